Context: an optimization exercise on an open-source flow, tuned for small area and a short achievable clock period. The choices shown serve that exercise and are no tape-out recipe. Where RTL was checked, it was by simulation tests only, not by an equivalence proof against the original. Runs are listed by start time; runs that overlapped did not see each other's results, and the first one shown may already differ from the original design. The series may have gaps, and a smaller design here may also do less where the tests do not look. Only the layout flow was run in runs 2 and 3; the RTL was not checked for function there. Power figures rest on the tool's default switching activity, not on a simulated workload.

<file path="flow/run.sh">
#!/bin/bash
# synth_recipe.tcl (not shown) runs the flow's synth.tcl, then flattens the netlist and writes it again
# the make line also repeats each setting of config.mk as NAME=value (left out here)
make -C /OpenROAD-flow-scripts/flow DESIGN_CONFIG=/design/flow/config.mk WORK_HOME=/design/flow/orfs CLKGATE_MAP_FILE= SYNTH_SCRIPT=/design/flow/synth_recipe.tcl finish
</file>
<file path="flow/constraint.sdc">
create_clock -name core_clock -period 5.0 [get_ports {CLK}]
set_input_delay 1.0000 -clock core_clock [delete_from_list [all_inputs] [get_ports {CLK}]]
set_output_delay 1.0000 -clock core_clock [all_outputs]
set_load 0.01 [all_outputs]
</file>
<file path="flow/design.v">
package inst_mem_pkg;
    localparam int unsigned IW_DEF = 9;
    localparam int unsigned AW_DEF = 8;
    typedef logic [IW_DEF-1:0] inst_t;
    typedef logic [AW_DEF-1:0] addr_t;
    localparam inst_t NOP_DEFAULT = '0;
    typedef enum logic [1:0] {
        IDLE = 2'd0,
        LOAD = 2'd1,
        RUN  = 2'd2
    } state_t;
endpackage
module inst_mem_array #(
    parameter int unsigned IW    = 9,
    parameter int unsigned AW    = 8,
    parameter int unsigned DEPTH = 2**AW
) (
    input  logic          clk,
    input  logic          we,
    input  logic [AW-1:0] waddr,
    input  logic [IW-1:0] wdata,
    input  logic          re,
    input  logic [AW-1:0] raddr,
    output logic [IW-1:0] rdata
);
    logic [IW-1:0] mem [DEPTH];
    always_ff @(posedge clk) begin
        if (we)
            mem[waddr] <= wdata;
        if (re)
            rdata <= mem[raddr];
    end
endmodule
module inst_mem_loader #(
    parameter int unsigned   IW    = 9,
    parameter int unsigned   AW    = 8,
    parameter int unsigned   DEPTH = 2**AW,
    parameter logic [IW-1:0] NOP   = '0
) (
    input  logic          CLK,
    input  logic          Reset,
    input  logic          load_start,
    input  logic          prog_valid,
    input  logic [IW-1:0] prog_data,
    input  logic          prog_last,
    output logic          prog_ready,
    output logic          load_done,
    output logic [AW:0]   loaded_count,
    input  logic          fetch_en,
    input  logic [AW-1:0] Address,
    output logic [IW-1:0] Instruction,
    output logic          inst_valid,
    output logic          addr_fault
);
    localparam logic [AW:0] LAST_IDX = (AW+1)'(DEPTH-1);
    inst_mem_pkg::state_t state;
    logic [AW-1:0] wp;
    logic          we;
    logic          in_range;
    logic          fetch_ok;
    logic          re;
    logic          sel_nop;
    logic [IW-1:0] rdata;
    assign we       = prog_ready & prog_valid & ~load_start;
    assign in_range = {1'b0, Address} < loaded_count;
    assign fetch_ok = fetch_en & (state == inst_mem_pkg::RUN);
    assign re       = fetch_ok & in_range;
    inst_mem_array #(
        .IW    (IW),
        .AW    (AW),
        .DEPTH (DEPTH)
    ) u_array (
        .clk   (CLK),
        .we    (we),
        .waddr (wp),
        .wdata (prog_data),
        .re    (re),
        .raddr (Address),
        .rdata (rdata)
    );
    always_ff @(posedge CLK or posedge Reset) begin
        if (Reset) begin
            state        <= inst_mem_pkg::IDLE;
            wp           <= '0;
            prog_ready   <= 1'b0;
            load_done    <= 1'b0;
            loaded_count <= '0;
        end else begin
            case (state)
                inst_mem_pkg::IDLE, inst_mem_pkg::RUN: begin
                    if (load_start) begin
                        state        <= inst_mem_pkg::LOAD;
                        wp           <= '0;
                        prog_ready   <= 1'b1;
                        load_done    <= 1'b0;
                        loaded_count <= '0;
                    end
                end
                inst_mem_pkg::LOAD: begin
                    if (load_start) begin
                        wp <= '0;
                    end else if (prog_valid) begin
                        wp <= wp + 1'b1;
                        if (prog_last || ({1'b0, wp} == LAST_IDX)) begin
                            state        <= inst_mem_pkg::RUN;
                            prog_ready   <= 1'b0;
                            load_done    <= 1'b1;
                            loaded_count <= {1'b0, wp} + 1'b1;
                        end
                    end
                end
                default: begin
                    state      <= inst_mem_pkg::IDLE;
                    prog_ready <= 1'b0;
                end
            endcase
        end
    end
    always_ff @(posedge CLK or posedge Reset) begin
        if (Reset) begin
            inst_valid <= 1'b0;
            addr_fault <= 1'b0;
            sel_nop    <= 1'b1;
        end else begin
            inst_valid <= fetch_ok;
            addr_fault <= fetch_ok & ~in_range;
            if (fetch_en)
                sel_nop <= ~re;
        end
    end
    assign Instruction = sel_nop ? NOP : rdata;
endmodule
</file>
<file path="flow/config.mk">
export PLATFORM = sky130hd
export DESIGN_NAME = inst_mem_loader
export DESIGN_NICKNAME = inst_mem_loader
export VERILOG_FILES = /design/flow/design.v
export SDC_FILE = /design/flow/constraint.sdc
export NUM_CORES = 4
export LEC_CHECK = 0
export CAP_MARGIN = 20
export CORE_MARGIN = 2
export CORE_UTILIZATION = 40
export SLEW_MARGIN = 20
</file>
==> run summary, run 1 <==
Die Width=479.5 um; Tcrit/Tclk final=74.16%; hold slack=485.6 ps; dpl ws=between 300 and 400 ps; setup bufs post-CTS=0; CP Capture Type=flip-flop; async set-reset flop share out of synthesis=1.027%; Finished Layout Cells=7730; EDFF count, synth=between 2000 and 2500; FF-to-FF Start=wp[0]$_DFFE_PP0P_; setup violators final=0; Final ANT Viol Nets=0; Syn Nets=approximately 4200; Post-DP Area=96270 sq um; Hold WC Path Type=reg -> reg; floorplan die height=479.5 um; vias post-DR=44355; DRC viols=0; Tmin final=3708 ps; first-pass iteration count of the detailed router=6; yosys warns=2; IO Pins=45; most frequent cells in the layout=edfxtp_1, mux4_2, buf_4, nor2_1, clkbuf_16; CTS sink count=2337; Fin. Hold Viols=0; Arrival @ worst endpoint=4260 ps; CTS Root Cell=clkbuf_16; core area=224700 sq um; most common cell after layout, fill and taps aside=edfxtp_1; CP required=roughly 5600 ps; Hold Path End=load_done$_DFFE_PP0P_; Final Max Slew Viols=0; antenna violations before repair=5; post-DR wirelength/cell=~29 um; run status=no timing/DRC/antenna violations; Inst Count DP=7321; Mapped Area=~90000 sq um; H-tree depth=4; largest net degree at the start of global routing=140; internal power=31.60 mW; CTS max path bufs=3; NumNets Final=between 4000 and 5000; first-pass GRT wire length=325.2 mm; Hold-fix buffers, CTS=0; vias in the first global route=44215; R2R depth=4; max frequency=269.7 MHz; static leakage=32.24 nW; hold path start=load_done$_DFFE_PP0P_; DRT iter0 DRCs=approximately 5400; Seq/Total Area, Yosys=approximately 77%; skew final=38.55 ps; global route overflow=0; pwr dens=approximately 390 nW/um^2; Worst-Skew Late Latency=840 ps; Total Wirelength=227.4 mm; MaxCap Viol Count=0; NetSw=8.360 mW; synthesized flop and latch total=2337; sw frac=20.92%; die area=229900 sq um; Design Area, Final=103400 sq um; DPL Wire Length=141.7 mm; GRT Resource Usage Total=19.55%; worst rel slew slack=18.69%; Hold Crit Depth=2; Worst-path clk slew=70 ps; Worst R2R Setup Slack=1630 ps; Layout Utilization=between 40% and 50%; post_cts resized=0; R2R Path End=u_array.mem[63][0]$_DFFE_PP_; CTS tree=done; crit path kind=in -> reg; top cell type's share of synthesized area=between 70% and 80%; initial core utilization=40.25%; top_reg_cell synth=edfxtp_1; Via-to-Cell Ratio=5.738; Worst Max-Slew Pin Slew=around 1200 ps; Synth cell types=62; area grow syn2layout=14.30%; gpl congestion=approximately 0.84; post-route setup TNS=0 ps; row count=174; startpoint class of the critical path=input pin; Seq pwr share=54.0%; clock share of power=between 40% and 50%; worst setup margin=roughly 1300 ps; Synth Instances=4178; CTS buffer count=221; Peak VDD IR=0.3546 mV; RSZ-0062 raised after global routing=false; crit path max fanout=40; syn_area_per_cell=roughly 22 sq um; fraction of layout cells with a size suffix above 1=about a quarter; Port Buf Inserts=44; Combinational Power Share=under 10%; Yosys top cell by area=edfxtp_1; Synth area leaders=edfxtp_1, mux4_2, mux2i_1; Power Total=about 40 mW
worst max-delay path, stage by stage:
cell and delay (ps):
buf_8 410, buf_12 360, buf_4 360, mux4_2 580, a22oi_1 220, o211ai_1 210
nor3_1 940, nor4b_2 120
logic make-up after synthesis:
family          count (synthesis)  synth area share (%)
compound gates                356                 2.877
xor+xnor                        6               0.05812
buf+inv                       259                 1.648
simple gates                  523                 2.630
flops                        2337                 77.48
mux                           686                 15.16
fa+ha+maj                      11                0.1522
routing by layer:
layer / part of all wire [%] / global-route usage, % / wire length [um]
met5: 0 / 0 / 0
met4: 2.6 / 5.043 / 6016
met3: 6.8 / 2.922 / 15460
met2: 49 / 31.93 / 112200
met1: 41 / 27.65 / 93770
power by group through the flow:
stage	clock network, mW	logic, mW	registers (mW)
4_1_cts	16.8	1.89	21.6
2_1_floorplan	0	0.999	22.0
6_report	16.5	1.87	21.6
3_5_place_dp	0	1.89	22.0
3_3_place_gp	0	1.87	22.0
5_1_grt	17.5	1.97	21.5
synthesized netlist by cell type (all sizes together), types with 3 or more instances:
cell type and number:
a22oi 71, a211o 5, nand4 9, dfrtp 23
o211ai 39, mux2i 135, clkbuf 89, a31oi 4
buf 154, nand2 63, nand3b 3, o21ai 23
nor2 287, mux4 546, nand2b 13, or2 6
o31ai 3, nor4 20, mux2 5, and3 5
a32o 4, o22ai 87, nor3 55, a21oi 26
a221oi 39, inv 16, o311ai 4, a22o 40
ha 11, edfxtp 2313, and2 3, nand3 27
nor2b 26, xnor2 4
worst max-delay path by stage:
| stage | startpoint | end | depth (start not counted) |
|---|---|---|---|
| global placement | Address[0] | u_array.rdata[5]$_DFFE_PP_ | 8 |
| global route | Address[0] | u_array.rdata[2]$_DFFE_PP_ | 8 |
| detailed placement | Address[0] | u_array.rdata[7]$_DFFE_PP_ | 8 |
| floorplan | Address[0] | u_array.rdata[0]$_DFFE_PP_ | 8 |
| CTS | sel_nop$_DFFE_PP1P_ | Instruction[4] | 2 |
| finish | Address[0] | u_array.rdata[7]$_DFFE_PP_ | 8 |
cell type report:
class                      instances  area (sq um)
multi-input combinational       1582         18930
timing repair buffer             394          3473
clock inverter                   139          1245
clock buffer                     267          5831
antenna                            3         7.507
fill                           18741        121300
tap                             2992          3744
sequential                      2337         70060
inverter                          16         60.06
registers in the layout, indices dropped and copies added (netlist names), 2 cells and up:
register,cells
u_array.mem,2304
loaded_count,9
u_array.rdata,9
wp,8
state,2
==> run 2, diff against run 1 <==
==> flow/design.v (replaced) <==
package inst_mem_pkg;
    localparam int unsigned IW_DEF = 9;
    localparam int unsigned AW_DEF = 8;
    typedef logic [IW_DEF-1:0] inst_t;
    typedef logic [AW_DEF-1:0] addr_t;
    localparam inst_t NOP_DEFAULT = '0;
    typedef enum logic [1:0] {
        IDLE = 2'd0,
        LOAD = 2'd1,
        RUN  = 2'd2
    } state_t;
endpackage
module inst_mem_word #(
    parameter int unsigned IW = 9
) (
    input  logic          clk,
    input  logic          we,
    input  logic          hold,
    input  logic [IW-1:0] wd,
    output logic [IW-1:0] q
);
    always_ff @(posedge clk)
        q <= ~((q | {IW{we}}) & (wd | {IW{hold}}));
endmodule
module inst_mem_rgroup #(
    parameter int unsigned IW = 9,
    parameter int unsigned GW = 16
) (
    input  logic [GW-1:0]    sel_n,
    input  logic [GW*IW-1:0] q,
    output logic [IW-1:0]    y
);
    always_comb begin
        y = '1;
        for (int k = 0; k < GW; k++)
            y = y & (q[k*IW +: IW] | {IW{sel_n[k]}});
    end
endmodule
module inst_mem_array #(
    parameter int unsigned IW    = 9,
    parameter int unsigned AW    = 8,
    parameter int unsigned DEPTH = 2**AW
) (
    input  logic          clk,
    input  logic          we,
    input  logic [AW-1:0] waddr,
    input  logic [IW-1:0] wd,
    input  logic [AW-1:0] raddr,
    output logic [IW-1:0] rq
);
    localparam int unsigned GW = 16;
    localparam int unsigned NG = DEPTH / GW;
    logic [DEPTH-1:0]    wsel;
    logic [DEPTH*IW-1:0] q;
    logic [NG*IW-1:0]    gy;
    for (genvar i = 0; i < DEPTH; i++) begin : g_word
        assign wsel[i] = we && waddr == AW'(i);
        inst_mem_word #(.IW(IW)) u_word (
            .clk  (clk),
            .we   (wsel[i]),
            .hold (~wsel[i]),
            .wd   (wd),
            .q    (q[i*IW +: IW])
        );
    end
    for (genvar g = 0; g < NG; g++) begin : g_grp
        logic [GW-1:0] sel_n;
        for (genvar k = 0; k < GW; k++) begin : g_sel
            assign sel_n[k] = raddr != AW'(g*GW + k);
        end
        inst_mem_rgroup #(.IW(IW), .GW(GW)) u_rgroup (
            .sel_n (sel_n),
            .q     (q[g*GW*IW +: GW*IW]),
            .y     (gy[g*IW +: IW])
        );
    end
    always_comb begin
        rq = '1;
        for (int g = 0; g < NG; g++)
            rq = rq & gy[g*IW +: IW];
    end
endmodule
module inst_mem_loader #(
    parameter int unsigned   IW    = 9,
    parameter int unsigned   AW    = 8,
    parameter int unsigned   DEPTH = 2**AW,
    parameter logic [IW-1:0] NOP   = '0
) (
    input  logic          CLK,
    input  logic          Reset,
    input  logic          load_start,
    input  logic          prog_valid,
    input  logic [IW-1:0] prog_data,
    input  logic          prog_last,
    output logic          prog_ready,
    output logic          load_done,
    output logic [AW:0]   loaded_count,
    input  logic          fetch_en,
    input  logic [AW-1:0] Address,
    output logic [IW-1:0] Instruction,
    output logic          inst_valid,
    output logic          addr_fault
);
    logic [AW-1:0] wp;
    logic          ph;
    logic          we;
    logic          in_range;
    logic          fetch_ok;
    logic [IW-1:0] rq;
    assign we       = prog_ready & prog_valid & ~load_start;
    assign in_range = {1'b0, Address} < loaded_count;
    assign fetch_ok = fetch_en & load_done;
    inst_mem_array #(
        .IW    (IW),
        .AW    (AW),
        .DEPTH (DEPTH)
    ) u_array (
        .clk   (CLK),
        .we    (we),
        .waddr (wp),
        .wd    (prog_data ^ {IW{ph}}),
        .raddr (Address),
        .rq    (rq)
    );
    always_ff @(posedge CLK or posedge Reset) begin
        if (Reset)
            ph <= 1'b0;
        else
            ph <= ~ph;
    end
    always_ff @(posedge CLK) begin
        if (load_start)
            wp <= '0;
        else if (we)
            wp <= wp + 1'b1;
    end
    always_ff @(posedge CLK or posedge Reset) begin
        if (Reset) begin
            prog_ready   <= 1'b0;
            load_done    <= 1'b0;
            loaded_count <= '0;
        end else if (load_start) begin
            prog_ready   <= 1'b1;
            load_done    <= 1'b0;
            loaded_count <= '0;
        end else if (we && (prog_last || wp == AW'(DEPTH-1))) begin
            prog_ready   <= 1'b0;
            load_done    <= 1'b1;
            loaded_count <= {1'b0, wp} + 1'b1;
        end
    end
    always_ff @(posedge CLK or posedge Reset) begin
        if (Reset) begin
            inst_valid  <= 1'b0;
            addr_fault  <= 1'b0;
            Instruction <= NOP;
        end else begin
            inst_valid <= fetch_ok;
            addr_fault <= fetch_ok & ~in_range;
            if (fetch_en)
                Instruction <= (fetch_ok & in_range) ? (rq ^ {IW{ph}}) : NOP;
        end
    end
endmodule
--- a/flow/config.mk
+++ b/flow/config.mk
@@ -11 +11,3 @@
 export SLEW_MARGIN = 20
+export SYNTH_HIERARCHICAL = 1
+export SYNTH_MINIMUM_KEEP_SIZE = 0
==> run summary, run 2 <==
run status=no timing/DRC/antenna violations; Most flops, register=u_array.g_word.u_word.q; die area=217300 sq um; hold slack=441.6 ps; vias post-DR=74858; Total Wirelength=324.8 mm; Worst-Skew Late Latency=870 ps; Post-DP Area=84710 sq um; met3 Use GR=under 10%; clock share of power=46.4%; DRT iter0 DRCs=10223; RSZ-0062 raised after global routing=false; Arrival @ worst endpoint=5220 ps; largest net degree at the start of global routing=140; Worst R2R Setup Slack=1310 ps; worst rel slew slack=18.36%; first-pass iteration count of the detailed router=6; antenna violations before repair=10; CP Capture Type=flip-flop; max FFs per register=2304; top flop regs=u_array.g_word.u_word.q: 2304 flops, Instruction: 9 flops, loaded_count: 9 flops; max frequency=225.3 MHz; Fin. Hold Viols=0; Fillers=between 20000 and 25000; top-count cell post-synth=o22ai_1; Synth Instances=~8600; GRT Resource Usage Total=28.35%; startpoint class of the critical path=input pin; Design Area, Final=92560 sq um; Hold WC Path Type=reg -> reg; Mapped Area=85440 sq um; Seq pwr share=49.0%; Final Max Slew Viols=0; post-DR wirelength/cell=29.38 um; Port Buf Inserts=between 40 and 50; Worst Max-Slew Pin Slew=1225 ps; most common cell after layout, fill and taps aside=o22ai_1; setup bufs post-CTS=0; static leakage=between 30 and 40 nW; NumNets Final=8079; vias in the first global route=71127; area grow syn2layout=8.338%; MaxCap Viol Count=0; post_cts resized=0; initial core utilization=40.24%; yosys warns=10; R2R depth=4; syn_area_per_cell=9.992 sq um; CP required=5780 ps; CTS buffer count=~220; Final ANT Viol Nets=0; CTS tree=done; setup violators final=0; top_reg_cell synth=dfxtp_1; H-tree depth=4; fraction of layout cells with a size suffix above 1=8.926%; Combinational Power Share=about 4.7%; core area=212300 sq um; CTS max path bufs=3; NetSw=8.934 mW; async set-reset flop share out of synthesis=0.9850%; first-pass GRT wire length=about 470 mm; internal power=29.55 mW; Multi-input gate area=around 31000 sq um; pwr dens=415.7 nW/um^2; most frequent cells in the layout=o22ai_1, dfxtp_1, nor2_1, nand2_1, nand3_1; Synth cell types=58; crit path from=Address[1]; Seq/Total Area, Yosys=54.85%; Tcrit/Tclk final=88.78%; row count=169; Critical Path End=Instruction[3]$_DFFE_PP0P_; Yosys top cell by area=dfxtp_1; IO Pins=45; crit path kind=in -> reg; DPL Wire Length=just over 200 mm; Hold-fix buffers, CTS=0; synth cell count leaders=o22ai_1, dfxtp_1, nor2_1, buf_6, buf_2; Synth area leaders=dfxtp_1, o22ai_1, buf_6; FF-to-FF Start=wp[7]$_SDFFE_PP0P_; Tmin final=4439 ps; CTS sink count=2335; synthesized flop and latch total=2335; sw frac=about 23%; gr busiest metal=met2; crit path max fanout=14; Syn Nets=~8600; Via-to-Cell Ratio=6.771; global route overflow=0; Peak VDD IR=0.3503 mV; GR Util met1=a little under two fifths; CTS Root Cell=clkbuf_16; Reg area=46870 sq um; gpl congestion=0.9396; top cell type's share of synthesized area=54.17%; EDFF count, synth=0; DRC viols=0; Worst-path clk slew=70 ps; Die Width=466.2 um; M2 GR Usage=43.62%; floorplan die height=around 470 um; skew final=37.14 ps; R2R Path End=u_array.g_word[186].u_word.q[5]$_DFF_P_; Power Total=38.48 mW
[run 2: cell types whose count changed in the layout (fill, tap and decap cells not counted), sizes merged, moves of 147 or more]
| cell | delta |
|---|---|
| and4 | +147 |
| dfxtp | +2312 |
| edfxtp | -2313 |
| mux4 | -546 |
| nand2 | +208 |
| nand3 | +235 |
| nor2 | +302 |
| nor3 | +205 |
| o22ai | +3378 |
[run 2: worst min-delay path by stage]
stage	startpoint	endpoint	slack, ps	cells past startpoint
after floorplan	u_array.g_word[104].u_word.q[7]$_DFF_P_	u_array.g_word[104].u_word.q[7]$_DFF_P_	420	1
after global placement	u_array.g_word[8].u_word.q[7]$_DFF_P_	u_array.g_word[8].u_word.q[7]$_DFF_P_	430	1
after detailed placement	u_array.g_word[12].u_word.q[0]$_DFF_P_	u_array.g_word[12].u_word.q[0]$_DFF_P_	440	1
after CTS	u_array.g_word[91].u_word.q[3]$_DFF_P_	u_array.g_word[91].u_word.q[3]$_DFF_P_	450	1
after global routing	u_array.g_word[199].u_word.q[1]$_DFF_P_	u_array.g_word[199].u_word.q[1]$_DFF_P_	450	1
final	u_array.g_word[230].u_word.q[0]$_DFF_P_	u_array.g_word[230].u_word.q[0]$_DFF_P_	440	1
[run 2: kinds of logic (layout without fill, tap and decap cells)]
logic type | after synthesis | in the layout | synth area share, %
simple gates | 1658 | 1658 | 10.07
fa+ha+maj | 8 | 8 | 0.1172
flops | 2335 | 2335 | 54.85
compound gates | 3483 | 3483 | 25.58
mux | 2 | 2 | 0.02343
xor+xnor | 31 | 31 | 0.3178
buf+inv | 1034 | 717 | 9.044
other cells | 0 | 1 | 0
[run 2: cell type report]
type                    instances  area share [%]
diodes                          1        0.002703
repair buffers                288           3.158
clock buffers                 319           7.029
flip-flops and latches       2335           50.63
inverters                      20         0.08110
well taps                    2821           3.813
multi-input cells            5182           33.91
clock inverters                90           1.368
[run 2: power by group through the flow]
stage	clock network (mW)	logic, mW	registers, mW
after floorplan	0	0.792	19.2
after global placement	0	1.70	19.2
after detailed placement	0	1.71	19.2
after CTS	17.9	1.71	18.8
after global routing	18.7	1.78	18.8
final	17.8	1.79	18.8
[run 2: worst max-delay path: stages]
cell	delay [ps]
clkdlybuf4s50_1	630
and4b_2	790
buf_4	350
nand2_1	360
o22ai_1	130
nor2_1	230
and4_1	390
nand4_1	440
nor4_1	460
xor2_1	180
nand2_1	70
o22ai_1	150
[run 2: per-layer routing]
layer	wire (um)	vias to the layer above
li1	-	32420
met1	129700	36631
met2	142900	4737
met3	32610	1054
met4	19530	16
met5	148	-
[run 2: metrics by stage]
stage          cells  utilization, %  setup WS, ps  setup TNS [ps]
3_5_place_dp   10641           39.90        -143.7          -184.2
2_1_floorplan   8551               -         -1860        -4286110
5_1_grt        11056           43.60         600.9               0
6_report       11056           43.60         560.9               0
4_1_cts        11050           43.56         748.1               0
3_3_place_gp   10640           39.90        -181.4          -295.3
==> run 3, diff against run 2 <==
--- a/flow/design.v
+++ b/flow/design.v
@@ -24,15 +24,61 @@
 endmodule
-module inst_mem_rgroup #(
-    parameter int unsigned IW = 9,
-    parameter int unsigned GW = 16
-) (
-    input  logic [GW-1:0]    sel_n,
-    input  logic [GW*IW-1:0] q,
-    output logic [IW-1:0]    y
-);
-    always_comb begin
-        y = '1;
-        for (int k = 0; k < GW; k++)
-            y = y & (q[k*IW +: IW] | {IW{sel_n[k]}});
-    end
+module inst_mem_wsel (
+    input  logic wr,
+    input  logic wc,
+    input  logic wr_n,
+    input  logic wc_n,
+    output logic we,
+    output logic hold
+);
+    assign hold = ~(wr & wc);
+    assign we   = ~(wr_n | wc_n);
+endmodule
+module inst_mem_rsel (
+    input  logic hi,
+    input  logic lo,
+    output logic sel_n
+);
+    assign sel_n = ~(hi & lo);
+endmodule
+module inst_mem_rpair #(
+    parameter int unsigned IW = 9
+) (
+    input  logic          sel0_n,
+    input  logic          sel1_n,
+    input  logic [IW-1:0] q0,
+    input  logic [IW-1:0] q1,
+    output logic [IW-1:0] y
+);
+    assign y = ~((q0 | {IW{sel0_n}}) & (q1 | {IW{sel1_n}}));
+endmodule
+module inst_mem_nor2 #(
+    parameter int unsigned IW = 9
+) (
+    input  logic [IW-1:0] a,
+    input  logic [IW-1:0] b,
+    output logic [IW-1:0] y
+);
+    assign y = ~(a | b);
+endmodule
+module inst_mem_nand4 #(
+    parameter int unsigned IW = 9
+) (
+    input  logic [IW-1:0] a,
+    input  logic [IW-1:0] b,
+    input  logic [IW-1:0] c,
+    input  logic [IW-1:0] d,
+    output logic [IW-1:0] y
+);
+    assign y = ~(a & b & c & d);
+endmodule
+module inst_mem_nor4 #(
+    parameter int unsigned IW = 9
+) (
+    input  logic [IW-1:0] a,
+    input  logic [IW-1:0] b,
+    input  logic [IW-1:0] c,
+    input  logic [IW-1:0] d,
+    output logic [IW-1:0] y
+);
+    assign y = ~(a | b | c | d);
 endmodule
@@ -44,39 +90,48 @@
     input  logic          clk,
-    input  logic          we,
-    input  logic [AW-1:0] waddr,
+    input  logic [15:0]   wr,       
+    input  logic [15:0]   wc,       
     input  logic [IW-1:0] wd,
-    input  logic [AW-1:0] raddr,
-    output logic [IW-1:0] rq
-);
-    localparam int unsigned GW = 16;
-    localparam int unsigned NG = DEPTH / GW;
-    logic [DEPTH-1:0]    wsel;
-    logic [DEPTH*IW-1:0] q;
-    logic [NG*IW-1:0]    gy;
+    input  logic [15:0]   rhi,      
+    input  logic [15:0]   rlo,      
+    output logic [IW-1:0] rq_n      
+);
+    logic [DEPTH-1:0]      we, hold, sel_n;
+    logic [IW-1:0]         q  [DEPTH];
+    logic [IW-1:0]         y1 [DEPTH/2];    
+    logic [IW-1:0]         y2 [DEPTH/4];    
+    logic [IW-1:0]         y3 [DEPTH/16];   
+    logic [IW-1:0]         y4 [DEPTH/64];   
     for (genvar i = 0; i < DEPTH; i++) begin : g_word
-        assign wsel[i] = we && waddr == AW'(i);
+        inst_mem_wsel u_wsel (
+            .wr (wr[i/16]), .wc (wc[i%16]), .wr_n (~wr[i/16]), .wc_n (~wc[i%16]), .we (we[i]), .hold (hold[i])
+        );
         inst_mem_word #(.IW(IW)) u_word (
-            .clk  (clk),
-            .we   (wsel[i]),
-            .hold (~wsel[i]),
-            .wd   (wd),
-            .q    (q[i*IW +: IW])
-        );
-    end
-    for (genvar g = 0; g < NG; g++) begin : g_grp
-        logic [GW-1:0] sel_n;
-        for (genvar k = 0; k < GW; k++) begin : g_sel
-            assign sel_n[k] = raddr != AW'(g*GW + k);
-        end
-        inst_mem_rgroup #(.IW(IW), .GW(GW)) u_rgroup (
-            .sel_n (sel_n),
-            .q     (q[g*GW*IW +: GW*IW]),
-            .y     (gy[g*IW +: IW])
-        );
-    end
-    always_comb begin
-        rq = '1;
-        for (int g = 0; g < NG; g++)
-            rq = rq & gy[g*IW +: IW];
-    end
+            .clk (clk), .we (we[i]), .hold (hold[i]), .wd (wd), .q (q[i])
+        );
+        inst_mem_rsel u_rsel (
+            .hi (rhi[i/16]), .lo (rlo[i%16]), .sel_n (sel_n[i])
+        );
+    end
+    for (genvar i = 0; i < DEPTH/2; i++) begin : g_y1
+        inst_mem_rpair #(.IW(IW)) u_pair (
+            .sel0_n (sel_n[2*i]), .sel1_n (sel_n[2*i+1]),
+            .q0 (q[2*i]), .q1 (q[2*i+1]), .y (y1[i])
+        );
+    end
+    for (genvar i = 0; i < DEPTH/4; i++) begin : g_y2
+        inst_mem_nor2 #(.IW(IW)) u_nor (.a (y1[2*i]), .b (y1[2*i+1]), .y (y2[i]));
+    end
+    for (genvar i = 0; i < DEPTH/16; i++) begin : g_y3
+        inst_mem_nand4 #(.IW(IW)) u_nand (
+            .a (y2[4*i]), .b (y2[4*i+1]), .c (y2[4*i+2]), .d (y2[4*i+3]), .y (y3[i])
+        );
+    end
+    for (genvar i = 0; i < DEPTH/64; i++) begin : g_y4
+        inst_mem_nor4 #(.IW(IW)) u_nor (
+            .a (y3[4*i]), .b (y3[4*i+1]), .c (y3[4*i+2]), .d (y3[4*i+3]), .y (y4[i])
+        );
+    end
+    inst_mem_nand4 #(.IW(IW)) u_out (
+        .a (y4[0]), .b (y4[1]), .c (y4[2]), .d (y4[3]), .y (rq_n)
+    );
 endmodule
@@ -108,3 +163,4 @@
     logic          fetch_ok;
-    logic [IW-1:0] rq;
+    logic [IW-1:0] rq_n;
+    logic [15:0]   wr, wc, rhi, rlo;
     assign we       = prog_ready & prog_valid & ~load_start;
@@ -118,8 +174,15 @@
         .clk   (CLK),
-        .we    (we),
-        .waddr (wp),
+        .wr    (wr),
+        .wc    (wc),
         .wd    (prog_data ^ {IW{ph}}),
-        .raddr (Address),
-        .rq    (rq)
+        .rhi   (rhi),
+        .rlo   (rlo),
+        .rq_n  (rq_n)
     );
+    for (genvar k = 0; k < 16; k++) begin : g_dec
+        assign wr[k]  = we && wp[7:4] == 4'(k);
+        assign wc[k]  = wp[3:0] == 4'(k);
+        assign rhi[k] = Address[7:4] == 4'(k);
+        assign rlo[k] = Address[3:0] == 4'(k);
+    end
     always_ff @(posedge CLK or posedge Reset) begin
@@ -160,3 +223,3 @@
             if (fetch_en)
-                Instruction <= (fetch_ok & in_range) ? (rq ^ {IW{ph}}) : NOP;
+                Instruction <= (fetch_ok & in_range) ? (~rq_n ^ {IW{ph}}) : NOP;
         end
--- a/flow/config.mk
+++ b/flow/config.mk
@@ -9,3 +9,4 @@
 export CORE_MARGIN = 2
-export CORE_UTILIZATION = 40
+export CORE_UTILIZATION = 60
+export SETUP_SLACK_MARGIN = 2.4
 export SLEW_MARGIN = 20
@@ -13 +14,2 @@
 export SYNTH_MINIMUM_KEEP_SIZE = 0
+export TNS_END_PERCENT = 5
==> run summary, run 3 <==
first-pass GRT wire length=between 400 and 500 mm; Buf/Inv on CP=3; met3 wire len=about 44 mm; CTS tree=done; DRT iter0 DRCs=11319; async set-reset flop share out of synthesis=less than 1%; Most flops, register=u_array.g_word.u_word.q; row count=136; synthesized flop and latch total=2335; DPL Wire Length=191.0 mm; global route overflow=0; largest net degree at the start of global routing=~150; Fin. Hold Viols=0; Via-to-Cell Ratio=about 7.3; top routing layer in use=met5; Finished Layout Cells=just over 10000; Worst R2R Setup Slack=2060 ps; max frequency=306.8 MHz; Total Wirelength=321.1 mm; top flop regs=u_array.g_word.u_word.q: 2304 flops, Instruction: 9 flops, loaded_count: 9 flops; CTS Root Cell=clkbuf_16; CTS max path bufs=3; H-tree depth=4; syn_area_per_cell=roughly 10 sq um; pwr dens=407.1 nW/um^2; crit path kind=in -> reg; post-DR wirelength/cell=31.55 um; yosys warns=14; most frequent cells in the layout=o22ai_1, dfxtp_1, nor2_1, nand2_1, nor2_2; Die Width=~380 um; DR WL met2=130.8 mm; most common cell after layout, fill and taps aside=o22ai_1; Tmin final=3259 ps; Seq/Total Area, Yosys=56.60%; Hold-fix buffers, CTS=0; Final ANT Viol Nets=0; initial core utilization=between 60 and 70%; Peak VDD IR=about 0.37 mV; Syn Nets=8393; top_reg_cell synth=dfxtp_1; Arrival @ worst endpoint=4010 ps; Mapped Area=82790 sq um; Worst-Skew Late Latency=840 ps; run status=no timing/DRC/antenna violations; static leakage=35.09 nW; crit path from=Address[0]; fraction of layout cells with a size suffix above 1=15.67%; Critical Path End=Instruction[1]$_DFFE_PP0P_; synth cell count leaders=o22ai_1, dfxtp_1, nor2_1, nand2_1, buf_2; wl on met1=126.2 mm; worst rel slew slack=12.40%; setup violators final=0; MaxCap Viol Count=0; NumNets Final=8227; R2R Path End=u_array.g_word[32].u_word.q[8]$_DFF_P_; max FFs per register=2304; Worst-path clk slew=70 ps; CP max-delay cell=nor4_4; CTS sink count=2335; FF-to-FF Start=wp[3]$_SDFFE_PP0P_; core area=137200 sq um; Worst Max-Slew Pin Slew=1312 ps; hold slack=~440 ps; Inst Count DP=around 9600; startpoint class of the critical path=input pin; Synth area leaders=dfxtp_1, o22ai_1, buf_6; Final Max Slew Viols=0; Synth Instances=8359; Synth cell types=46; Levels on crit path=13; skew final=between 20 and 25 ps; GRT Resource Usage Total=between 40% and 50%; floorplan die height=375.5 um; vias in the first global route=approximately 70000; RSZ-0062 raised after global routing=true; gpl congestion=around 0.97; DRC viols=0; top cell type's share of synthesized area=55.91%; IO Pins=45; CTS buffer count=220; CP Capture Type=flip-flop; CP top delay family=simple AND/OR/NAND/NOR gates; vias post-DR=74648; EDFF count, synth=0; first-pass iteration count of the detailed router=6; R2R depth=6; top-count cell post-synth=o22ai_1; crit path max fanout=16; Yosys top cell by area=dfxtp_1; die area=~140000 sq um; CP required=5750 ps; Fillers=10694; Port Buf Inserts=44; Tcrit/Tclk final=approximately 65%; Hold WC Path Type=reg -> reg; antenna violations before repair=15; area grow syn2layout=13.51%; Largest stage delay, worst path=a little under 900 ps; worst-path cell chain=buf_8 -> nand2b_4 -> buf_8 -> nor2_4 -> buf_12 -> nand2_8 -> o22ai_1 -> nor2_1 -> nand4_1 -> nor4_4 -> nand4_1 -> xor2_1 -> o22ai_1
run 3: cell types whose count changed after synthesis, moves of 114 or more:
| cell | delta |
|---|---|
| nand4_1 | +114 |
| nor2_1 | +288 |
| nor3_1 | -199 |
| nand3_1 | -253 |
| and4_1 | -147 |
| buf_4 | -160 |
| nand2_1 | +258 |
| clkbuf_1 | -121 |
run 3: kinds of logic after synthesis:
logic type,Yosys count,share of synthesized area (%)
compound gates,3478,26.31
xor+xnor,30,0.3174
fa+ha+maj,11,0.1662
buf+inv,835,7.874
flops,2335,56.60
mux,8,0.09824
simple gates,1662,8.628
run 3: Yosys stat by module (local to each module, per instance), a selection:
module,flip-flops and latches,cells
inst_mem_loader,31,266
inst_mem_wsel,0,2
inst_mem_rsel,0,1
run 3: metal layers:
| metal | track usage [%] | vias to the layer above |
|---|---|---|
| li1 | - | 32056 |
| met1 | 59.14 | 36266 |
| met2 | 60.48 | 5195 |
| met3 | 14.66 | 1117 |
| met4 | 23.51 | 14 |
| met5 | 0 | - |
run 3: per-stage QoR:
stage / setup WS (ps) / setup TNS [ps] / utilization, % / power [mW] / instance area (sq um)
2_1_floorplan: 328.9 / 0 / - / 19.87 / 82960
3_3_place_gp: -301.9 / -1233 / 59.31 / 20.70 / 81350
3_5_place_dp: -72.61 / -76.05 / 59.37 / 20.72 / 81420
4_1_cts: 1980 / 0 / 67.46 / 38.11 / 92520
5_1_grt: 1791 / 0 / 68.50 / 39.02 / 93950
6_report: 1741 / 0 / 68.52 / 38.25 / 93970
run 3: area by class of cell:
| type | instances | area (sq um) | share of cell area (%) |
|---|---|---|---|
| clock inverter | 75 | 1130 | 1.202 |
| inverter | 56 | 297.8 | 0.3169 |
| sequential | 2335 | 46870 | 49.87 |
| clock buffer | 326 | 6494 | 6.910 |
| timing repair buffer | 385 | 4539 | 4.831 |
| multi-input combinational | 5195 | 32370 | 34.45 |
| antenna | 11 | 27.53 | 0.02929 |
| tap | 1794 | 2245 | 2.389 |
run 3: worst reg2reg max path, cell delays in order, from the launching register on:
cell and delay, ps:
dfxtp_1 690, nor2_1 200, and2_2 260, inv_2 920, buf_4 440, nor2_2 150, o22ai_1 190
run 3: power breakdown:
group	internal, mW	leakage, nW	switching (mW)	total [mW]
Sequential	18.7	21.5	0.0846	18.8
Clock	10.4	3.75	7.25	17.6
Combinational	0.517	9.83	1.28	1.80
run 3: worst min path at each step:
stage / start / to / slack [ps] / depth (start not counted)
2_1_floorplan: u_array.g_word[101].u_word.q[7]$_DFF_P_ / u_array.g_word[101].u_word.q[7]$_DFF_P_ / 420 / 1
3_3_place_gp: u_array.g_word[30].u_word.q[1]$_DFF_P_ / u_array.g_word[30].u_word.q[1]$_DFF_P_ / 430 / 1
3_5_place_dp: u_array.g_word[101].u_word.q[3]$_DFF_P_ / u_array.g_word[101].u_word.q[3]$_DFF_P_ / 440 / 1
4_1_cts: u_array.g_word[177].u_word.q[2]$_DFF_P_ / u_array.g_word[177].u_word.q[2]$_DFF_P_ / 450 / 1
5_1_grt: u_array.g_word[178].u_word.q[2]$_DFF_P_ / u_array.g_word[178].u_word.q[2]$_DFF_P_ / 450 / 1
6_report: u_array.g_word[129].u_word.q[8]$_DFF_P_ / u_array.g_word[129].u_word.q[8]$_DFF_P_ / 440 / 1
run 3: repair_timing:
action	CTS	global route
pin swaps	109	84
cloned	7	4
endpoints found under the setup margin	2335	2335
hold endpoints to repair	0	0
setup buffers	105	41
resized for setup	630	221
==> run 4, diff against run 3 <==
--- a/flow/design.v
+++ b/flow/design.v
@@ -84,2 +84,13 @@
 endmodule
+module inst_mem_or4 #(
+    parameter int unsigned IW = 9
+) (
+    input  logic [IW-1:0] a,
+    input  logic [IW-1:0] b,
+    input  logic [IW-1:0] c,
+    input  logic [IW-1:0] d,
+    output logic [IW-1:0] y
+);
+    assign y = a | b | c | d;
+endmodule
 module inst_mem_array #(
@@ -95,3 +106,3 @@
     input  logic [15:0]   rlo,      
-    output logic [IW-1:0] rq_n      
+    output logic [IW-1:0] rq        
 );
@@ -129,3 +140,3 @@
     for (genvar i = 0; i < DEPTH/64; i++) begin : g_y4
-        inst_mem_nor4 #(.IW(IW)) u_nor (
+        inst_mem_or4 #(.IW(IW)) u_or (
             .a (y3[4*i]), .b (y3[4*i+1]), .c (y3[4*i+2]), .d (y3[4*i+3]), .y (y4[i])
@@ -133,4 +144,4 @@
     end
-    inst_mem_nand4 #(.IW(IW)) u_out (
-        .a (y4[0]), .b (y4[1]), .c (y4[2]), .d (y4[3]), .y (rq_n)
+    inst_mem_nor4 #(.IW(IW)) u_out (
+        .a (y4[0]), .b (y4[1]), .c (y4[2]), .d (y4[3]), .y (rq)
     );
@@ -163,3 +174,3 @@
     logic          fetch_ok;
-    logic [IW-1:0] rq_n;
+    logic [IW-1:0] rq;
     logic [15:0]   wr, wc, rhi, rlo;
@@ -179,3 +190,3 @@
         .rlo   (rlo),
-        .rq_n  (rq_n)
+        .rq    (rq)
     );
@@ -223,3 +234,3 @@
             if (fetch_en)
-                Instruction <= (fetch_ok & in_range) ? (~rq_n ^ {IW{ph}}) : NOP;
+                Instruction <= (fetch_ok & in_range) ? (rq ^ {IW{ph}}) : NOP;
         end
--- a/flow/config.mk
+++ b/flow/config.mk
@@ -10,2 +10,5 @@
 export CORE_UTILIZATION = 60
+export CTS_BUF_LIST = sky130_fd_sc_hd__clkbuf_16
+export CTS_CLUSTER_DIAMETER = 60
+export CTS_CLUSTER_SIZE = 24
 export SETUP_SLACK_MARGIN = 2.4
==> run summary, run 4 <==
Synth Instances=8364; GRT Resource Usage Total=a little over two fifths; Post-DP Area=82200 sq um; max frequency=304.2 MHz; Power Total=33.57 mW; synth cell count leaders=o22ai_1, dfxtp_1, nor2_1, nand2_1, buf_2; yosys warns=14; EDFF count, synth=0; IO Pins=45; CTS buffer count=143; Port Buf Inserts=44; H-tree depth=4; most common cell after layout, fill and taps aside=o22ai_1; Syn Nets=8398; first-pass iteration count of the detailed router=8; pwr dens=364.8 nW/um^2; fraction of layout cells with a size suffix above 1=16.03%; DRC viols=0; post-DR wirelength/cell=31.11 um; DRT iter0 DRCs=~11000; CP dominant cell by count=buf_6; Worst Max-Slew Pin Slew=1075 ps; area grow syn2layout=11.36%; DPL Wire Length=a little under 200 mm; most frequent cells in the layout=o22ai_1, dfxtp_1, nor2_1, nand2_1, buf_4; Peak VDD IR=0.3823 mV; Worst-path clk slew=80 ps; gpl congestion=1.005; Mapped Area=82650 sq um; CTS max path bufs=3; setup violators final=0; top cell type's share of synthesized area=between 50 and 60%; Total Wirelength=315.0 mm; hold slack=around 450 ps; Largest stage delay, worst path=590 ps; first-pass GRT wire length=between 400 and 500 mm; antenna violations before repair=18; max FFs per register=about 2300; CTS sink count=2335; top_reg_cell synth=dfxtp_1; NumNets Final=~8300; vias post-DR=roughly 74000; Final Max Slew Viols=0; Via-to-Cell Ratio=approximately 7.3; Seq/Total Area, Yosys=a little under three fifths; CP required=5620 ps; synthesized flop and latch total=2335; Tmin final=3287 ps; row count=around 140; die area=140700 sq um; Worst-Skew Late Latency=800 ps; worst rel slew slack=28.10%; Final ANT Viol Nets=0; RSZ-0062 raised after global routing=true; MaxCap Viol Count=0; Hold WC Path Type=reg -> reg; Finished Layout Cells=10123; core area=137200 sq um; worst-path cell chain=buf_8 -> buf_6 -> nand2b_4 -> buf_6 -> buf_6 -> nor2_4 -> buf_6 -> nand2_2 -> buf_6 -> buf_12 -> o22ai_1 -> nor2_1 -> nand4_1 -> or4_4 -> buf_12 -> nor4_4 -> xnor2_1 -> o22ai_1; CTS tree=done; Synth area leaders=dfxtp_1, o22ai_1, buf_6; async set-reset flop share out of synthesis=0.9850%; largest net degree at the start of global routing=121; CTS Root Cell=clkbuf_16; Fillers=about 11000; Synth cell types=45; Fin. Hold Viols=0; syn_area_per_cell=9.881 sq um; vias in the first global route=66904; floorplan die height=375.1 um; run status=no timing/DRC/antenna violations; initial core utilization=60.26%; skew final=31.19 ps; Die Width=375.1 um; top-count cell post-synth=o22ai_1; Design Area, Final=92030 sq um; Arrival @ worst endpoint=3910 ps; Most flops, register=u_array.g_word.u_word.q; crit path kind=in -> reg; Inst Count DP=9709; crit path max fanout=5; Tcrit/Tclk final=65.74%; CP max-delay cell=or4_4; top flop regs=u_array.g_word.u_word.q: 2304 flops, Instruction: 9 flops, loaded_count: 9 flops; static leakage=34.56 nW; Yosys top cell by area=dfxtp_1; CP Capture Type=flip-flop; startpoint class of the critical path=input pin; global route overflow=0
==> run 4: final timing paths <==
| kind | from | endpoint | slack, ps | cells after the start |
|---|---|---|---|---|
| setup / recovery | Address[0] | Instruction[2]$_DFFE_PP0P_ | 1710 | 18 |
| max in group asynchronous | Reset | ph$_DFF_PP0_ | 3930 | 3 |
| hold reg to reg | u_array.g_word[122].u_word.q[2]$_DFF_P_ | u_array.g_word[122].u_word.q[2]$_DFF_P_ | 450 | 1 |
| hold / removal | u_array.g_word[122].u_word.q[2]$_DFF_P_ | u_array.g_word[122].u_word.q[2]$_DFF_P_ | 450 | 1 |
| setup reg to reg | wp[0]$_SDFFE_PP0P_ | u_array.g_word[243].u_word.q[5]$_DFF_P_ | 2080 | 6 |
| min in group asynchronous | Reset | Instruction[3]$_DFFE_PP0P_ | 670 | 3 |
==> run 4: area by class of cell <==
class | instances | area (sq um) | share of cell area (%)
clock buffers | 145 | 3628 | 3.943
repair buffers | 488 | 5398 | 5.865
inverters | 56 | 289.0 | 0.3141
clock inverters | 100 | 1087 | 1.181
flip-flops and latches | 2335 | 46870 | 50.93
well taps | 1794 | 2245 | 2.439
diodes | 9 | 22.52 | 0.02447
multi-input cells | 5196 | 32490 | 35.30
==> run 4: repair_timing <==
item                       in CTS  in global routing
hold buffers                    0                  0
gates resized for setup       851                125
setup endpoints to repair    2335               2315
pin swaps                     196                 53
cloned                         21                  0
setup buffers                 100                 38
==> run 4: stage by stage <==
| step | worst slack [ps] | TNS [ps] | util (%) |
|---|---|---|---|
| global route | 1737 | 0 | 67.09 |
| floorplan | 328.9 | 0 | - |
| global placement | -232.8 | -1211 | 59.91 |
| CTS | 1931 | 0 | 66.48 |
| finish | 1713 | 0 | 67.10 |
| detailed placement | -235.9 | -1476 | 59.93 |
==> run 4: worst max-delay path: cells and delay by family <==
kind            cells  cell delay [ps]
simple gates        7             1550
buf+inv             8              970
xor+xnor            1              180
compound gates      2              170
==> run 4: per-layer routing <==
layer  wire (um)  GRT usage (%)
met3       39470          12.00
met4       21530          25.03
met5          62              0
met1      123500          58.15
met2      130400          60.95
==> run 4: Yosys stat by module, one instance, submodules excluded, excerpt <==
module	copies in the design	flops+latches	cell area, sq um
inst_mem_loader	1	31	2206
inst_mem_wsel	256	0	7.507
inst_mem_rsel	256	0	3.754
==> run 4: cell families (layout without fill, tap and decap cells) <==
logic type               Yosys count  after routing  synth area share, %
multiplexers                       4              4              0.04845
other                              0              9                    0
adder cells (fa/ha/maj)           11             11               0.1665
flip-flops                      2335           2335                56.70
AO/OA/AOI/OAI                   3490           3490                26.44
XOR/XNOR                          28             28               0.2967
buffers and inverters            836            789                7.875
AND/OR/NAND/NOR                 1660           1663                8.475
==> run 4: report_power, final <==
| part | internal (mW) | switching, mW |
|---|---|---|
| combinational | 0.591 | 1.27 |
| sequential | 18.7 | 0.0907 |
| clock | 6.13 | 6.77 |
| total | 25.4 | 8.13 |
==> run 5, diff against run 4 <==
--- a/flow/config.mk
+++ b/flow/config.mk
@@ -10,5 +10,2 @@
 export CORE_UTILIZATION = 60
-export CTS_BUF_LIST = sky130_fd_sc_hd__clkbuf_16
-export CTS_CLUSTER_DIAMETER = 60
-export CTS_CLUSTER_SIZE = 24
 export SETUP_SLACK_MARGIN = 2.4
==> run summary, run 5 <==
CP top delay family=simple AND/OR/NAND/NOR gates; Buf/Inv on CP=4; hold path start=u_array.g_word[122].u_word.q[2]$_DFF_P_; Compound-Gate Fraction of Synth Area=about a quarter; fraction of layout cells with a size suffix above 1=17.47%; Adder-Cell Fraction of Synth Area=0.1665%; crit path max fanout=16; Fin. Hold Viols=0; Tcrit/Tclk final=66.38%; Worst R2R Setup Slack=1790 ps; max FFs per register=~2300; static leakage=36.56 nW; setup violators final=0; GRT Resource Usage Total=43.39%; FF-to-FF Start=wp[0]$_SDFFE_PP0P_; R2R Path End=u_array.g_word[83].u_word.q[2]$_DFF_P_; Final Max Slew Viols=0; Mapped Area=slightly above 80000 sq um; Worst-Skew Late Latency=850 ps; synth cell count leaders=o22ai_1, dfxtp_1, nor2_1, nand2_1, buf_2; synthesized flop and latch total=about 2300; Design Area, Final=95070 sq um; top flop regs=u_array.g_word.u_word.q: 2304 flops, Instruction: 9 flops, loaded_count: 9 flops; CP max-delay cell=or4_4; Die Width=375.1 um; Port Buf Inserts=44; die area=140700 sq um; skew final=29.59 ps; MaxCap Viol Count=0; vias post-DR=75647; vias in the first global route=slightly below 70000; top cell type's share of synthesized area=56.00%; DPL Wire Length=193.7 mm; area grow syn2layout=15.04%; Post-DP Area=82200 sq um; top_reg_cell synth=dfxtp_1; Arrival @ worst endpoint=4000 ps; XOR/XNOR Fraction of Synth Area=less than 1%; CTS tree=done; Synth cell types=45; Hold Crit Depth=1; Most flops, register=u_array.g_word.u_word.q; Tmin final=3319 ps; floorplan die height=around 380 um; global route overflow=0; Final ANT Viol Nets=0; startpoint class of the critical path=input pin; Layout Utilization=69.32%; RSZ-0062 raised after global routing=true; CTS max path bufs=3; NumNets Final=8385; core area=between 100000 and 150000 sq um; most frequent cells in the layout=o22ai_1, dfxtp_1, nor2_1, nand2_1, buf_4; Yosys top cell by area=dfxtp_1; first-pass GRT wire length=457.8 mm; Via-to-Cell Ratio=7.305; most common cell after layout, fill and taps aside=o22ai_1; Synth area leaders=dfxtp_1, o22ai_1, buf_6; row count=136; Hold Path End=u_array.g_word[122].u_word.q[2]$_DFF_P_; run status=no timing/DRC/antenna violations; top-count cell post-synth=o22ai_1; syn_area_per_cell=9.881 sq um; CTS sink count=around 2300; CP Capture Type=flip-flop; CTS buffer count=223; Largest stage delay, worst path=630 ps; crit path kind=in -> reg; Inst Count DP=just under 10000; worst rel slew slack=21.32%; gpl congestion=about 1; H-tree depth=4; Peak VDD IR=0.3057 mV; Hold-fix buffers, CTS=0; Seq/Total Area, Yosys=56.70%; Worst-path clk slew=~60 ps; Syn Nets=8398; Power Total=between 30 and 40 mW; Synth Instances=8364; pwr dens=402.8 nW/um^2; R2R depth=6; Finished Layout Cells=about 10000; initial core utilization=around three fifths; DRT iter0 DRCs=10671; Total Wirelength=320.7 mm; async set-reset flop share out of synthesis=0.9850%; yosys warns=14; first-pass iteration count of the detailed router=7; worst-path cell chain=buf_6 -> buf_12 -> buf_6 -> nand2b_4 -> buf_4 -> nor2_4 -> nand2_1 -> o22ai_1 -> nor2_1 -> nand4_1 -> or4_4 -> nor4_4 -> xnor2_1 -> o22ai_1; EDFF count, synth=0; CTS Root Cell=clkbuf_16; largest family of logic cells by synthesized area=compound AO/OA/AOI/OAI gates; max frequency=301.3 MHz; antenna violations before repair=16; IO Pins=45; CP required=5680 ps; Worst Max-Slew Pin Slew=1178 ps; post-DR wirelength/cell=30.97 um; Simple-Gate Fraction of Synth Area=roughly 8.5%; mux cell area share after synthesis=0.04845%; Hold WC Path Type=reg -> reg; DRC viols=0; largest net degree at the start of global routing=121
run 5: cell counts after synthesis:
No cell type changed its count.
run 5: modules after synthesis, one instance, submodules excluded, excerpt:
module           area [sq um]  flops+latches  cells inside
inst_mem_loader          2206             31           271
inst_mem_rsel           3.754              0             1
inst_mem_wsel           7.507              0             2
run 5: how the worst max path moves through the flow:
stage	startpoint	end	slack, ps	cells past startpoint
global route	Address[7]	Instruction[4]$_DFFE_PP0P_	1770	15
global placement	Address[0]	Instruction[4]$_DFFE_PP0P_	-230	13
floorplan	prog_data[0]	u_array.g_word[207].u_word.q[0]$_DFF_P_	330	2
detailed placement	Address[0]	Instruction[4]$_DFFE_PP0P_	-240	13
finish	Address[7]	Instruction[4]$_DFFE_PP0P_	1680	14
CTS	Instruction[7]$_DFFE_PP0P_	Instruction[7]	1860	1
run 5: repair_timing:
item,CTS,global route
gates resized for setup,756,153
hold endpoints to repair,0,0
pin swaps,184,95
gates cloned,21,4
endpoints found under the setup margin,2335,2257
setup buffers,100,86
run 5: per-stage QoR:
step	setup WS [ps]	setup TNS, ps	hold WS, ps
2_1_floorplan	328.9	0	422.5
3_3_place_gp	-232.8	-1211	429.7
3_5_place_dp	-235.9	-1476	437.4
4_1_cts	1862	0	445.7
5_1_grt	1770	0	451.6
6_report	1681	0	442.0
run 5: layout make-up:
class | count | area (sq um)
Antenna cell | 20 | 50.05
Clock buffer | 321 | 6533
Clock inverter | 95 | 1139
Fill cell | 10586 | 42080
Inverter | 56 | 276.5
Multi-Input combinational cell | 5199 | 32260
Sequential cell | 2335 | 46870
Tap cell | 1794 | 2245
Timing Repair Buffer | 536 | 5695
run 5: kinds of logic after synthesis:
logic type,after synthesis
fa+ha+maj,11
compound gates,3490
flops,2335
simple gates,1660
xor+xnor,28
buf+inv,836
mux,4
run 5: where the power goes:
group | total, mW | leakage [nW] | switching [mW] | internal, mW
Sequential | 18.8 | 21.5 | 0.0920 | 18.7
Combinational | 1.87 | 11.3 | 1.28 | 0.595
Clock | 17.6 | 3.81 | 7.39 | 10.2
Total | 38.3 | 36.6 | 8.76 | 29.5
run 5: layer usage:
| layer | track usage [%] | wire length (um) |
|---|---|---|
| met1 | 57.33 | 123900 |
| met2 | 60.87 | 132000 |
| met3 | 14.43 | 41640 |
| met4 | 27.40 | 23090 |
| met5 | 0 | 69 |
==> run 6, diff against run 5 <==
--- a/flow/design.v
+++ b/flow/design.v
@@ -176,2 +176,4 @@
     logic [15:0]   wr, wc, rhi, rlo;
+    logic [IW-1:0] wd;
+    logic          byp;
     assign we       = prog_ready & prog_valid & ~load_start;
@@ -187,3 +189,3 @@
         .wc    (wc),
-        .wd    (prog_data ^ {IW{ph}}),
+        .wd    (wd),
         .rhi   (rhi),
@@ -192,5 +194,10 @@
     );
+    always_ff @(posedge CLK) begin
+        for (int k = 0; k < 16; k++) begin
+            wr[k] <= we && wp[7:4] == 4'(k);
+            wc[k] <= wp[3:0] == 4'(k);
+        end
+        wd <= prog_data ^ {IW{~ph}};
+    end
     for (genvar k = 0; k < 16; k++) begin : g_dec
-        assign wr[k]  = we && wp[7:4] == 4'(k);
-        assign wc[k]  = wp[3:0] == 4'(k);
         assign rhi[k] = Address[7:4] == 4'(k);
@@ -198,2 +205,3 @@
     end
+    assign byp = |(rhi & wr) && |(rlo & wc);
     always_ff @(posedge CLK or posedge Reset) begin
@@ -225,7 +233,15 @@
     end
+    logic [IW-1:0] raw;
+    logic [IW-1:0] held;
+    logic          live;
+    logic          hit;
+    always_ff @(posedge CLK)
+        raw <= (byp ? wd : rq) ^ {IW{ph}};
     always_ff @(posedge CLK or posedge Reset) begin
         if (Reset) begin
-            inst_valid  <= 1'b0;
-            addr_fault  <= 1'b0;
-            Instruction <= NOP;
+            inst_valid <= 1'b0;
+            addr_fault <= 1'b0;
+            live       <= 1'b0;
+            hit        <= 1'b0;
+            held       <= NOP;
         end else begin
@@ -233,6 +249,15 @@
             addr_fault <= fetch_ok & ~in_range;
-            if (fetch_en)
-                Instruction <= (fetch_ok & in_range) ? (rq ^ {IW{ph}}) : NOP;
+            live       <= fetch_en;
+            hit        <= fetch_ok & in_range;
+            held       <= Instruction;
         end
     end
-endmodule
+    always_comb begin
+        if (!live)
+            Instruction = held;
+        else if (hit)
+            Instruction = raw;
+        else
+            Instruction = NOP;
+    end
+endmodule
--- a/flow/config.mk
+++ b/flow/config.mk
@@ -10,2 +10,5 @@
 export CORE_UTILIZATION = 60
+export CTS_BUF_LIST = sky130_fd_sc_hd__clkbuf_16
+export CTS_CLUSTER_DIAMETER = 60
+export CTS_CLUSTER_SIZE = 24
 export SETUP_SLACK_MARGIN = 2.4
@@ -14,2 +17,2 @@
 export SYNTH_MINIMUM_KEEP_SIZE = 0
-export TNS_END_PERCENT = 5
+export TNS_END_PERCENT = 100
==> run summary, run 6 <==
run status=no timing/DRC/antenna violations; post-DR wirelength/cell=31.57 um; R2R Path End=raw[1]$_DFF_P_; crit path max fanout=7; clock share of power=39.4%; Combinational Power Share=under 10%; M2 GR Usage=between 60% and 70%; Power Total=34.17 mW; CP required=5680 ps; row count=137; Die Width=roughly 380 um; synth cell count leaders=o22ai_1, dfxtp_1, nor2_1, nand2_1, buf_2; first-pass GRT wire length=464.3 mm; EDFF count, synth=0; antenna violations before repair=11; Tcrit/Tclk final=68.70%; most common cell after layout, fill and taps aside=o22ai_1; global route overflow=0; DRT iter0 DRCs=10870; Most flops, register=u_array.g_word.u_word.q; startpoint class of the critical path=input pin; skew final=32.14 ps; top cell type's share of synthesized area=56.24%; crit path kind=in -> reg; CP top delay family=simple AND/OR/NAND/NOR gates; CTS max path bufs=3; Hold WC Path Type=reg -> reg; Peak VDD IR=approximately 0.33 mV; R2R depth=8; IO Pins=between 40 and 50; H-tree depth=4; CP Capture Type=flip-flop; top flop regs=u_array.g_word.u_word.q: 2304 flops, wc: 16 flops, wr: 16 flops; core area=139400 sq um; Post-DP Area=about 83000 sq um; worst setup margin=1565 ps; sw frac=around a quarter; Syn Nets=8516; gpl congestion=1.033; FF-to-FF Start=wc[6]$_DFF_P_; CTS Root Cell=clkbuf_16; Tmin final=3435 ps; NumNets Final=8372; worst rel slew slack=15.21%; Seq/Total Area, Yosys=56.99%; Finished Layout Cells=10343; Critical Path End=raw[0]$_DFF_P_; Worst-Skew Late Latency=a little over 800 ps; dpl ws=80.22 ps; worst-path cell chain=buf_6 -> buf_8 -> nand2b_4 -> nor3_4 -> buf_12 -> buf_12 -> nand2_2 -> buf_8 -> buf_4 -> o22ai_2 -> nor2_1 -> nand4_1 -> or4_4 -> nor4_4 -> mux2i_1 -> xnor2_1; Buf/Inv on CP=6; Via-to-Cell Ratio=between 7 and 8; fraction of layout cells with a size suffix above 1=approximately 14%; RSZ-0062 raised after global routing=true; Layout Utilization=between 60% and 70%; Worst-path clk slew=around 90 ps; die area=143100 sq um; max frequency=between 200 and 300 MHz; Final ANT Viol Nets=0; Port Buf Inserts=44; Final Max Slew Viols=0; Synth cell types=49; first-pass iteration count of the detailed router=9; area grow syn2layout=10.09%; DPL Wire Length=198.8 mm; Largest stage delay, worst path=820 ps; syn_area_per_cell=9.912 sq um; max FFs per register=about 2300; largest net degree at the start of global routing=127; top-count cell post-synth=o22ai_1; Worst Max-Slew Pin Slew=about 1300 ps; Mapped Area=around 84000 sq um; Worst R2R Setup Slack=1990 ps; setup violators final=0; Total Wirelength=about 330 mm; Synth Instances=8482; hold slack=roughly 450 ps; async set-reset flop share out of synthesis=1.047%; CP max-delay cell=or4_4; internal power=25.97 mW; yosys warns=14; CTS sink count=2387; gr busiest metal=met2; DRC viols=0; Synth area leaders=dfxtp_1, o22ai_1, buf_6; top_reg_cell synth=dfxtp_1; vias in the first global route=68827; Seq pwr share=56.9%; pwr dens=369.2 nW/um^2; met3 Use GR=approximately an eighth; Arrival @ worst endpoint=4110 ps; initial core utilization=60.33%; static leakage=33.49 nW; MaxCap Viol Count=0; GRT Resource Usage Total=43.58%; crit path from=Address[3]; most frequent cells in the layout=o22ai_1, dfxtp_1, nor2_1, nand2_1, buf_4; post-route setup TNS=0 ps; NetSw=roughly 8 mW; CTS buffer count=145; Inst Count DP=9807; Fin. Hold Viols=0; Yosys top cell by area=dfxtp_1; Levels on crit path=16; synthesized flop and latch total=2387; vias post-DR=76032; CTS tree=done; GR Util met1=between 50% and 60%; Design Area, Final=~90000 sq um; floorplan die height=378.3 um
run 6: changes by cell type after synthesis, moves of 6 or more:
cell / before / now
dfxtp_1: 2312 / 2362
o21ai_1: 0 / 14
nand3b_1: 1 / 13
clkbuf_1: 6 / 16
mux2i_1: 4 / 14
o22ai_1: 3465 / 3456
xor2_1: 12 / 5
o21ai_0: 7 / 13
xnor2_1: 16 / 22
run 6: layer usage:
layer | routed length (um) | part of all wire, % | vias to the layer above
li1 | - | - | 32465
met2 | 134300 | 41 | 5310
met1 | 127000 | 39 | 37052
met5 | 92 | 0.028 | -
met3 | 41480 | 13 | 1191
met4 | 23590 | 7.2 | 14
run 6: cell families (layout without fill, tap and decap cells):
| family | Yosys count | count (layout) | share of synthesized area (%) |
|---|---|---|---|
| AOI/OAI and AO/OA | 3507 | 3507 | 26.08 |
| DFF | 2387 | 2387 | 56.99 |
| and+or+nand+nor | 1683 | 1691 | 8.455 |
| buffers and inverters | 851 | 813 | 7.816 |
| xor gates and xnor gates | 27 | 27 | 0.2813 |
| muxes | 16 | 16 | 0.2202 |
| adders and majority gates | 11 | 11 | 0.1637 |
| other | 0 | 15 | 0 |
run 6: worst min path at each step:
stage / from / endpoint / slack (ps) / depth (start not counted)
global placement: u_array.g_word[213].u_word.q[1]$_DFF_P_ / u_array.g_word[213].u_word.q[1]$_DFF_P_ / 430 / 1
finish: u_array.g_word[203].u_word.q[8]$_DFF_P_ / u_array.g_word[203].u_word.q[8]$_DFF_P_ / 450 / 1
global route: u_array.g_word[245].u_word.q[1]$_DFF_P_ / u_array.g_word[245].u_word.q[1]$_DFF_P_ / 450 / 1
CTS: u_array.g_word[72].u_word.q[3]$_DFF_P_ / u_array.g_word[72].u_word.q[3]$_DFF_P_ / 450 / 1
detailed placement: u_array.g_word[101].u_word.q[5]$_DFF_P_ / u_array.g_word[101].u_word.q[5]$_DFF_P_ / 440 / 1
floorplan: u_array.g_word[160].u_word.q[7]$_DFF_P_ / u_array.g_word[160].u_word.q[7]$_DFF_P_ / 420 / 1
run 6: layout make-up:
cell class	count	area [sq um]
diodes	15	37.54
clock buffers	158	3954
clock inverters	103	1066
fillers	11160	46800
inverters	60	225.2
multi-input cells	5252	31720
flip-flops and latches	2387	47980
well taps	1876	2347
repair buffers	492	5226
run 6: what timing repair did:
item / 4_1_cts / 5_1_grt
pin swaps: 163 / 117
gates resized for setup: 510 / 197
gates cloned: 22 / 3
setup endpoints to repair: 175 / 277
setup buffers: 142 / 93
hold buffers: 0 / 0
run 6: per-module statistics from Yosys, one instance, submodules excluded, a selection:
module / cells inside / area (sq um) / times used / flip-flops and latches
inst_mem_loader: 389 / 3635 / 1 / 83
inst_mem_rsel: 1 / 3.754 / 256 / 0
inst_mem_wsel: 2 / 7.507 / 256 / 0
run 6: power by group through the flow:
| stage | combinational (mW) | sequential, mW | clock, mW |
|---|---|---|---|
| floorplan | 0.317 | 19.9 | 0 |
| global placement | 0.988 | 19.8 | 0 |
| detailed placement | 0.999 | 19.8 | 0 |
| CTS | 1.15 | 19.4 | 13.5 |
| global route | 1.27 | 19.4 | 14.2 |
| finish | 1.27 | 19.4 | 13.5 |
run 6: worst reg2reg max path, cell delays in order, from the launching register on:
cell,delay [ps]
dfxtp_2,710
buf_4,540
mux2i_1,200
o221ai_1,300
a222oi_1,250
a22oi_1,190
buf_4,290
mux2i_1,280
xnor2_1,110
==> run 7, diff against run 6 <==
--- a/flow/design.v
+++ b/flow/design.v
@@ -73,24 +73,2 @@
 endmodule
-module inst_mem_nor4 #(
-    parameter int unsigned IW = 9
-) (
-    input  logic [IW-1:0] a,
-    input  logic [IW-1:0] b,
-    input  logic [IW-1:0] c,
-    input  logic [IW-1:0] d,
-    output logic [IW-1:0] y
-);
-    assign y = ~(a | b | c | d);
-endmodule
-module inst_mem_or4 #(
-    parameter int unsigned IW = 9
-) (
-    input  logic [IW-1:0] a,
-    input  logic [IW-1:0] b,
-    input  logic [IW-1:0] c,
-    input  logic [IW-1:0] d,
-    output logic [IW-1:0] y
-);
-    assign y = a | b | c | d;
-endmodule
 module inst_mem_array #(
@@ -113,3 +91,4 @@
     logic [IW-1:0]         y3 [DEPTH/16];   
-    logic [IW-1:0]         y4 [DEPTH/64];   
+    logic [IW-1:0]         y4 [DEPTH/32];   
+    logic [IW-1:0]         y5 [DEPTH/128];  
     for (genvar i = 0; i < DEPTH; i++) begin : g_word
@@ -139,10 +118,11 @@
     end
-    for (genvar i = 0; i < DEPTH/64; i++) begin : g_y4
-        inst_mem_or4 #(.IW(IW)) u_or (
-            .a (y3[4*i]), .b (y3[4*i+1]), .c (y3[4*i+2]), .d (y3[4*i+3]), .y (y4[i])
-        );
-    end
-    inst_mem_nor4 #(.IW(IW)) u_out (
-        .a (y4[0]), .b (y4[1]), .c (y4[2]), .d (y4[3]), .y (rq)
-    );
+    for (genvar i = 0; i < DEPTH/32; i++) begin : g_y4
+        inst_mem_nor2 #(.IW(IW)) u_nor (.a (y3[2*i]), .b (y3[2*i+1]), .y (y4[i]));
+    end
+    for (genvar i = 0; i < DEPTH/128; i++) begin : g_y5
+        inst_mem_nand4 #(.IW(IW)) u_nand (
+            .a (y4[4*i]), .b (y4[4*i+1]), .c (y4[4*i+2]), .d (y4[4*i+3]), .y (y5[i])
+        );
+    end
+    inst_mem_nor2 #(.IW(IW)) u_out (.a (y5[0]), .b (y5[1]), .y (rq));
 endmodule
==> run summary, run 7 <==
Fin. Hold Viols=0; row count=about 140; synthesized flop and latch total=between 2000 and 2500; Adder-Cell Fraction of Synth Area=0.1636%; Worst-Skew Late Latency=between 800 and 900 ps; Tmin final=between 3000 and 4000 ps; Worst-path clk slew=80 ps; RSZ-0062 raised after global routing=true; FF-to-FF Start=wc[3]$_DFF_P_; top_reg_cell synth=dfxtp_1; Synth Instances=8536; largest family of logic cells by synthesized area=compound AO/OA/AOI/OAI gates; Final Max Slew Viols=0; Synth cell types=48; setup violators final=0; Syn Nets=about 8600; DPL Wire Length=197.0 mm; Compound-Gate Fraction of Synth Area=26.07%; met3 wire len=37.36 mm; DRC viols=0; crit path max fanout=6; MaxCap Viol Count=0; yosys warns=15; dpl ws=-268.2 ps; die area=143200 sq um; area grow syn2layout=8.439%; initial core utilization=between 60% and 70%; mux cell area share after synthesis=0.2202%; post-DR wirelength/cell=30.92 um; DR WL met2=128.6 mm; Most flops, register=u_array.g_word.u_word.q; global route overflow=0; CTS buffer count=145; top flop regs=u_array.g_word.u_word.q: 2304 flops, wc: 16 flops, wr: 16 flops; EDFF count, synth=0; GRT Resource Usage Total=42.32%; Yosys top cell by area=dfxtp_1; most frequent cells in the layout=o22ai_1, dfxtp_1, nor2_1, nand2_1, buf_4; R2R Path End=u_array.g_word[147].u_word.q[7]$_DFF_P_; IO Pins=45; worst rel slew slack=12.64%; top routing layer in use=met5; Port Buf Inserts=44; first-pass iteration count of the detailed router=9; wl on met1=roughly 130 mm; fraction of layout cells with a size suffix above 1=between 10 and 15%; antenna violations before repair=13; floorplan die height=378.4 um; CP Capture Type=flip-flop; async set-reset flop share out of synthesis=between 1 and 1.5%; worst setup margin=slightly below 2000 ps; XOR/XNOR Fraction of Synth Area=0.2812%; static leakage=32.58 nW; crit path from=Address[0]; skew final=25.32 ps; Die Width=378.4 um; Hold WC Path Type=reg -> reg; Layout Utilization=65.45%; R2R depth=4; Synth area leaders=dfxtp_1, o22ai_1, buf_6; vias in the first global route=67463; Reg area=about 48000 sq um; largest net degree at the start of global routing=117; Simple-Gate Fraction of Synth Area=8.491%; DRT iter0 DRCs=~11000; Final ANT Viol Nets=0; CTS Root Cell=clkbuf_16; top cell type's share of synthesized area=roughly 56%; Tcrit/Tclk final=61.31%; Worst R2R Setup Slack=2270 ps; Total Wirelength=315.9 mm; Multi-input gate area=roughly 32000 sq um; CP required=5680 ps; startpoint class of the critical path=input pin; max frequency=326.2 MHz; max FFs per register=2304; crit path kind=in -> reg; Seq/Total Area, Yosys=56.96%; Via-to-Cell Ratio=7.331; top-count cell post-synth=o22ai_1; CTS max path bufs=3; H-tree depth=4; synth cell count leaders=o22ai_1, dfxtp_1, nor2_1, nand2_1, buf_2; core area=around 140000 sq um; run status=no timing/DRC/antenna violations; CTS sink count=2387; first-pass GRT wire length=453.4 mm; Arrival @ worst endpoint=between 3000 and 4000 ps; Fillers=11330; gpl congestion=1.029; Worst Max-Slew Pin Slew=1310 ps; Peak VDD IR=0.3471 mV; vias post-DR=74890; most common cell after layout, fill and taps aside=o22ai_1; Critical Path End=raw[6]$_DFF_P_; syn_area_per_cell=9.853 sq um; NumNets Final=8253; pwr dens=374.2 nW/um^2; CTS tree=done; Mapped Area=about 84000 sq um; Hold-fix buffers, CTS=0
## run 7: cell types whose count changed in the layout (fill, tap and decap cells not counted), sizes merged, moves of 4 or more
| cell | delta |
|---|---|
| nand2 | +4 |
| clkinv | -6 |
| bufinv | +4 |
| nor2 | +78 |
| buf | -168 |
| nand4 | +18 |
| nor4 | -9 |
| or4 | -36 |
| diode | -6 |
## run 7: how the worst min path moves through the flow
stage | start | to | slack [ps] | cells past startpoint
2_1_floorplan | u_array.g_word[0].u_word.q[2]$_DFF_P_ | u_array.g_word[0].u_word.q[2]$_DFF_P_ | 420 | 1
3_3_place_gp | u_array.g_word[68].u_word.q[7]$_DFF_P_ | u_array.g_word[68].u_word.q[7]$_DFF_P_ | 430 | 1
4_1_cts | u_array.g_word[221].u_word.q[1]$_DFF_P_ | u_array.g_word[221].u_word.q[1]$_DFF_P_ | 450 | 1
6_report | u_array.g_word[39].u_word.q[7]$_DFF_P_ | u_array.g_word[39].u_word.q[7]$_DFF_P_ | 450 | 1
3_5_place_dp | u_array.g_word[48].u_word.q[5]$_DFF_P_ | u_array.g_word[48].u_word.q[5]$_DFF_P_ | 440 | 1
5_1_grt | u_array.g_word[92].u_word.q[3]$_DFF_P_ | u_array.g_word[92].u_word.q[3]$_DFF_P_ | 460 | 1
## run 7: routing by layer
metal  up-vias  track usage (%)
met1     36412            57.84
li1      32233                -
met3      1098            11.40
met2      5129            59.13
met4        18            26.50
met5         -                0
## run 7: stage by stage
step           total power [mW]  area [sq um]  hold WS [ps]  instances  setup TNS (ps)
4_1_cts                   34.08         90590         448.4      10180               0
5_1_grt                   34.92         91180         455.6      10207               0
6_report                  34.13         91210         445.6      10216               0
2_1_floorplan             20.17         84500         422.0       8536               0
3_3_place_gp              20.76         82240         429.6       9802           -2051
3_5_place_dp              20.77         82300         437.3       9804           -1725
## run 7: layout make-up
cell class	instances	area share [%]
clock inverter	102	1.269
antenna	9	0.02469
inverter	60	0.2552
timing repair buffer	321	3.955
sequential	2387	52.60
clock buffer	157	4.308
multi-input combinational	5304	35.01
tap	1876	2.574
## run 7: logic make-up after synthesis
kind of cell             count (synthesis)
adder cells (fa/ha/maj)                 11
buffers and inverters                  851
AND/OR/NAND/NOR                       1737
AO/OA/AOI/OAI                         3507
XOR/XNOR                                27
multiplexers                            16
flip-flops                            2387
## run 7: per-module statistics from Yosys (local to each module, per instance), a selection
module | flops+latches | area (sq um)
inst_mem_wsel | 0 | 7.507
inst_mem_rsel | 0 | 3.754
inst_mem_loader | 83 | 3635
## run 7: where the power goes
part / leakage (nW) / internal [mW] / total (mW) / switching (mW)
Sequential: 20.2 / 19.2 / 19.4 / 0.208
Clock: 2.48 / 6.59 / 13.6 / 6.98
Combinational: 9.86 / 0.344 / 1.19 / 0.849
Total: 32.6 / 26.1 / 34.1 / 8.04
## run 7: critical path, stage by stage
cell     delay (ps)
buf_6           120
or2b_4          250
buf_6           130
nor2_4           70
buf_12          170
buf_12          150
nand2_8          70
o22ai_1          70
nor2_1          220
nand4_1         370
nor2_4          340
nand4_1         320
nor2_1          190
mux2i_1         100
xnor2_1         160
## run 7: timing repair
| action | CTS | global route |
|---|---|---|
| endpoints found under the hold margin | 0 | 0 |
| setup buffers | 106 | 27 |
| pin swaps | 145 | 69 |
| cloned | 11 | 0 |
| endpoints found under the setup margin | 75 | 148 |
| gates resized for setup | 601 | 100 |
==> run 8, diff against run 7 <==
--- a/flow/design.v
+++ b/flow/design.v
@@ -35,9 +35,2 @@
 endmodule
-module inst_mem_rsel (
-    input  logic hi,
-    input  logic lo,
-    output logic sel_n
-);
-    assign sel_n = ~(hi & lo);
-endmodule
 module inst_mem_rpair #(
@@ -73,2 +66,12 @@
 endmodule
+module inst_mem_mux2 #(
+    parameter int unsigned IW = 9
+) (
+    input  logic [IW-1:0] s,
+    input  logic [IW-1:0] a,
+    input  logic [IW-1:0] b,
+    output logic [IW-1:0] y
+);
+    assign y = (s & a) | (~s & b);
+endmodule
 module inst_mem_array #(
@@ -82,7 +85,7 @@
     input  logic [IW-1:0] wd,
-    input  logic [15:0]   rhi,      
-    input  logic [15:0]   rlo,      
+    input  logic [15:0]   rhi_n,    
+    input  logic [15:0]   rlo_n,    
     output logic [IW-1:0] rq        
 );
-    logic [DEPTH-1:0]      we, hold, sel_n;
+    logic [DEPTH-1:0]      we, hold;
     logic [IW-1:0]         q  [DEPTH];
@@ -92,6 +95,7 @@
     logic [IW-1:0]         y4 [DEPTH/32];   
-    logic [IW-1:0]         y5 [DEPTH/128];  
+    logic [IW-1:0]         y5 [DEPTH/64];   
     for (genvar i = 0; i < DEPTH; i++) begin : g_word
         inst_mem_wsel u_wsel (
-            .wr (wr[i/16]), .wc (wc[i%16]), .wr_n (~wr[i/16]), .wc_n (~wc[i%16]), .we (we[i]), .hold (hold[i])
+            .wr (wr[i/16]), .wc (wc[i%16]), .wr_n (~wr[i/16]), .wc_n (~wc[i%16]),
+            .we (we[i]), .hold (hold[i])
         );
@@ -100,5 +104,2 @@
         );
-        inst_mem_rsel u_rsel (
-            .hi (rhi[i/16]), .lo (rlo[i%16]), .sel_n (sel_n[i])
-        );
     end
@@ -106,3 +107,3 @@
         inst_mem_rpair #(.IW(IW)) u_pair (
-            .sel0_n (sel_n[2*i]), .sel1_n (sel_n[2*i+1]),
+            .sel0_n (rlo_n[(2*i)%16]), .sel1_n (rlo_n[(2*i+1)%16]),
             .q0 (q[2*i]), .q1 (q[2*i+1]), .y (y1[i])
@@ -119,10 +120,13 @@
     for (genvar i = 0; i < DEPTH/32; i++) begin : g_y4
-        inst_mem_nor2 #(.IW(IW)) u_nor (.a (y3[2*i]), .b (y3[2*i+1]), .y (y4[i]));
-    end
-    for (genvar i = 0; i < DEPTH/128; i++) begin : g_y5
-        inst_mem_nand4 #(.IW(IW)) u_nand (
-            .a (y4[4*i]), .b (y4[4*i+1]), .c (y4[4*i+2]), .d (y4[4*i+3]), .y (y5[i])
-        );
-    end
-    inst_mem_nor2 #(.IW(IW)) u_out (.a (y5[0]), .b (y5[1]), .y (rq));
+        inst_mem_rpair #(.IW(IW)) u_pair (
+            .sel0_n (rhi_n[2*i]), .sel1_n (rhi_n[2*i+1]),
+            .q0 (y3[2*i]), .q1 (y3[2*i+1]), .y (y4[i])
+        );
+    end
+    for (genvar i = 0; i < DEPTH/64; i++) begin : g_y5
+        inst_mem_nor2 #(.IW(IW)) u_nor (.a (y4[2*i]), .b (y4[2*i+1]), .y (y5[i]));
+    end
+    inst_mem_nand4 #(.IW(IW)) u_out (
+        .a (y5[0]), .b (y5[1]), .c (y5[2]), .d (y5[3]), .y (rq)
+    );
 endmodule
@@ -170,4 +174,4 @@
         .wd    (wd),
-        .rhi   (rhi),
-        .rlo   (rlo),
+        .rhi_n (~rhi),
+        .rlo_n (~rlo),
         .rq    (rq)
@@ -214,7 +218,10 @@
     logic [IW-1:0] raw;
-    logic [IW-1:0] held;
-    logic          live;
+    logic [IW-1:0] other;
     logic          hit;
+    logic [IW-1:0] raw_1, raw_0, raw_d;
+    assign raw_1 = byp ? (wd ^ {IW{ph}}) : {IW{~ph}};
+    assign raw_0 = byp ? (wd ^ {IW{ph}}) : {IW{ph}};
+    inst_mem_mux2 #(.IW(IW)) u_raw (.s (rq), .a (raw_1), .b (raw_0), .y (raw_d));
     always_ff @(posedge CLK)
-        raw <= (byp ? wd : rq) ^ {IW{ph}};
+        raw <= raw_d;
     always_ff @(posedge CLK or posedge Reset) begin
@@ -223,5 +230,4 @@
             addr_fault <= 1'b0;
-            live       <= 1'b0;
             hit        <= 1'b0;
-            held       <= NOP;
+            other      <= NOP;
         end else begin
@@ -229,15 +235,7 @@
             addr_fault <= fetch_ok & ~in_range;
-            live       <= fetch_en;
             hit        <= fetch_ok & in_range;
-            held       <= Instruction;
+            other      <= fetch_en ? NOP : Instruction;
         end
     end
-    always_comb begin
-        if (!live)
-            Instruction = held;
-        else if (hit)
-            Instruction = raw;
-        else
-            Instruction = NOP;
-    end
-endmodule
+    assign Instruction = (raw & {IW{hit}}) | other;
+endmodule
==> run summary, run 8 <==
max frequency=around 340 MHz; setup violators final=0; hold path start=u_array.g_word[5].u_word.q[3]$_DFF_P_; static leakage=33.93 nW; syn_area_per_cell=10.07 sq um; crit path max fanout=35; MaxCap Viol Count=0; CP required=~5700 ps; Seq/Total Area, Yosys=57.05%; RSZ-0062 raised after global routing=true; FF-to-FF Start=wc[2]$_DFF_P_; Worst-Skew Late Latency=around 840 ps; floorplan die height=between 300 and 400 um; Die Width=378.0 um; Seq pwr share=55.7%; Synth area leaders=dfxtp_1, o22ai_1, buf_6; most frequent cells in the layout=o22ai_1, dfxtp_1, nor2_1, nand2_1, clkbuf_16; CTS tree=done; clock share of power=39.3%; CTS Root Cell=clkbuf_16; IO Pins=45; post-DR wirelength/cell=33.26 um; top-count cell post-synth=o22ai_1; skew final=around 28 ps; Port Buf Inserts=44; Final Max Slew Viols=0; startpoint class of the critical path=input pin; top cell type's share of synthesized area=roughly 56%; Syn Nets=around 8400; die area=142900 sq um; Finished Layout Cells=10124; EDFF count, synth=0; R2R Path End=u_array.g_word[146].u_word.q[3]$_DFF_P_; Synth Instances=8335; most common cell after layout, fill and taps aside=o22ai_1; CP Capture Type=flip-flop; H-tree depth=4; Hold Path End=u_array.g_word[5].u_word.q[3]$_DFF_P_; Arrival @ worst endpoint=3620 ps; hold slack=444.9 ps; run status=no timing/DRC/antenna violations; GRT Resource Usage Total=~45%; Tcrit/Tclk final=58.32%; internal power=26.26 mW; Worst Max-Slew Pin Slew=1304 ps; post-route setup TNS=0 ps; vias post-DR=76336; Total Wirelength=about 340 mm; NetSw=8.463 mW; async set-reset flop share out of synthesis=1.006%; Hold-fix buffers, CTS=0; first-pass GRT wire length=472.9 mm; CTS buffer count=146; row count=137; Yosys top cell by area=dfxtp_1; global route overflow=0; pwr dens=368.7 nW/um^2; yosys warns=15; Final ANT Viol Nets=0; DPL Wire Length=188.1 mm; Mapped Area=83940 sq um; DRC viols=0; antenna violations before repair=14; Hold WC Path Type=reg -> reg; sw frac=24.37%; Worst R2R Setup Slack=2220 ps; area grow syn2layout=12.20%; gpl congestion=0.9599; worst rel slew slack=12.96%; Peak VDD IR=~0.31 mV; Fin. Hold Viols=0; Fillers=11012; core area=139200 sq um; Synth cell types=56; crit path kind=in -> reg; vias in the first global route=approximately 68000; Design Area, Final=around 94000 sq um; top_reg_cell synth=dfxtp_1; Tmin final=2916 ps; first-pass iteration count of the detailed router=6; Worst-path clk slew=80 ps; synthesized flop and latch total=roughly 2400; largest net degree at the start of global routing=133; R2R depth=3; fraction of layout cells with a size suffix above 1=13.77%; top flop regs=u_array.g_word.u_word.q: 2304 flops, wc: 16 flops, wr: 16 flops; DRT iter0 DRCs=11589; CTS sink count=2386; Inst Count DP=9611; Most flops, register=u_array.g_word.u_word.q; Via-to-Cell Ratio=roughly 7.5; Combinational Power Share=5.0%; Hold Crit Depth=1; max FFs per register=2304; initial core utilization=60.31%; Post-DP Area=82440 sq um; CTS max path bufs=3; NumNets Final=8144; synth cell count leaders=o22ai_1, dfxtp_1, nor2_1, buf_2, buf_6
run 8: cell count changes after synthesis, sizes merged, moves of 10 or more:
| cell | before | now |
|---|---|---|
| buf | 775 | 801 |
| inv | 60 | 47 |
| mux2 | 0 | 15 |
| mux2i | 14 | 0 |
| nand2 | 532 | 291 |
| nor2 | 957 | 902 |
| nor2b | 4 | 18 |
| nor3 | 14 | 4 |
| o22ai | 3456 | 3529 |
run 8: repair_timing:
action,4_1_cts,5_1_grt
endpoints found under the setup margin,335,329
resized for setup,629,91
cloned,65,11
setup buffers,140,11
pin swaps,216,75
run 8: cells by family (layout without fill, tap and decap cells):
kind of cell | count (synthesis) | after routing | share of synthesized area [%]
DFF | 2386 | 2386 | 57.05
muxes | 15 | 15 | 0.2415
xor gates and xnor gates | 36 | 36 | 0.3846
adders and majority gates | 11 | 11 | 0.1640
other | 0 | 20 | 0
buffers and inverters | 856 | 733 | 8.000
and+or+nand+nor | 1452 | 1468 | 7.459
AOI/OAI and AO/OA | 3579 | 3579 | 26.70
run 8: area by class of cell:
cell class	instances	area, sq um	area share [%]
flip-flops and latches	2386	47960	50.92
repair buffers	420	6344	6.735
inverters	47	183.9	0.1953
well taps	1876	2347	2.492
diodes	20	50.05	0.05314
clock inverters	106	1111	1.180
multi-input cells	5109	32190	34.17
clock buffers	160	4004	4.251
run 8: worst max-delay path by stage:
stage / cells past startpoint / endpoint / from / slack, ps
global placement: 7 / raw[2]$_DFF_P_ / Address[5] / 230
CTS: 3 / Instruction[5] / hit$_DFF_PP0_ / 2200
finish: 13 / raw[6]$_DFF_P_ / Address[2] / 2080
detailed placement: 7 / raw[2]$_DFF_P_ / Address[5] / 210
global route: 16 / raw[4]$_DFF_P_ / Address[1] / 2140
floorplan: 12 / raw[7]$_DFF_P_ / Address[0] / 2110
run 8: routing by layer:
| metal | wire, um | GRT usage (%) |
|---|---|---|
| met1 | 130200 | 60.88 |
| met2 | 137800 | 62.41 |
| met3 | 44830 | 12.68 |
| met4 | 23870 | 27.12 |
| met5 | 80 | 0 |
run 8: critical path, stage by stage:
cell and delay, ps:
buf_12 110, nor2_4 180, buf_12 170, nand3_4 110, buf_16 200, buf_4 250, o22ai_1 270, nor2_1 150
nand4_1 270, o22ai_1 150, nor2_2 210, nand4_1 150, mux2_4 310
run 8: modules after synthesis (local to each module, per instance), excerpt:
module	cells inside	flops+latches	copies in the design
inst_mem_wsel	2	0	256
inst_mem_loader	401	82	1
run 8: power groups by stage:
| stage | clock (mW) | combinational [mW] | sequential (mW) |
|---|---|---|---|
| 5_1_grt | 14.3 | 1.74 | 19.3 |
| 3_3_place_gp | 0 | 1.26 | 19.8 |
| 2_1_floorplan | 0 | 0.538 | 19.8 |
| 4_1_cts | 13.6 | 1.63 | 19.3 |
| 3_5_place_dp | 0 | 1.27 | 19.8 |
| 6_report | 13.6 | 1.75 | 19.3 |
run 8: per-stage QoR:
stage / total power [mW] / worst slack, ps / utilization (%)
finish: 34.72 / 2084 / 67.67
global route: 35.39 / 2144 / 67.63
CTS: 34.52 / 2203 / 67.05
detailed placement: 21.03 / 209.8 / 59.23
global placement: 21.01 / 233.7 / 59.23
floorplan: 20.38 / 2107 / -
==> run 9, diff against run 8 <==
--- a/flow/design.v
+++ b/flow/design.v
@@ -65,12 +65,2 @@
     assign y = ~(a & b & c & d);
-endmodule
-module inst_mem_mux2 #(
-    parameter int unsigned IW = 9
-) (
-    input  logic [IW-1:0] s,
-    input  logic [IW-1:0] a,
-    input  logic [IW-1:0] b,
-    output logic [IW-1:0] y
-);
-    assign y = (s & a) | (~s & b);
 endmodule
@@ -161,3 +151,2 @@
     logic [IW-1:0] wd;
-    logic          byp;
     assign we       = prog_ready & prog_valid & ~load_start;
@@ -178,10 +167,6 @@
     );
-    always_ff @(posedge CLK) begin
-        for (int k = 0; k < 16; k++) begin
-            wr[k] <= we && wp[7:4] == 4'(k);
-            wc[k] <= wp[3:0] == 4'(k);
-        end
-        wd <= prog_data ^ {IW{~ph}};
-    end
+    assign wd = prog_data ^ {IW{ph}};
     for (genvar k = 0; k < 16; k++) begin : g_dec
+        assign wr[k]  = we && wp[7:4] == 4'(k);
+        assign wc[k]  = wp[3:0] == 4'(k);
         assign rhi[k] = Address[7:4] == 4'(k);
@@ -189,3 +174,2 @@
     end
-    assign byp = |(rhi & wr) && |(rlo & wc);
     always_ff @(posedge CLK or posedge Reset) begin
@@ -220,8 +204,4 @@
     logic          hit;
-    logic [IW-1:0] raw_1, raw_0, raw_d;
-    assign raw_1 = byp ? (wd ^ {IW{ph}}) : {IW{~ph}};
-    assign raw_0 = byp ? (wd ^ {IW{ph}}) : {IW{ph}};
-    inst_mem_mux2 #(.IW(IW)) u_raw (.s (rq), .a (raw_1), .b (raw_0), .y (raw_d));
     always_ff @(posedge CLK)
-        raw <= raw_d;
+        raw <= rq ^ {IW{ph}};
     always_ff @(posedge CLK or posedge Reset) begin
==> run summary, run 9 <==
Hold Crit Depth=1; startpoint class of the critical path=input pin; setup violators final=0; yosys warns=15; crit path max fanout=18; Worst Max-Slew Pin Slew=1211 ps; IO Pins=45; DRT iter0 DRCs=11899; gpl congestion=0.9953; static leakage=~34 nW; Syn Nets=8241; crit path kind=in -> reg; R2R Path End=u_array.g_word[250].u_word.q[7]$_DFF_P_; row count=135; Worst-path clk slew=about 90 ps; Worst-Skew Late Latency=810 ps; Mapped Area=a little over 80000 sq um; synth cell count leaders=o22ai_1, dfxtp_1, nor2_1, buf_2, buf_6; floorplan die height=374.4 um; Design Area, Final=93330 sq um; R2R depth=6; Peak VDD IR=0.3291 mV; CTS max path bufs=3; Die Width=roughly 370 um; syn_area_per_cell=approximately 10 sq um; DPL Wire Length=between 150 and 200 mm; synthesized flop and latch total=2345; initial core utilization=60.61%; post-route setup TNS=0 ps; max frequency=356.8 MHz; skew final=25.27 ps; core area=between 100000 and 150000 sq um; Hold Path End=u_array.g_word[243].u_word.q[3]$_DFF_P_; Total Wirelength=332.7 mm; Tcrit/Tclk final=56.06%; Tmin final=2803 ps; CTS tree=done; global route overflow=0; Combinational Power Share=7.7%; Seq/Total Area, Yosys=57.18%; first-pass iteration count of the detailed router=9; Post-DP Area=81010 sq um; EDFF count, synth=0; max FFs per register=approximately 2300; Via-to-Cell Ratio=about 7.6; Synth area leaders=dfxtp_1, o22ai_1, buf_6; CP Capture Type=flip-flop; CTS Root Cell=clkbuf_16; top-count cell post-synth=o22ai_1; DRC viols=0; async set-reset flop share out of synthesis=1.023%; Worst R2R Setup Slack=roughly 2400 ps; worst rel slew slack=between 10% and 20%; hold path start=u_array.g_word[243].u_word.q[3]$_DFF_P_; run status=no timing/DRC/antenna violations; CP required=around 5700 ps; Seq pwr share=between 50% and 60%; RSZ-0062 raised after global routing=true; fraction of layout cells with a size suffix above 1=15.75%; Arrival @ worst endpoint=3500 ps; vias in the first global route=68384; Final ANT Viol Nets=0; post-DR wirelength/cell=33.45 um; CTS sink count=2345; MaxCap Viol Count=0; Yosys top cell by area=dfxtp_1; Port Buf Inserts=44; die area=140200 sq um; first-pass GRT wire length=roughly 470 mm; dpl ws=18.56 ps; top cell type's share of synthesized area=56.45%; Fin. Hold Viols=0; antenna violations before repair=16; area grow syn2layout=13.39%; Most flops, register=u_array.g_word.u_word.q; top_reg_cell synth=dfxtp_1; H-tree depth=4; pwr dens=between 300 and 400 nW/um^2; NumNets Final=8065; FF-to-FF Start=wp[3]$_SDFFE_PP0P_; most common cell after layout, fill and taps aside=o22ai_1; clock share of power=approximately two fifths; NetSw=9.032 mW; CTS buffer count=145; largest net degree at the start of global routing=between 150 and 200; worst setup margin=between 2000 and 2500 ps; vias post-DR=between 70000 and 80000; most frequent cells in the layout=o22ai_1, dfxtp_1, nor2_1, nand2_1, nor2_4; internal power=26.16 mW; GRT Resource Usage Total=44.56%; Synth Instances=8207; Final Max Slew Viols=0; Synth cell types=42; sw frac=25.66%; Hold WC Path Type=reg -> reg
[run 9: critical path, stage by stage]
cell	delay (ps)
buf_8	100
buf_8	130
nor2b_4	110
buf_6	140
buf_12	110
buf_12	100
nand2_8	140
buf_16	240
buf_4	160
o22ai_2	200
nor2_4	90
nand4_1	200
o22ai_4	140
nor2_4	270
nand4_1	160
xor2_1	160
[run 9: cell families (layout without fill, tap and decap cells)]
logic type | count (synthesis) | in the layout | share of synthesized area, %
xor+xnor | 27 | 27 | 0.2873
fa+ha+maj | 11 | 11 | 0.1672
flops | 2345 | 2345 | 57.18
simple gates | 1408 | 1442 | 7.116
other cells | 0 | 16 | 0
buf+inv | 844 | 753 | 8.042
compound gates | 3572 | 3572 | 27.21
[run 9: power groups by stage]
stage	sequential, mW	clock, mW	combinational (mW)
final	18.9	13.6	2.71
after global routing	18.9	14.2	2.69
after CTS	18.9	13.5	2.46
after detailed placement	19.3	0	2.12
after global placement	19.3	0	2.11
after floorplan	19.3	0	1.19
[run 9: final cells by class]
cell class	instances	area (sq um)
diodes	16	40.04
clock buffers	159	3979
clock inverters	107	1160
fillers	10594	42470
inverters	48	290.3
multi-input cells	5052	32550
flip-flops and latches	2345	47080
well taps	1781	2228
repair buffers	439	6006
[run 9: per-module statistics from Yosys, one instance, submodules excluded, a selection]
module / cell area (sq um) / copies in the design
inst_mem_loader: 2440 / 1
inst_mem_wsel: 7.507 / 256
[run 9: per-stage QoR]
| stage | power (mW) | std cells | hold slack (ps) | util (%) |
|---|---|---|---|---|
| floorplan | 20.48 | 8207 | 422.5 | - |
| global route | 35.84 | 9933 | 455.2 | 68.70 |
| CTS | 34.88 | 9866 | 448.2 | 67.60 |
| finish | 35.20 | 9947 | 445.9 | 68.72 |
| detailed placement | 21.44 | 9429 | 437.4 | 59.65 |
| global placement | 21.43 | 9429 | 429.6 | 59.65 |
[run 9: repair_timing]
| item | CTS | global route |
|---|---|---|
| hold buffers | 0 | 0 |
| resized for setup | 888 | 179 |
| endpoints found under the setup margin | 2336 | 1816 |
| cloned | 51 | 27 |
| pin swaps | 127 | 119 |
| setup buffers | 120 | 38 |
[run 9: worst max-delay path by stage]
stage                        from                                 endpoint  slack [ps]
finish                 Address[3]                           raw[5]$_DFF_P_        2200
global route        hit$_DFF_PP0_                           Instruction[0]        2200
CTS                 hit$_DFF_PP0_                           Instruction[2]        2200
detailed placement     Address[0]                           raw[3]$_DFF_P_          20
global placement       Address[0]                           raw[3]$_DFF_P_          40
floorplan            prog_data[0]  u_array.g_word[211].u_word.q[0]$_DFF_P_         320
[run 9: routing by layer]
layer | vias to the layer above | global-route usage, % | routed length (um)
met3 | 1175 | 16.45 | 49390
met1 | 36847 | 59.89 | 127100
li1 | 31698 | - | -
met2 | 5666 | 61.10 | 134900
met4 | 14 | 25.60 | 21070
met5 | - | 0.7890 | 241
==> run 10, diff against run 9 <==
--- a/flow/design.v
+++ b/flow/design.v
@@ -66,2 +66,10 @@
 endmodule
+module inst_mem_dec4 (
+    input  logic [3:0]  a,
+    output logic [15:0] y_n
+);
+    for (genvar k = 0; k < 16; k++) begin : g_y
+        assign y_n[k] = a != 4'(k);
+    end
+endmodule
 module inst_mem_array #(
@@ -76,3 +84,3 @@
     input  logic [15:0]   rhi_n,    
-    input  logic [15:0]   rlo_n,    
+    input  logic [63:0]   rlo_n,    
     output logic [IW-1:0] rq        
@@ -97,3 +105,3 @@
         inst_mem_rpair #(.IW(IW)) u_pair (
-            .sel0_n (rlo_n[(2*i)%16]), .sel1_n (rlo_n[(2*i+1)%16]),
+            .sel0_n (rlo_n[(2*i)/64*16 + (2*i)%16]), .sel1_n (rlo_n[(2*i)/64*16 + (2*i+1)%16]),
             .q0 (q[2*i]), .q1 (q[2*i+1]), .y (y1[i])
@@ -149,3 +157,4 @@
     logic [IW-1:0] rq;
-    logic [15:0]   wr, wc, rhi, rlo;
+    logic [15:0]   wr, wc, rhi;
+    logic [63:0]   rlo_n;
     logic [IW-1:0] wd;
@@ -164,3 +173,3 @@
         .rhi_n (~rhi),
-        .rlo_n (~rlo),
+        .rlo_n (rlo_n),
         .rq    (rq)
@@ -172,3 +181,5 @@
         assign rhi[k] = Address[7:4] == 4'(k);
-        assign rlo[k] = Address[3:0] == 4'(k);
+    end
+    for (genvar c = 0; c < 4; c++) begin : g_rlo
+        inst_mem_dec4 u_dec (.a (Address[3:0]), .y_n (rlo_n[c*16 +: 16]));
     end
==> run summary, run 10 <==
MaxCap Viol Count=0; worst setup margin=between 2000 and 2500 ps; syn_area_per_cell=10.04 sq um; Fillers=11046; NetSw=8.791 mW; top_reg_cell synth=dfxtp_1; antenna violations before repair=16; Yosys top cell by area=dfxtp_1; FF-to-FF Start=wp[4]$_SDFFE_PP0P_; Worst-Skew Late Latency=820 ps; largest net degree at the start of global routing=about 120; vias in the first global route=67043; clock share of power=38.0%; Arrival @ worst endpoint=3540 ps; Hold-fix buffers, CTS=0; crit path from=Address[1]; Layout Utilization=66.33%; Most flops, register=u_array.g_word.u_word.q; static leakage=32.68 nW; CP Capture Type=flip-flop; CTS buffer count=143; top routing layer in use=met5; Hold WC Path Type=reg -> reg; Combinational Power Share=7.4%; first-pass GRT wire length=447.3 mm; setup violators final=0; core area=137300 sq um; Synth area leaders=dfxtp_1, o22ai_1, buf_6; fraction of layout cells with a size suffix above 1=a little over an eighth; synth cell count leaders=o22ai_1, dfxtp_1, nor2_1, buf_6, buf_2; RSZ-0062 raised after global routing=true; sw frac=25.38%; async set-reset flop share out of synthesis=1.023%; synthesized flop and latch total=2345; top cell type's share of synthesized area=56.03%; CTS Root Cell=clkbuf_16; worst rel slew slack=26.71%; Mapped Area=82930 sq um; floorplan die height=375.8 um; gpl congestion=0.9661; Via-to-Cell Ratio=7.467; GRT Resource Usage Total=42.03%; Tcrit/Tclk final=56.88%; Tmin final=2844 ps; dpl ws=281.9 ps; first-pass iteration count of the detailed router=8; Finished Layout Cells=9890; CP required=roughly 5700 ps; EDFF count, synth=0; Seq/Total Area, Yosys=56.75%; area grow syn2layout=9.837%; Power Total=34.63 mW; internal power=approximately 26 mW; DRC viols=0; Worst-path clk slew=90 ps; CTS tree=done; skew final=a little under 30 ps; Peak VDD IR=0.3727 mV; H-tree depth=4; post-route setup TNS=0 ps; IO Pins=45; Final Max Slew Viols=0; Worst Max-Slew Pin Slew=about 1100 ps; post-DR wirelength/cell=31.75 um; Port Buf Inserts=44; Inst Count DP=approximately 9500; Post-DP Area=81100 sq um; hold path start=u_array.g_word[177].u_word.q[2]$_DFF_P_; crit path max fanout=29; max FFs per register=approximately 2300; crit path kind=in -> reg; hold slack=around 440 ps; Synth Instances=8257; yosys warns=15; run status=no timing/DRC/antenna violations; Seq pwr share=54.6%; Final ANT Viol Nets=0; initial core utilization=60.39%; die area=141200 sq um; max frequency=around 350 MHz; Total Wirelength=roughly 310 mm; startpoint class of the critical path=input pin; most common cell after layout, fill and taps aside=o22ai_1; met3 wire len=about 38 mm; Die Width=375.8 um; top-count cell post-synth=o22ai_1; NumNets Final=8003; Syn Nets=8291; pwr dens=380.2 nW/um^2; wl on met1=about 120 mm; CTS max path bufs=3; Synth cell types=42; most frequent cells in the layout=o22ai_1, dfxtp_1, nor2_1, nor2_4, nand2_1; DPL Wire Length=about 180 mm; Fin. Hold Viols=0; global route overflow=0; DRT iter0 DRCs=10080; row count=136; DR WL met2=~130 mm; Design Area, Final=roughly 91000 sq um; vias post-DR=73846; CTS sink count=2345
-- run 10: layout make-up --
| type | count | area, sq um | share of cell area (%) |
|---|---|---|---|
| Clock inverter | 107 | 1094 | 1.201 |
| Sequential cell | 2345 | 47100 | 51.70 |
| Antenna cell | 12 | 30.03 | 0.03297 |
| Tap cell | 1794 | 2245 | 2.464 |
| Timing Repair Buffer | 335 | 3989 | 4.379 |
| Multi-Input combinational cell | 5097 | 32540 | 35.72 |
| Inverter | 47 | 271.5 | 0.2981 |
| Clock buffer | 153 | 3829 | 4.203 |
-- run 10: power groups by stage --
stage / Sequential [mW] / Combinational [mW] / Clock (mW)
6_report: 18.9 / 2.56 / 13.2
5_1_grt: 18.9 / 2.56 / 13.9
4_1_cts: 18.9 / 2.34 / 13.2
3_5_place_dp: 19.3 / 2.16 / 0
3_3_place_gp: 19.3 / 2.14 / 0
2_1_floorplan: 19.3 / 1.23 / 0
-- run 10: modules after synthesis, one instance, submodules excluded, a selection --
module	times used	cells inside	area (sq um)	flip-flops and latches
inst_mem_wsel	256	2	7.507	0
inst_mem_dec4	4	20	186.4	0
inst_mem_loader	1	252	2316	41
-- run 10: timing repair --
item / 4_1_cts / 5_1_grt
pin swaps: 54 / 46
resized for setup: 810 / 115
endpoints found under the hold margin: 0 / 0
setup buffers: 56 / 33
cloned: 48 / 15
setup endpoints to repair: 2335 / 2163
-- run 10: worst max-delay path, cell delays in order --
cell	delay (ps)
buf_16	150
buf_16	210
or4b_4	570
buf_12	180
buf_4	200
o22ai_1	150
nor2_1	100
nand4_1	190
o22ai_2	120
nor2_4	270
nand4_1	160
xor2_1	170
-- run 10: path summary, 6_finish.rpt --
| path | slack (ps) | depth (start not counted) | to |
|---|---|---|---|
| max | 2160 | 12 | raw[5]$_DFF_P_ |
| min | 440 | 1 | u_array.g_word[177].u_word.q[2]$_DFF_P_ |
| max reg2reg | 2390 | 7 | u_array.g_word[152].u_word.q[4]$_DFF_P_ |
| min reg2reg | 440 | 1 | u_array.g_word[177].u_word.q[2]$_DFF_P_ |
| max in group asynchronous | 3950 | 2 | ph$_DFF_PP0_ |
| min in group asynchronous | 580 | 2 | addr_fault$_DFF_PP0_ |
-- run 10: logic make-up (layout without fill, tap and decap cells) --
kind of cell,count (synthesis),in the layout,share of synthesized area [%]
AO/OA/AOI/OAI,3552,3552,26.81
XOR/XNOR,29,29,0.3063
adder cells (fa/ha/maj),11,11,0.1660
buffers and inverters,858,642,8.110
flip-flops,2345,2345,56.75
multiplexers,8,8,0.1026
other,0,12,0
AND/OR/NAND/NOR,1454,1497,7.749
-- run 10: routing by layer --
metal / global-route usage, % / vias up
met1: 57.76 / 36230
met2: 59.87 / 4864
met5: 0 / -
met3: 11.11 / 1019
met4: 23.48 / 6
li1: - / 31727
==> run 11, diff against run 10 <==
--- a/flow/design.v
+++ b/flow/design.v
@@ -66,10 +66,2 @@
 endmodule
-module inst_mem_dec4 (
-    input  logic [3:0]  a,
-    output logic [15:0] y_n
-);
-    for (genvar k = 0; k < 16; k++) begin : g_y
-        assign y_n[k] = a != 4'(k);
-    end
-endmodule
 module inst_mem_array #(
@@ -84,3 +76,3 @@
     input  logic [15:0]   rhi_n,    
-    input  logic [63:0]   rlo_n,    
+    input  logic [15:0]   rlo_n,    
     output logic [IW-1:0] rq        
@@ -105,3 +97,3 @@
         inst_mem_rpair #(.IW(IW)) u_pair (
-            .sel0_n (rlo_n[(2*i)/64*16 + (2*i)%16]), .sel1_n (rlo_n[(2*i)/64*16 + (2*i+1)%16]),
+            .sel0_n (rlo_n[(2*i)%16]), .sel1_n (rlo_n[(2*i+1)%16]),
             .q0 (q[2*i]), .q1 (q[2*i+1]), .y (y1[i])
@@ -157,4 +149,3 @@
     logic [IW-1:0] rq;
-    logic [15:0]   wr, wc, rhi;
-    logic [63:0]   rlo_n;
+    logic [15:0]   wr, wc, rhi, rlo;
     logic [IW-1:0] wd;
@@ -173,3 +164,3 @@
         .rhi_n (~rhi),
-        .rlo_n (rlo_n),
+        .rlo_n (~rlo),
         .rq    (rq)
@@ -181,5 +172,3 @@
         assign rhi[k] = Address[7:4] == 4'(k);
-    end
-    for (genvar c = 0; c < 4; c++) begin : g_rlo
-        inst_mem_dec4 u_dec (.a (Address[3:0]), .y_n (rlo_n[c*16 +: 16]));
+        assign rlo[k] = Address[3:0] == 4'(k);
     end
--- a/flow/config.mk
+++ b/flow/config.mk
@@ -13,3 +13,3 @@
 export CTS_CLUSTER_SIZE = 24
-export SETUP_SLACK_MARGIN = 2.4
+export SETUP_SLACK_MARGIN = 2.2
 export SLEW_MARGIN = 20
==> run summary, run 11 <==
CTS Root Cell=clkbuf_16; synthesized flop and latch total=approximately 2300; yosys warns=15; Tmin final=2938 ps; Worst Max-Slew Pin Slew=1153 ps; Adder-Cell Fraction of Synth Area=less than 1%; NetSw=8.928 mW; vias in the first global route=67685; crit path kind=in -> reg; CTS buffer count=145; DRC viols=0; CP required=5670 ps; R2R depth=6; Hold WC Path Type=reg -> reg; CTS sink count=2345; global route overflow=0; GRT Resource Usage Total=43.42%; Mapped Area=82310 sq um; Reg area=47080 sq um; Worst-Skew Late Latency=820 ps; Simple-Gate Fraction of Synth Area=just over 7%; async set-reset flop share out of synthesis=1.023%; Worst R2R Setup Slack=2180 ps; XOR/XNOR Fraction of Synth Area=0.2873%; Layout Utilization=about 67%; top_reg_cell synth=dfxtp_1; FF-to-FF Start=wp[0]$_SDFFE_PP0P_; Critical Path End=raw[2]$_DFF_P_; R2R Path End=u_array.g_word[235].u_word.q[5]$_DFF_P_; largest net degree at the start of global routing=177; CP Capture Type=flip-flop; H-tree depth=4; post-route setup TNS=0 ps; Compound-Gate Fraction of Synth Area=27.21%; max frequency=340.4 MHz; Synth cell types=42; mux cell area share after synthesis=0%; area grow syn2layout=10.80%; startpoint class of the critical path=input pin; CTS max path bufs=3; CP max-delay cell=o22ai_1; DRT iter0 DRCs=11472; max FFs per register=approximately 2300; Worst-path clk slew=80 ps; Synth area leaders=dfxtp_1, o22ai_1, buf_6; EDFF count, synth=0; Arrival @ worst endpoint=between 3000 and 4000 ps; Peak VDD IR=0.3298 mV; Fillers=10892; clock share of power=between 30% and 40%; first-pass iteration count of the detailed router=7; most frequent cells in the layout=o22ai_1, dfxtp_1, nor2_1, nand2_1, buf_4; top-count cell post-synth=o22ai_1; Seq pwr share=53.9%; pwr dens=384.0 nW/um^2; vias post-DR=74902; Total Wirelength=325.9 mm; Final Max Slew Viols=0; Multi-input gate area=31410 sq um; Syn Nets=8241; MaxCap Viol Count=0; Largest stage delay, worst path=310 ps; worst rel slew slack=23.16%; synth cell count leaders=o22ai_1, dfxtp_1, nor2_1, buf_2, buf_6; Seq/Total Area, Yosys=57.18%; most common cell after layout, fill and taps aside=o22ai_1; fraction of layout cells with a size suffix above 1=about 14%; Tcrit/Tclk final=58.75%; die area=140200 sq um; Fin. Hold Viols=0; setup violators final=0; syn_area_per_cell=10.03 sq um; antenna violations before repair=18; worst-path cell chain=buf_6 -> nor2b_1 -> buf_6 -> nand3_4 -> buf_12 -> buf_4 -> buf_16 -> o22ai_1 -> nor2_1 -> nand4_1 -> o22ai_1 -> nor2_1 -> nand4_1 -> xor2_1; Port Buf Inserts=44; RSZ-0062 raised after global routing=true; Most flops, register=u_array.g_word.u_word.q; Via-to-Cell Ratio=7.573; largest family of logic cells by synthesized area=compound AO/OA/AOI/OAI gates; static leakage=33.20 nW; floorplan die height=374.4 um; top cell type's share of synthesized area=56.45%; run status=no timing/DRC/antenna violations; CTS tree=done; initial core utilization=roughly three fifths; internal power=26.09 mW; DPL Wire Length=between 150 and 200 mm; Final ANT Viol Nets=0; Synth Instances=slightly above 8000; NumNets Final=roughly 8000; Die Width=374.4 um; first-pass GRT wire length=about 460 mm; sw frac=25.49%; crit path max fanout=49; crit path from=Address[0]; Combinational Power Share=7.3%; core area=135800 sq um; gpl congestion=0.9953; row count=135; Yosys top cell by area=dfxtp_1; post-DR wirelength/cell=32.95 um; Hold-fix buffers, CTS=0; IO Pins=45; skew final=24.87 ps
## run 11: cell types whose count changed after synthesis, moves of 8 or more
| cell | delta |
|---|---|
| nand2_1 | +9 |
| buf_6 | -8 |
| or4b_1 | -12 |
| nand4b_1 | -16 |
| clkbuf_1 | -10 |
| nand4bb_1 | -24 |
## run 11: worst max-delay path: cells and delay by family
| family | cells | cell delay [ps] |
|---|---|---|
| and+or+nand+nor | 6 | 1010 |
| buffers and inverters | 5 | 950 |
| AOI/OAI and AO/OA | 2 | 460 |
| xor gates and xnor gates | 1 | 160 |
## run 11: worst min path at each step
stage,from,end,slack (ps),depth (start not counted)
floorplan,u_array.g_word[101].u_word.q[7]$_DFF_P_,u_array.g_word[101].u_word.q[7]$_DFF_P_,420,1
global placement,u_array.g_word[118].u_word.q[0]$_DFF_P_,u_array.g_word[118].u_word.q[0]$_DFF_P_,430,1
detailed placement,u_array.g_word[155].u_word.q[0]$_DFF_P_,u_array.g_word[155].u_word.q[0]$_DFF_P_,440,1
CTS,u_array.g_word[255].u_word.q[0]$_DFF_P_,u_array.g_word[255].u_word.q[0]$_DFF_P_,450,1
global route,u_array.g_word[76].u_word.q[7]$_DFF_P_,u_array.g_word[76].u_word.q[7]$_DFF_P_,460,1
finish,u_array.g_word[77].u_word.q[5]$_DFF_P_,u_array.g_word[77].u_word.q[5]$_DFF_P_,450,1
## run 11: modules after synthesis (local to each module, per instance), a selection
module | cell area (sq um) | cells inside | flip-flops and latches
inst_mem_loader | 2440 | 282 | 41
inst_mem_wsel | 7.507 | 2 | 0
## run 11: power by group through the flow
stage | Sequential (mW) | Clock [mW] | Combinational (mW)
2_1_floorplan | 19.3 | 0 | 1.19
3_3_place_gp | 19.3 | 0 | 2.11
3_5_place_dp | 19.3 | 0 | 2.12
4_1_cts | 18.9 | 13.5 | 2.35
5_1_grt | 18.9 | 14.2 | 2.56
6_report | 18.9 | 13.6 | 2.57
## run 11: final cells by class
cell class,count,share of cell area [%]
Clock inverter,107,1.272
Clock buffer,159,4.363
Multi-Input combinational cell,5046,34.44
Tap cell,1781,2.444
Inverter,48,0.2922
Sequential cell,2345,51.63
Antenna cell,21,0.05762
Timing Repair Buffer,384,5.504
## run 11: layer usage
metal | vias up | global-route usage, % | wire (um) | part of all wire (%)
li1 | 31558 | - | - | -
met1 | 36641 | 59.43 | 125900 | 39
met2 | 5586 | 60.73 | 132800 | 41
met3 | 1109 | 14.34 | 47430 | 15
met4 | 8 | 22.60 | 19790 | 6.1
met5 | - | 0 | 53 | 0.016
## run 11: stage by stage
step,cells,instance area (sq um),setup slack [ps],hold slack (ps),power (mW)
after floorplan,8207,82480,324.0,422.5,20.48
after global routing,9871,91150,2122,455.2,35.70
after CTS,9822,90110,2115,448.2,34.77
after detailed placement,9429,81010,18.56,437.4,21.44
final,9891,91200,2062,445.1,35.02
after global placement,9429,81010,40.37,429.6,21.43
## run 11: timing repair
action | CTS | global route
gates cloned | 49 | 14
pin swaps | 74 | 41
gates resized for setup | 660 | 109
setup endpoints to repair | 2254 | 706
setup buffers | 78 | 33
## run 11: logic make-up (layout without fill, tap and decap cells)
group,count (synthesis),count (layout)
AOI/OAI and AO/OA,3572,3572
xor gates and xnor gates,27,27
adders and majority gates,11,11
buffers and inverters,844,698
DFF,2345,2345
other,0,21
and+or+nand+nor,1408,1436
==> run 12, diff against run 11 <==
--- a/flow/design.v
+++ b/flow/design.v
@@ -66,2 +66,10 @@
 endmodule
+module inst_mem_dec4 (
+    input  logic [3:0]  a,
+    output logic [15:0] y_n
+);
+    for (genvar k = 0; k < 16; k++) begin : g_y
+        assign y_n[k] = a != 4'(k);
+    end
+endmodule
 module inst_mem_array #(
@@ -76,3 +84,3 @@
     input  logic [15:0]   rhi_n,    
-    input  logic [15:0]   rlo_n,    
+    input  logic [63:0]   rlo_n,    
     output logic [IW-1:0] rq        
@@ -97,3 +105,3 @@
         inst_mem_rpair #(.IW(IW)) u_pair (
-            .sel0_n (rlo_n[(2*i)%16]), .sel1_n (rlo_n[(2*i+1)%16]),
+            .sel0_n (rlo_n[(2*i)/64*16 + (2*i)%16]), .sel1_n (rlo_n[(2*i)/64*16 + (2*i+1)%16]),
             .q0 (q[2*i]), .q1 (q[2*i+1]), .y (y1[i])
@@ -149,3 +157,4 @@
     logic [IW-1:0] rq;
-    logic [15:0]   wr, wc, rhi, rlo;
+    logic [15:0]   wr, wc, rhi;
+    logic [63:0]   rlo_n;
     logic [IW-1:0] wd;
@@ -164,3 +173,3 @@
         .rhi_n (~rhi),
-        .rlo_n (~rlo),
+        .rlo_n (rlo_n),
         .rq    (rq)
@@ -172,3 +181,5 @@
         assign rhi[k] = Address[7:4] == 4'(k);
-        assign rlo[k] = Address[3:0] == 4'(k);
+    end
+    for (genvar c = 0; c < 4; c++) begin : g_rlo
+        inst_mem_dec4 u_dec (.a (Address[3:0]), .y_n (rlo_n[c*16 +: 16]));
     end
--- a/flow/config.mk
+++ b/flow/config.mk
@@ -13,3 +13,3 @@
 export CTS_CLUSTER_SIZE = 24
-export SETUP_SLACK_MARGIN = 2.2
+export SETUP_SLACK_MARGIN = 2.7
 export SLEW_MARGIN = 20
==> run summary, run 12 <==
run status=no timing/DRC/antenna violations; NumNets Final=8329; Final ANT Viol Nets=0; top_reg_cell synth=dfxtp_1; top-count cell post-synth=o22ai_1; synthesized flop and latch total=approximately 2300; first-pass GRT wire length=~460 mm; Worst Max-Slew Pin Slew=950.1 ps; Seq pwr share=a little over half; Synth Instances=8257; CTS tree=done; Yosys top cell by area=dfxtp_1; area grow syn2layout=19.40%; static leakage=35.28 nW; Synth cell types=42; synth cell count leaders=o22ai_1, dfxtp_1, nor2_1, buf_6, buf_2; top cell type's share of synthesized area=56.03%; Tmin final=around 2900 ps; Post-DP Area=81100 sq um; Most flops, register=u_array.g_word.u_word.q; floorplan die height=approximately 380 um; startpoint class of the critical path=input pin; skew final=between 30 and 40 ps; pwr dens=354.7 nW/um^2; Peak VDD IR=0.3724 mV; internal power=between 20 and 30 mW; Die Width=375.8 um; sw frac=roughly a quarter; row count=136; most common cell after layout, fill and taps aside=o22ai_1; post-DR wirelength/cell=33.15 um; max frequency=350.0 MHz; GRT Resource Usage Total=a little over two fifths; DRC viols=0; largest net degree at the start of global routing=115; crit path max fanout=9; CTS sink count=2345; Hold WC Path Type=in -> async; Seq/Total Area, Yosys=56.75%; vias post-DR=a little under 80000; IO Pins=45; post-route setup TNS=0 ps; syn_area_per_cell=~10 sq um; async set-reset flop share out of synthesis=1.023%; clock share of power=37.7%; Final Max Slew Viols=0; MaxCap Viol Count=0; Power Total=35.12 mW; CP required=about 5800 ps; Total Wirelength=338.5 mm; initial core utilization=about three fifths; Worst-path clk slew=90 ps; Synth area leaders=dfxtp_1, o22ai_1, buf_6; RSZ-0062 raised after global routing=true; core area=~140000 sq um; Worst-Skew Late Latency=840 ps; DPL Wire Length=183.8 mm; NetSw=9.092 mW; Syn Nets=8291; gpl congestion=0.9661; fraction of layout cells with a size suffix above 1=23.57%; first-pass iteration count of the detailed router=8; CTS buffer count=about 140; H-tree depth=4; yosys warns=15; worst rel slew slack=36.66%; crit path kind=in -> reg; vias in the first global route=between 60000 and 70000; CP Capture Type=flip-flop; Inst Count DP=roughly 9500; DRT iter0 DRCs=11545; Via-to-Cell Ratio=7.618; die area=about 140000 sq um; max FFs per register=2304; Mapped Area=82930 sq um; Finished Layout Cells=10211; Design Area, Final=a little under 100000 sq um; Arrival @ worst endpoint=around 3600 ps; Combinational Power Share=8.4%; CTS Root Cell=clkbuf_16; Fin. Hold Viols=0; most frequent cells in the layout=o22ai_1, dfxtp_1, nor2_1, nor2_4, o22ai_2; antenna violations before repair=13; CTS max path bufs=3; Port Buf Inserts=44; Tcrit/Tclk final=57.14%; global route overflow=0; setup violators final=0; EDFF count, synth=0
==> run 12: changes by cell type in the layout (fill, tap and decap cells not counted), sizes merged, moves of 8 or more <==
cell           before   now
diode              21     7
clkdlybuf4s50      22    14
nand4b              1    17
nand2             285   277
or4b                0    29
nand4bb             0    24
buf               333   458
nor2              919  1073
or4                 2    17
==> run 12: per-layer routing <==
| layer | track usage [%] | wire (um) | up-vias |
|---|---|---|---|
| met4 | 25.71 | 24580 | 8 |
| met5 | 0 | 48 | - |
| met3 | 12.90 | 44810 | 1388 |
| met2 | 61.96 | 141000 | 5728 |
| li1 | - | - | 32640 |
| met1 | 58.70 | 128100 | 38019 |
==> run 12: path summary, 6_finish.rpt <==
kind	start	to	slack, ps	cells after the start
max	Address[6]	raw[5]$_DFF_P_	2140	8
max in group asynchronous	Reset	loaded_count[3]$_DFFE_PP0P_	4130	3
max reg2reg	prog_ready$_DFFE_PP0P_	u_array.g_word[20].u_word.q[8]$_DFF_P_	2340	11
min	Reset	other[4]$_DFF_PP0_	430	2
min in group core_clock	u_array.g_word[177].u_word.q[2]$_DFF_P_	u_array.g_word[177].u_word.q[2]$_DFF_P_	450	1
min reg2reg	u_array.g_word[177].u_word.q[2]$_DFF_P_	u_array.g_word[177].u_word.q[2]$_DFF_P_	450	1
==> run 12: power groups by stage <==
| stage | clock network (mW) | logic (mW) | registers (mW) |
|---|---|---|---|
| 2_1_floorplan | 0 | 1.23 | 19.3 |
| 3_3_place_gp | 0 | 2.14 | 19.3 |
| 3_5_place_dp | 0 | 2.16 | 19.3 |
| 4_1_cts | 13.2 | 2.58 | 18.9 |
| 5_1_grt | 13.9 | 2.92 | 18.9 |
| 6_report | 13.2 | 2.94 | 18.9 |
==> run 12: cells by family after synthesis <==
| kind of cell | after synthesis | synth area share [%] |
|---|---|---|
| multiplexers | 8 | 0.1026 |
| AO/OA/AOI/OAI | 3552 | 26.81 |
| adder cells (fa/ha/maj) | 11 | 0.1660 |
| flip-flops | 2345 | 56.75 |
| buffers and inverters | 858 | 8.110 |
| XOR/XNOR | 29 | 0.3063 |
| AND/OR/NAND/NOR | 1454 | 7.749 |
==> run 12: stage by stage <==
| stage | worst slack, ps | utilization [%] | hold slack [ps] |
|---|---|---|---|
| floorplan | 324.0 | - | 422.5 |
| global placement | 358.5 | 59.06 | 429.6 |
| detailed placement | 281.9 | 59.06 | 437.4 |
| CTS | 2285 | 67.55 | 448.3 |
| global route | 2234 | 72.09 | 456.8 |
| finish | 2143 | 72.10 | 434.2 |
==> run 12: cell type report <==
class | count | area, sq um
repair buffers | 503 | 6942
well taps | 1794 | 2245
fillers | 9993 | 38310
inverters | 47 | 292.8
multi-input cells | 5255 | 37490
clock inverters | 107 | 1094
flip-flops and latches | 2345 | 47100
clock buffers | 153 | 3829
diodes | 7 | 17.52
==> run 12: per-module statistics from Yosys, one instance, submodules excluded, a selection <==
module,cell area (sq um),cells inside
inst_mem_loader,2316,252
inst_mem_dec4,186.4,20
inst_mem_wsel,7.507,2
==> run 12: critical path, stage by stage <==
cell and delay (ps):
clkdlybuf4s50_1 830, nor2b_1 490, nand2_1 240, buf_4 280, o22ai_4 300, nor2_4 130
nand4_1 140, xor2_1 150
==> run 12: repair_timing <==
item / CTS / global route
pin swaps: 186 / 998
endpoints found under the setup margin: 2335 / 2122
resized for setup: 1093 / 807
hold buffers: 0 / 0
cloned: 88 / 173
setup buffers: 142 / 74
==> run 13, diff against run 12 <==
--- a/flow/config.mk
+++ b/flow/config.mk
@@ -13,3 +13,3 @@
 export CTS_CLUSTER_SIZE = 24
-export SETUP_SLACK_MARGIN = 2.7
+export SETUP_SLACK_MARGIN = 2.5
 export SLEW_MARGIN = 20
==> run summary, run 13 <==
Peak VDD IR=roughly 0.37 mV; pwr dens=around 380 nW/um^2; worst-path cell chain=clkdlybuf4s50_1 -> nor2_1 -> nand2_2 -> o22ai_2 -> nor2_4 -> nand4_1 -> xor2_1; startpoint class of the critical path=input pin; CP max-delay cell=clkdlybuf4s50_1; global route overflow=0; top-count cell post-synth=o22ai_1; Inst Count DP=9466; DPL Wire Length=around 180 mm; crit path kind=in -> reg; Layout Utilization=67.43%; Buf/Inv on CP=1; CTS sink count=2345; worst rel slew slack=27.17%; Power Total=34.77 mW; Largest stage delay, worst path=790 ps; vias post-DR=between 70000 and 80000; GRT Resource Usage Total=a little over two fifths; Finished Layout Cells=9976; Final Max Slew Viols=0; syn_area_per_cell=10.04 sq um; row count=136; fraction of layout cells with a size suffix above 1=between 15 and 20%; vias in the first global route=67545; Tcrit/Tclk final=57.46%; CTS max path bufs=3; EDFF count, synth=0; yosys warns=15; H-tree depth=4; max FFs per register=2304; crit path from=Address[6]; Port Buf Inserts=44; Seq/Total Area, Yosys=56.75%; first-pass GRT wire length=455.6 mm; die area=141200 sq um; gpl congestion=slightly below 1; most frequent cells in the layout=o22ai_1, dfxtp_1, nor2_1, nor2_4, nand2_1; FF-to-FF Start=prog_ready$_DFFE_PP0P_; crit path max fanout=9; top_reg_cell synth=dfxtp_1; max frequency=between 300 and 400 MHz; Worst Max-Slew Pin Slew=1092 ps; largest net degree at the start of global routing=115; largest family of logic cells by synthesized area=compound AO/OA/AOI/OAI gates; Die Width=375.8 um; synth cell count leaders=o22ai_1, dfxtp_1, nor2_1, buf_6, buf_2; Design Area, Final=92600 sq um; XOR/XNOR Fraction of Synth Area=less than 1%; Mapped Area=82930 sq um; CP top delay family=simple AND/OR/NAND/NOR gates; DRC viols=0; Worst-Skew Late Latency=810 ps; Hold-fix buffers, CTS=0; Fin. Hold Viols=0; CTS tree=done; Synth area leaders=dfxtp_1, o22ai_1, buf_6; Arrival @ worst endpoint=3570 ps; Via-to-Cell Ratio=7.498; static leakage=33.36 nW; IO Pins=45; Tmin final=2873 ps; area grow syn2layout=11.66%; DRT iter0 DRCs=around 10000; Worst-path clk slew=90 ps; post-route setup TNS=0 ps; CP Capture Type=flip-flop; RSZ-0062 raised after global routing=true; Post-DP Area=slightly above 80000 sq um; Compound-Gate Fraction of Synth Area=26.81%; initial core utilization=a little over 60%; synthesized flop and latch total=between 2000 and 2500; CTS Root Cell=clkbuf_16; first-pass iteration count of the detailed router=9; mux cell area share after synthesis=0.1026%; skew final=25.25 ps; NumNets Final=8093; CTS buffer count=143; Yosys top cell by area=dfxtp_1; setup violators final=0; core area=137300 sq um; floorplan die height=approximately 380 um; Total Wirelength=320.8 mm; antenna violations before repair=15; top cell type's share of synthesized area=around 56%; most common cell after layout, fill and taps aside=o22ai_1; Synth cell types=42; Synth Instances=8257; CP required=5700 ps; async set-reset flop share out of synthesis=between 1 and 1.5%; MaxCap Viol Count=0; Hold WC Path Type=reg -> reg; Simple-Gate Fraction of Synth Area=under 10%; hold path start=u_array.g_word[205].u_word.q[4]$_DFF_P_; run status=no timing/DRC/antenna violations; Syn Nets=8291; Most flops, register=u_array.g_word.u_word.q; Adder-Cell Fraction of Synth Area=less than 1%; post-DR wirelength/cell=32.16 um; Final ANT Viol Nets=0
==> run 13: cell counts after synthesis <==
Identical to the previous run, type by type.
==> run 13: modules after synthesis (local to each module, per instance), excerpt <==
module | flops+latches | times used | cell area, sq um | cells
inst_mem_dec4 | 0 | 4 | 186.4 | 20
inst_mem_wsel | 0 | 256 | 7.507 | 2
inst_mem_loader | 41 | 1 | 2316 | 252
==> run 13: cell families after synthesis <==
| logic type | Yosys count |
|---|---|
| and+or+nand+nor | 1454 |
| DFF | 2345 |
| adders and majority gates | 11 |
| AOI/OAI and AO/OA | 3552 |
| buffers and inverters | 858 |
| xor gates and xnor gates | 29 |
| muxes | 8 |
==> run 13: worst paths after layout <==
path | endpoint | slack (ps) | cells after the start
setup reg to reg | u_array.g_word[240].u_word.q[1]$_DFF_P_ | 2420 | 10
hold reg to reg | u_array.g_word[205].u_word.q[4]$_DFF_P_ | 440 | 1
hold / removal | u_array.g_word[205].u_word.q[4]$_DFF_P_ | 440 | 1
max in group asynchronous | ph$_DFF_PP0_ | 3960 | 2
min in group asynchronous | addr_fault$_DFF_PP0_ | 570 | 2
setup / recovery | raw[3]$_DFF_P_ | 2130 | 7
==> run 13: per-stage QoR <==
step | hold slack (ps) | setup WS [ps]
2_1_floorplan | 422.5 | 324.0
3_3_place_gp | 429.6 | 358.5
3_5_place_dp | 437.4 | 281.9
4_1_cts | 448.3 | 2285
5_1_grt | 456.8 | 2246
6_report | 444.7 | 2127
==> run 13: layer usage <==
metal / vias to the layer above / share of wire (%) / GRT usage (%)
li1: 31955 / - / -
met1: 36796 / 39 / 58.45
met2: 4961 / 42 / 61.43
met3: 1076 / 12 / 12.28
met4: 10 / 6.6 / 23.09
met5: - / 0.026 / 0
==> run 13: area by class of cell <==
type,instances,area [sq um]
well taps,1794,2245
clock buffers,153,3829
flip-flops and latches,2345,47100
diodes,8,20.02
repair buffers,392,4892
inverters,47,272.8
multi-input cells,5130,33140
clock inverters,107,1094
fillers,10828,44720
==> run 13: where the power goes <==
group | internal, mW | switching, mW
sequential | 18.8 | 0.118
clock | 6.27 | 6.92
combinational | 0.821 | 1.84
total | 25.9 | 8.87
==> run 13: timing repair <==
item,4_1_cts,5_1_grt
cloned,82,27
pin swaps,132,84
setup endpoints to repair,2335,1963
gates resized for setup,967,104
setup buffers,82,51

-- re-timing with driven ports --
In the flow no input, the clock included, has a driving cell. The finished layouts below were timed again as built, in two steps.
Step 1: set_driving_cell puts a clkbuf_16 on CLK and a buf_2 on each other input, an assumption about the parent block.
Step 2 times the ports against the registers' clock, not the clock port: input delays grow and output delays shrink by t, the midpoint of the rising clock arrivals with the driver on.
Three values: no drivers, after step 1, after step 2; two values: the first two.
| run | shift t [ns] | setup WS [ns] | worst data-port slew with drivers (ns) | cell pins on the clock port's net |
|---|---|---|---|---|
| run 1 | 0.907 | 1.292 / 1.250 / 0.415 | 0.07 | 1 |
| run 2 | 0.952 | 0.561 / 0.618 / -0.333 | 0.04 | 1 |
| run 3 | 0.919 | 1.741 / 1.731 / 0.812 | 0.24 | 1 |
| run 4 | 0.861 | 1.713 / 1.750 / 0.889 | 0.08 | 1 |
| run 5 | 0.927 | 1.681 / 1.733 / 0.806 | 0.08 | 1 |
| run 6 | 0.879 | 1.565 / 1.590 / 0.710 | 0.08 | 1 |
| run 7 | 0.887 | 1.935 / 1.903 / 1.016 | 0.17 | 1 |
| run 8 | 0.901 | 2.084 / 2.111 / 1.211 | 0.13 | 1 |
| run 9 | 0.885 | 2.197 / 2.129 / 1.344 | 0.08 | 1 |
| run 10 | 0.887 | 2.156 / 1.915 / 1.027 | 0.43 | 1 |
| run 11 | 0.884 | 2.062 / 2.100 / 1.216 | 0.05 | 1 |
| run 12 | 0.901 | 2.143 / 1.880 / 0.979 | 0.52 | 1 |
| run 13 | 0.885 | 2.127 / 1.953 / 1.068 | 0.40 | 1 |
Met with ideal ports but missed after step 2: setup timing in run 2. The setup slack of run 12, which loses most, moves by -0.263 ns with the drivers and by -1.164 ns with both steps.
